This is an optimization exercise on Yosys and OpenROAD, whose aim is small area, a short achievable clock period and few clock cycles per item, not a production implementation.
At most, simulation tests tie the RTL to the original design; equivalence was not proved.
Order is by start time. A run may have started before the one above it ended, and the first run may already hold edits.
The series may have gaps, and a smaller design here may also do less where the tests do not look.
For run 1, only the layout was checked, not whether the RTL still works.

$ cat design/flow/config.mk
export PLATFORM = sky130hd
export DESIGN_NAME = rv_alu_mc
export DESIGN_NICKNAME = rv_alu_mc
export VERILOG_FILES = /design/flow/design.v
export SDC_FILE = /design/flow/constraint.sdc
export NUM_CORES = 4
export LEC_CHECK = 0
export CAP_MARGIN = 20
export CORE_MARGIN = 2
export CORE_UTILIZATION = 40
export SLEW_MARGIN = 20
$ cat design/flow/constraint.sdc
create_clock -name core_clock -period 8.0 [get_ports {clk}]
set_input_delay 1.6000 -clock core_clock [delete_from_list [all_inputs] [get_ports {clk}]]
set_output_delay 1.6000 -clock core_clock [all_outputs]
set_load 0.01 [all_outputs]
$ cat design/flow/design.v
module rv_alu_mc #(
    parameter int WIDTH    = 32,
    parameter bit ENABLE_M = 1'b1
) (
    input  logic             clk,
    input  logic             rst_n,
    input  logic             in_valid,
    output logic             in_ready,
    input  logic [6:0]       opcode,
    input  logic [2:0]       funct3,
    input  logic [6:0]       funct7,
    input  logic [WIDTH-1:0] op1,
    input  logic [WIDTH-1:0] op2,
    output logic             out_valid,
    input  logic             out_ready,
    output logic [WIDTH-1:0] rez,
    output logic             busy
);
    localparam int MND = 2;                           
    localparam int NCL = (17 + MND - 1) / MND;        
    localparam int NCS = (7 + MND - 1) / MND;         
    localparam int LW  = 2 * MND * NCL;               
    localparam int SB  = 2 * MND * NCS;               
    localparam int SW  = 33 + 2 * MND;                
    localparam int BW  = (LW > 32) ? LW : 32;
    localparam logic [2:0] K_ALU = 3'd0, K_MUL = 3'd1, K_NGA = 3'd2, K_NGB = 3'd3,
                           K_DVN = 3'd4, K_DIV = 3'd5, K_NGR = 3'd6, K_NGQ = 3'd7;
    localparam int O_ADD = 0, O_SUB = 1, O_SLT = 2, O_SLTU = 3, O_XOR = 4, O_OR = 5,
                   O_AND = 6, O_SLL = 7, O_SRL = 8, O_SRA = 9, O_PASS = 10;
    logic             s1_q, ov_q;
    logic [2:0]       kind_q;
    logic [10:0]      aop_q;
    logic [4:0]       cnt_q;
    logic             hi_q, short_q, rem_q, neg_q, dz_q, pb_q, sb_q;
    logic [32:0]      a_q;      
    logic [BW-1:0]    b_q;      
    logic [32:0]      m_q;      
    logic [31:0]      rez_q;
    logic        is_op, is_imm, is_m, base_op, add_op, f_mul, f_rem, s1, s2, sa, sb_;
    logic        short1, short2;
    logic [10:0] aop;
    logic [32:0] a33, b33;
    always_comb begin
        is_op   = (opcode == 7'b0110011);
        is_imm  = (opcode == 7'b0010011);
        is_m    = ENABLE_M && is_op && (funct7 == 7'b0000001);
        base_op = is_imm || (is_op && !is_m);
        add_op  = (opcode == 7'b0000011) || (opcode == 7'b0100011) || (opcode == 7'b1100111) ||
                  (opcode == 7'b1101111) || (opcode == 7'b0010111) || (opcode == 7'b1100011);
        aop = '0;
        if (base_op) begin
            case (funct3)
                3'd0: if (is_op && funct7[5]) aop[O_SUB] = 1'b1; else aop[O_ADD] = 1'b1;
                3'd1: aop[O_SLL] = 1'b1;
                3'd2: aop[O_SLT] = 1'b1;
                3'd3: aop[O_SLTU] = 1'b1;
                3'd4: aop[O_XOR] = 1'b1;
                3'd5: if (funct7[5]) aop[O_SRA] = 1'b1; else aop[O_SRL] = 1'b1;
                3'd6: aop[O_OR] = 1'b1;
                default: aop[O_AND] = 1'b1;
            endcase
        end else if (add_op) begin
            aop[O_ADD] = 1'b1;
        end else begin
            aop[O_PASS] = 1'b1;
        end
        f_mul = !funct3[2];
        f_rem = funct3[1];
        s1  = (funct3[1:0] != 2'b11) && op1[31];
        s2  = !funct3[1] && op2[31];
        a33 = {s1, op1};
        b33 = {s2, op2};
        short1 = (a33[32:SB-1] == '0) || (a33[32:SB-1] == '1);
        short2 = (b33[32:SB-1] == '0) || (b33[32:SB-1] == '1);
        sa  = !funct3[0] && op1[31];
        sb_ = !funct3[0] && op2[31];
    end
    logic          k_mul, k_alu, k_sub, t0_en, t0_inv, t1_en, t1_inv, cin;
    logic          dig_force;
    logic [SW-1:0] t0, bs, bc, bt, ymag, sumw;
    logic [SW:0]   bsum;
    logic [32:0]   sum;
    logic          lt_s, lt_u;
    always_comb begin
        k_mul  = (kind_q == K_MUL);
        k_alu  = (kind_q == K_ALU);
        k_sub  = (k_alu && !aop_q[O_ADD]) || (kind_q == K_DIV);
        t0_en  = (kind_q != K_NGB) && (kind_q != K_NGQ);
        t0_inv = (kind_q == K_NGA) || (kind_q == K_NGR);
        t1_en  = k_alu || (kind_q == K_DIV) || (kind_q == K_NGB);
        t1_inv = k_sub || (kind_q == K_NGB);
        cin    = k_sub || (kind_q == K_NGA) || (kind_q == K_NGB) || (kind_q == K_NGR);
        dig_force = (kind_q == K_NGQ);      
        t0 = t0_en ? SW'($signed(a_q)) : '0;
        if (t0_inv) t0[31:0] = ~a_q[31:0];
        bs = t0;
        bc = '0;
        for (int j = 0; j < MND; j++) begin
            logic d2, d1, d0, ng, one, two;
            d2  = k_mul && b_q[2*j+1];
            d1  = k_mul && b_q[2*j];
            d0  = k_mul && ((j == 0) ? pb_q : b_q[(j == 0) ? 0 : 2*j-1]);
            if (j == 0 && dig_force) begin
                d2 = 1'b1; d1 = 1'b0; d0 = 1'b1;
            end
            ng  = d2 && !(d1 && d0);
            one = d1 ^ d0;
            two = (d2 && !d1 && !d0) || (!d2 && d1 && d0);
            ymag = one ? SW'($signed(m_q)) : (two ? SW'($signed({m_q, 1'b0})) : '0);
            bt   = ((ymag ^ {SW{ng}}) << (2*j)) | ({SW{ng}} & ((SW'(1) << (2*j)) - SW'(1)));
            if (j == 0) begin
                if (t1_en) bt = SW'({1'b0, b_q[31:0] ^ {32{t1_inv}}});
                bc = bt;
            end else begin
                logic [SW-1:0] ns, nc;
                ns = bs ^ bc ^ bt;
                nc = ((bs & bc) | (bs & bt) | (bc & bt)) << 1;
                nc[0] = k_mul && b_q[2*j-1] &&
                        !(b_q[2*j-2] && ((j == 1) ? pb_q : b_q[(j == 1) ? 0 : 2*j-3]));
                if (j == 1 && dig_force) nc[0] = 1'b1;
                bs = ns;
                bc = nc;
            end
        end
        begin
            logic d2, d1, d0, c;
            d2 = b_q[2*MND-1];
            d1 = b_q[2*MND-2];
            d0 = (MND == 1) ? pb_q : b_q[(MND == 1) ? 0 : 2*MND-3];
            c  = k_mul ? (d2 && !(d1 && d0)) : (MND == 1) ? (cin || dig_force) : cin;
            bsum = {bs, 1'b1} + {bc, c};
        end
        sumw = bsum[SW:1];
        sum  = sumw[32:0];
        lt_u = !sum[32];
        lt_s = (a_q[31] ^ b_q[31]) ? a_q[31] : sum[31];
    end
    logic [32:0]   h_n;
    logic [LW-1:0] l_n;
    logic [31:0]   mul_res;
    always_comb begin
        h_n = sumw[SW-1:2*MND];
        l_n = {sumw[2*MND-1:0], b_q[LW-1:2*MND]};
        if (short_q) begin
            if (hi_q) mul_res = 32'($signed(h_n) >>> (32 - SB));
            else      mul_res = {h_n[31-SB:0], l_n[LW-1:LW-SB]};
        end else begin
            if (hi_q) mul_res = {h_n[63-LW:0], l_n[LW-1:32]};
            else      mul_res = l_n[31:0];
        end
    end
    logic        qbit;
    logic [31:0] r_n, q_n;
    always_comb begin
        qbit = sum[32];
        r_n  = qbit ? sum[31:0] : a_q[31:0];
        q_n  = {m_q[30:0], qbit};
    end
    function automatic logic [5:0] clz32(input logic [31:0] v);
        clz32 = 6'd32;
        for (int i = 0; i < 32; i++) if (v[i]) clz32 = 6'(31 - i);
    endfunction
    function automatic logic [31:0] rev32(input logic [31:0] v);
        for (int i = 0; i < 32; i++) rev32[i] = v[31 - i];
    endfunction
    logic [5:0]  za, zb;
    logic [6:0]  kdiff;
    logic [4:0]  kal;
    logic        k_dvn, sh_left, sh_fill;
    logic [4:0]  sh_amt;
    logic [31:0] sh_in, sh_r, sh_out;
    always_comb begin
        k_dvn = (kind_q == K_DVN);
        za    = clz32(a_q[31:0]);
        zb    = clz32(b_q[31:0]);
        kdiff = {1'b0, zb} - {1'b0, za};
        kal   = (kdiff[6] || dz_q) ? 5'd0 : kdiff[4:0];
        sh_left = k_dvn || aop_q[O_SLL];
        sh_fill = !k_dvn && aop_q[O_SRA] && a_q[31];
        sh_amt  = k_dvn ? kal : b_q[4:0];
        sh_in   = k_dvn ? b_q[31:0] : a_q[31:0];
        sh_r    = 32'($signed({sh_fill, (sh_left ? rev32(sh_in) : sh_in)}) >>> sh_amt);
        sh_out  = sh_left ? rev32(sh_r) : sh_r;
    end
    logic [31:0] alu_res;
    always_comb begin
        alu_res = ({32{aop_q[O_ADD] | aop_q[O_SUB]}} & sum[31:0])
                | ({32{aop_q[O_SLT]}}  & {31'b0, lt_s})
                | ({32{aop_q[O_SLTU]}} & {31'b0, lt_u})
                | ({32{aop_q[O_XOR]}}  & (a_q[31:0] ^ b_q[31:0]))
                | ({32{aop_q[O_OR]}}   & (a_q[31:0] | b_q[31:0]))
                | ({32{aop_q[O_AND]}}  & (a_q[31:0] & b_q[31:0]))
                | ({32{aop_q[O_SLL] | aop_q[O_SRL] | aop_q[O_SRA]}} & sh_out)
                | ({32{aop_q[O_PASS]}} & a_q[31:0]);
    end
    logic done, adv, acc;
    always_comb begin
        case (kind_q)
            K_ALU, K_NGR, K_NGQ: done = 1'b1;
            K_MUL:               done = (cnt_q == 5'd0);
            K_DIV:               done = (cnt_q == 5'd0) && !neg_q;
            default:             done = 1'b0;
        endcase
        adv      = !ov_q || out_ready;
        in_ready = !s1_q || (done && adv);
        acc      = in_valid && in_ready;
        out_valid = ov_q;
        busy      = s1_q && !ov_q;
        rez       = rez_q;
    end
    always_ff @(posedge clk or negedge rst_n) begin
        if (!rst_n) begin
            s1_q <= 1'b0;
            ov_q <= 1'b0;
        end else begin
            if (s1_q && done && adv) ov_q <= 1'b1;
            else if (out_ready)      ov_q <= 1'b0;
            if (acc)                 s1_q <= 1'b1;
            else if (done && adv)    s1_q <= 1'b0;
        end
    end
    always_ff @(posedge clk) begin
        if (acc) begin
            pb_q  <= 1'b0;
            hi_q  <= funct3[1:0] != 2'b00;
            rem_q <= f_rem;
            dz_q  <= (op2 == '0);
            sb_q  <= sb_;
            neg_q <= f_rem ? sa : ((sa ^ sb_) && (op2 != '0));
            aop_q <= is_m ? '0 : aop;
            if (is_m && f_mul) begin
                kind_q  <= K_MUL;
                short_q <= short1 || short2;
                cnt_q   <= 5'((short1 || short2) ? NCS - 1 : NCL - 1);
                a_q     <= '0;
                if (short2 || !short1) begin
                    b_q <= BW'($signed(b33));
                    m_q <= a33;
                end else begin
                    b_q <= BW'($signed(a33));
                    m_q <= b33;
                end
            end else begin
                kind_q <= !is_m ? K_ALU : sa ? K_NGA : sb_ ? K_NGB : K_DVN;
                a_q    <= {1'b0, op1};
                b_q    <= BW'(op2);
            end
        end else if (s1_q) begin
            case (kind_q)
                K_MUL: if (!done || adv) begin
                    a_q   <= h_n;
                    b_q   <= BW'(l_n);
                    pb_q  <= b_q[2*MND-1];
                    cnt_q <= cnt_q - 5'd1;
                end
                K_NGA: begin
                    kind_q <= sb_q ? K_NGB : K_DVN;
                    a_q    <= {1'b0, sum[31:0]};
                end
                K_NGB: begin
                    kind_q <= K_DVN;
                    b_q    <= BW'(sum[31:0]);
                end
                K_DVN: begin
                    kind_q <= K_DIV;
                    b_q    <= BW'(sh_out);
                    m_q    <= '0;
                    cnt_q  <= kal;
                end
                K_DIV: if (cnt_q != 5'd0 || neg_q || adv) begin
                    a_q   <= {1'b0, r_n};
                    b_q   <= BW'(b_q[31:1]);
                    m_q   <= {1'b0, q_n};
                    cnt_q <= cnt_q - 5'd1;
                    if (cnt_q == 5'd0 && neg_q) kind_q <= rem_q ? K_NGR : K_NGQ;
                end
                default: ;
            endcase
        end
        if (s1_q && done && adv) begin
            case (kind_q)
                K_ALU:   rez_q <= alu_res;
                K_MUL:   rez_q <= mul_res;
                K_DIV:   rez_q <= (dz_q && !rem_q) ? '1 : rem_q ? r_n : q_n;
                default: rez_q <= sum[31:0];
            endcase
        end
    end
endmodule
$ cat design/flow/run.sh
#!/bin/bash
# synth_recipe.tcl (not shown) runs the flow's synth.tcl, then flattens the netlist and writes it again
# the make line also repeats each setting of config.mk as NAME=value (left out here)
make -C /OpenROAD-flow-scripts/flow DESIGN_CONFIG=/design/flow/config.mk WORK_HOME=/design/flow/orfs CLKGATE_MAP_FILE= SYNTH_SCRIPT=/design/flow/synth_recipe.tcl finish
==> results.ini, run 1 <==
[run_status]
outcome=failed layout checks
failed_checks=negative setup slack

[floorplan]
design.die.area_um2=59700
die_height_um=244
pin_count=120
initial_core_util=0.403
fp.dieW_um=244
core_um2=57400
rows=88

[clock_tree]
post_cts_buffers=0
clock_path_buffers=2
cts_buffers=17
cts_max_level=4
cts_num_sinks=162
cts_tree=built
clkSlewWorstSetupHoldPaths_ps=90
postCtsHoldBufs=0
clock_latency_ps=530
cts_root_buf=clkbuf_16

[placed_design]
gp_congestion=1.15
dpl.hpwl_um=116000
port_buffers=119

[sta]
fin_crit_ps=8090
layout_setup_ws_ps=-94.5
max_freq_ghz=0.124
hold_violations=0
rsz0062_at_grt=false
fin_skew_ps=38.2
report.final.slew_viol_count=0
max-slew-margin-rel=0.150
worst_pin_slew_ps=1260
timing.final.crit_share=1.01
setup_viol_count_final=2

[cells_and_area]
nets=3278
area_delta_synth_final_pct=13.4
num-fill-cells=5797
drive_gt1_frac=0.0968
finalCoreUtilization=0.457
final-seq-area_um2=4840
multi_input_area_um2=16900

[synth]
synthTopCellsByArea=edfxtp_1, mux2i_1, o21ai_0, ha_1, a21oi_1
synthFlopType=edfxtp_1
synth.most_common_cell=nand2_1
ys_seq_area_frac=0.210
syn-num-nets=3239
yosys.area.top_type=edfxtp_1
yosysTopAreaCellShare=0.207
async_flop_share=0.0123
ys_seq_elements=162
synthesis.area_um2=23100
synth_cells=3005
synth_area_per_cell_um2=7.69
synth_top_cells_by_count=nand2_1, o21ai_0, a21oi_1
synth.distinct_cells=98
ys.warnings.count=1
synth_edf_count=159

[critical_path]
worst_path_largest_cell_delay_ps=990
cp_common_cell=nor2_1
r2r_cells=21
cpMaxStageDelayCell=a211oi_1
r2r_end=rez_q[6]$_DFFE_PP_
crit_fanout=37
rr_startpoint=kind_q[1]$_DFFE_PP_
critPathLaunchType=register
critical_path_class=reg2reg
path_cells=nor2_1 > nand2_1 > nor2_1 > ha_2 > buf_4 > nor2_1 > a21oi_1 > xnor2_1 > o21ai_0 > fa_1 > ha_1 > and2_1 > nand2_1 > a211oi_1 > o31a_1 > a31oi_1 > xnor2_1 > buf_4 > mux4_2 > a211oi_1 > o21ai_0
crit_required_ps=8180
cp.arrival_ps=8280
r2r_setup_slack_ps=-90
crit_path_end_kind=register

[hold_path]
hold_end=kind_q[2]$_DFFE_PP_
hold_start=sb_q$_DFFE_PP_
hold_depth=1
min_path_type=reg2reg

[routing]
drt_wl_total_um=152000
ant_nets=0
drc=0
drtIter0Drc=5151
topRoutingLayerUsed=met5
route.met2.wl_um=58400
detail_route.vias_per_cell=7.42
vias=28500
route.met3.wl_um=23800
post_drt_wl_per_cell_um=39.7
dr.pass1.iters=10
drt-met1-wl_um=56300

[global_routing]
track_usage=0.496
overflow=0
grt_max_degree=72
grt_pass1_vias=25900
grt_pass1_wl_um=206000
antenna_found_initial=25

[job]
max-cap-violations=0

## flip-flops by register name, summed over array words and instances (netlist names)
name / flops
short_q: 1
s1_q: 1
rem_q: 1
sb_q: 1
cnt_q: 5
aop_q: 11
pb_q: 1
neg_q: 1
a_q: 33
rez_q: 32
hi_q: 1
m_q: 33
ov_q: 1
kind_q: 3
dz_q: 1
b_q: 36
## worst max path at each step
| stage | cells after the start | endpoint | slack (ps) | from |
|---|---|---|---|---|
| 2_1_floorplan | 24 | rez_q[22]$_DFFE_PP_ | 1310 | kind_q[1]$_DFFE_PP_ |
| 3_3_place_gp | 22 | rez_q[15]$_DFFE_PP_ | 410 | kind_q[1]$_DFFE_PP_ |
| 3_5_place_dp | 22 | rez_q[15]$_DFFE_PP_ | 290 | kind_q[1]$_DFFE_PP_ |
| 4_1_cts | 22 | rez_q[15]$_DFFE_PP_ | 270 | kind_q[1]$_DFFE_PP_ |
| 5_1_grt | 25 | rez_q[12]$_DFFE_PP_ | 40 | a_q[1]$_DFFE_PP_ |
| 6_report | 21 | rez_q[6]$_DFFE_PP_ | -90 | kind_q[1]$_DFFE_PP_ |
## cells in the final DEF, fill, tap and decap left out, types with 27 or more instances in the layout
cell type        count
o211ai_1            41
inv_1              105
edfxtp_1           159
a21oi_1            273
o21ai_0            282
xnor2_1            118
nand2_1            303
o22ai_1             39
nor2_1             274
mux2i_1            205
nand3_1             88
ha_1               109
buf_4              166
nor4_1              27
nor3_1              70
clkdlybuf4s50_1    119
a211oi_1            48
o221ai_1            28
fa_1                38
a21o_1              31
a221oi_1            44
## metal layers
metal,vias up,track usage
met5,-,0
li1,11300,-
met4,20,0.357
met2,2643,0.672
met1,13700,0.619
met3,751,0.220
## cells by family after synthesis
group           Yosys count  share of synthesized area
flops                   162                      0.210
compound gates         1036                      0.290
buf+inv                 376                     0.0641
simple gates            905                      0.178
mux                     239                      0.113
xor+xnor                138                     0.0523
fa+ha+maj               149                     0.0931
## area by class of cell
type                    instances  area share
well taps                     765      0.0365
clock inverters                14     0.00602
multi-input cells            2467       0.645
inverters                     110      0.0158
flip-flops and latches        162       0.185
repair buffers                286      0.0938
clock buffers                  18      0.0168
diodes                         14     0.00134
## critical path: cells and delay by family (launching register included)
family                   cells  cell delay, ps
AND/OR/NAND/NOR              6            1330
multiplexers                 1             460
AO/OA/AOI/OAI                7            3180
adder cells (fa/ha/maj)      3            1500
XOR/XNOR                     2             270
flip-flops                   1             510
buffers and inverters        2             490
## through the flow
stage / instances / hold slack [ps] / setup TNS (ps) / setup slack (ps) / instance area [um2]
3_3_place_gp: 3788 / 653 / 0 / 411 / 25500
2_1_floorplan: 3005 / 526 / 0 / 1310 / 23100
6_report: 3836 / 671 / -130 / -94.5 / 26200
3_5_place_dp: 3789 / 650 / 0 / 294 / 25500
5_1_grt: 3823 / 699 / 0 / 44.1 / 26200
4_1_cts: 3821 / 649 / 0 / 268 / 26100
## timing repair
action                     4_1_cts  5_1_grt
setup endpoints to repair        0        4
gates resized for setup          0        5
hold endpoints to repair         0        0
Power of run 1 is not shown: default switching activity piles up to over one toggle a cycle in this logic, so the estimate is an artifact.
==> inputs of run 2 (changes only) <==
==> design/flow/design.v (replaced) <==
module rv_alu_mc #(
    parameter int WIDTH    = 32,
    parameter bit ENABLE_M = 1'b1
) (
    input  logic             clk,
    input  logic             rst_n,
    input  logic             in_valid,
    output logic             in_ready,
    input  logic [6:0]       opcode,
    input  logic [2:0]       funct3,
    input  logic [6:0]       funct7,
    input  logic [WIDTH-1:0] op1,
    input  logic [WIDTH-1:0] op2,
    output logic             out_valid,
    input  logic             out_ready,
    output logic [WIDTH-1:0] rez,
    output logic             busy
);
    localparam int MND = 2;                           
    localparam int NCL = (17 + MND - 1) / MND;        
    localparam int NCS = (7 + MND - 1) / MND;         
    localparam int LW  = 2 * MND * NCL;               
    localparam int SB  = 2 * MND * NCS;               
    localparam int SW  = 33 + 2 * MND;                
    localparam int BW  = (LW > 32) ? LW : 32;
    localparam int K_ALU = 0, K_MUL = 1, K_NGA = 2, K_NGB = 3, K_DVN = 4, K_DIV = 5,
                   K_NGR = 6, K_NGQ = 7;
    localparam int O_ADD = 0, O_SUB = 1, O_SLT = 2, O_SLTU = 3, O_XOR = 4, O_OR = 5,
                   O_AND = 6, O_SLL = 7, O_SRL = 8, O_SRA = 9, O_PASS = 10;
    logic             s1_q, ov_q;
    logic [7:0]       kind_q, kind_d;
    logic [10:0]      aop_q;
    logic             t0_en_q, t0_inv_q, t1_en_q, t1_inv_q, t1_up_q, cin_q;
    logic [MND-1:0]   one_q, two_q, ng_q, one_d, two_d, ng_d;   
    logic [4:0]       cnt_q;
    logic             last_q;
    logic             hi_q, short_q, rem_q, neg_q, dz_q, sb_q;
    logic [5:0]       za_q, zb_q;       
    logic             pa_q, pb_q;       
    logic [32:0]      a_q;      
    logic [BW-1:0]    b_q;      
    logic [32:0]      m_q;      
    logic [31:0]      rez_q;
    logic             sel_sum_q, m_sl_q, m_sh_q, m_ll_q, m_lh_q, d_r_q, d_q_q, d_1_q;   
    function automatic logic [5:0] clz32(input logic [31:0] v);
        clz32 = 6'd32;
        for (int i = 0; i < 32; i++) if (v[i]) clz32 = 6'(31 - i);
    endfunction
    function automatic logic neg_pow2(input logic [31:0] v);
        neg_pow2 = &(v[31:1] | ~v[30:0]);
    endfunction
    function automatic logic [2:0] booth(input logic d2, input logic d1, input logic d0);
        booth = {d2 && !(d1 && d0), d1 ^ d0, (d2 && !d1 && !d0) || (!d2 && d1 && d0)};
    endfunction
    logic        is_op, is_imm, is_m, base_op, add_op, f_mul, f_rem, s1, s2, sa, sb_;
    logic        short1, short2, swap;
    logic [10:0] aop;
    logic [32:0] a33, b33, xm;
    always_comb begin
        is_op   = (opcode == 7'b0110011);
        is_imm  = (opcode == 7'b0010011);
        is_m    = ENABLE_M && is_op && (funct7 == 7'b0000001);
        base_op = is_imm || (is_op && !is_m);
        add_op  = (opcode == 7'b0000011) || (opcode == 7'b0100011) || (opcode == 7'b1100111) ||
                  (opcode == 7'b1101111) || (opcode == 7'b0010111) || (opcode == 7'b1100011);
        aop = '0;
        if (base_op) begin
            case (funct3)
                3'd0: if (is_op && funct7[5]) aop[O_SUB] = 1'b1; else aop[O_ADD] = 1'b1;
                3'd1: aop[O_SLL] = 1'b1;
                3'd2: aop[O_SLT] = 1'b1;
                3'd3: aop[O_SLTU] = 1'b1;
                3'd4: aop[O_XOR] = 1'b1;
                3'd5: if (funct7[5]) aop[O_SRA] = 1'b1; else aop[O_SRL] = 1'b1;
                3'd6: aop[O_OR] = 1'b1;
                default: aop[O_AND] = 1'b1;
            endcase
        end else if (add_op) begin
            aop[O_ADD] = 1'b1;
        end else begin
            aop[O_PASS] = 1'b1;
        end
        f_mul = !funct3[2];
        f_rem = funct3[1];
        s1  = (funct3[1:0] != 2'b11) && op1[31];
        s2  = !funct3[1] && op2[31];
        a33 = {s1, op1};
        b33 = {s2, op2};
        short1 = (a33[32:SB-1] == '0) || (a33[32:SB-1] == '1);
        short2 = (b33[32:SB-1] == '0) || (b33[32:SB-1] == '1);
        swap   = short1 && !short2;         
        xm     = swap ? a33 : b33;
        sa  = !funct3[0] && op1[31];
        sb_ = !funct3[0] && op2[31];
    end
    logic [SW-1:0] y1, y2, t0, bs, bc, bt, sumw;
    logic [SW:0]   bsum;
    logic [32:0]   sum;
    logic          lt_s, lt_u;
    always_comb begin
        y1 = SW'($signed(m_q));
        y2 = SW'($signed({m_q, 1'b0}));
        t0 = t0_en_q ? SW'($signed(a_q)) : '0;
        if (t0_inv_q) t0[31:0] = ~a_q[31:0];
        bs = t0;
        bc = '0;
        for (int j = 0; j < MND; j++) begin
            bt = ({SW{one_q[j]}} & y1) | ({SW{two_q[j]}} & y2);
            if (j == 0) begin
                bt[31:0]     = (bt[31:0] | ({32{t1_en_q}} & b_q[31:0])) ^ {32{ng_q[0] || t1_inv_q}};
                bt[SW-1:32]  = (bt[SW-1:32] ^ {(SW-32){ng_q[0]}}) | {(SW-32){t1_up_q}};
                bc = bt;
            end else begin
                logic [SW-1:0] ns, nc;
                bt = ((bt ^ {SW{ng_q[j]}}) << (2*j)) | ({SW{ng_q[j]}} & ((SW'(1) << (2*j)) - SW'(1)));
                ns = bs ^ bc ^ bt;
                nc = ((bs & bc) | (bs & bt) | (bc & bt)) << 1;
                nc[0] = ng_q[j-1];
                bs = ns;
                bc = nc;
            end
        end
        bsum = {bs, 1'b1} + {bc, ng_q[MND-1] || cin_q};
        sumw = bsum[SW:1];
        sum  = sumw[32:0];
        lt_u = !sum[32];
        lt_s = (a_q[31] ^ b_q[31]) ? a_q[31] : sum[31];
    end
    logic [32:0]   h_n;
    logic [LW-1:0] l_n;
    always_comb begin
        h_n = sumw[SW-1:2*MND];
        l_n = {sumw[2*MND-1:0], b_q[LW-1:2*MND]};
    end
    logic        qbit;
    logic [31:0] r_n, q_n;
    always_comb begin
        qbit = !sumw[SW-1];
        r_n  = qbit ? sum[31:0] : a_q[31:0];
        q_n  = {m_q[30:0], qbit};
    end
    function automatic logic [31:0] rev32(input logic [31:0] v);
        for (int i = 0; i < 32; i++) rev32[i] = v[31 - i];
    endfunction
    logic [6:0]  kdiff;
    logic [4:0]  kal;
    logic        k_dvn, sh_left, sh_fill;
    logic [4:0]  sh_amt;
    logic [31:0] sh_in, sh_r, sh_out;
    always_comb begin
        k_dvn = kind_q[K_DVN];
        kdiff = {1'b0, zb_q} - {1'b0, za_q} + 7'(pa_q) - 7'(pb_q);
        kal   = (kdiff[6] || dz_q) ? 5'd0 : kdiff[4:0];
        sh_left = k_dvn || aop_q[O_SLL];
        sh_fill = aop_q[O_SRA] && a_q[31];
        sh_amt  = k_dvn ? kal : b_q[4:0];
        sh_in   = k_dvn ? b_q[31:0] : a_q[31:0];
        sh_r    = 32'($signed({sh_fill, (sh_left ? rev32(sh_in) : sh_in)}) >>> sh_amt);
        sh_out  = sh_left ? rev32(sh_r) : sh_r;
    end
    logic [31:0] rez_d;
    always_comb begin
        rez_d   = ({32{sel_sum_q}} & sum[31:0])
                | ({32{m_sl_q}} & {h_n[31-SB:0], l_n[LW-1:LW-SB]})
                | ({32{m_sh_q}} & 32'($signed(h_n) >>> (32 - SB)))
                | ({32{m_ll_q}} & l_n[31:0])
                | ({32{m_lh_q}} & {h_n[63-LW:0], l_n[LW-1:32]})
                | ({32{d_r_q && kind_q[K_DIV]}} & r_n)
                | ({32{d_q_q && kind_q[K_DIV]}} & q_n)
                | ({32{d_1_q && kind_q[K_DIV]}})
                | ({32{aop_q[O_SLT]}}  & {31'b0, lt_s})
                | ({32{aop_q[O_SLTU]}} & {31'b0, lt_u})
                | ({32{aop_q[O_XOR]}}  & (a_q[31:0] ^ b_q[31:0]))
                | ({32{aop_q[O_OR]}}   & (a_q[31:0] | b_q[31:0]))
                | ({32{aop_q[O_AND]}}  & (a_q[31:0] & b_q[31:0]))
                | ({32{aop_q[O_SLL] | aop_q[O_SRL] | aop_q[O_SRA]}} & sh_out)
                | ({32{aop_q[O_PASS]}} & a_q[31:0]);
    end
    logic done, adv, acc, mul_adv, div_adv;
    always_comb begin
        done = kind_q[K_ALU] || kind_q[K_NGR] || kind_q[K_NGQ] || (kind_q[K_MUL] && last_q) ||
               (kind_q[K_DIV] && last_q && !neg_q);
        adv      = !ov_q || out_ready;
        in_ready = !s1_q || (done && adv);
        acc      = in_valid && in_ready;
        mul_adv  = s1_q && kind_q[K_MUL] && (!last_q || adv);
        div_adv  = s1_q && kind_q[K_DIV] && (!last_q || neg_q || adv);
        out_valid = ov_q;
        busy      = s1_q && !ov_q;
        rez       = rez_q;
    end
    always_ff @(posedge clk or negedge rst_n) begin
        if (!rst_n) begin
            s1_q <= 1'b0;
            ov_q <= 1'b0;
        end else begin
            if (s1_q && done && adv) ov_q <= 1'b1;
            else if (out_ready)      ov_q <= 1'b0;
            if (acc)                 s1_q <= 1'b1;
            else if (done && adv)    s1_q <= 1'b0;
        end
    end
    logic sub_d, mul_first, sbd;
    always_comb begin
        kind_d    = kind_q;
        sub_d     = !aop_q[O_ADD];
        mul_first = 1'b0;
        sbd       = acc ? sb_ : sb_q;
        one_d = '0;
        two_d = '0;
        ng_d  = '0;
        if (acc) begin
            kind_d = '0;
            sub_d  = !aop[O_ADD];
            if (!is_m)      kind_d[K_ALU] = 1'b1;
            else if (f_mul) kind_d[K_MUL] = 1'b1;
            else if (sa)    kind_d[K_NGA] = 1'b1;
            else            kind_d[K_DVN] = 1'b1;
            if (is_m && f_mul) begin
                mul_first = 1'b1;
                for (int j = 0; j < MND; j++)
                    {ng_d[j], one_d[j], two_d[j]} =
                        booth(xm[2*j+1], xm[2*j], (j == 0) ? 1'b0 : xm[(j == 0) ? 0 : 2*j-1]);
            end
        end else if (s1_q) begin
            if (kind_q[K_NGA]) begin
                kind_d = '0;
                kind_d[K_DVN] = 1'b1;
            end
            if (kind_q[K_DVN]) kind_d = 8'(1) << K_DIV;
            if (kind_q[K_DIV] && last_q && neg_q) begin
                kind_d = rem_q ? 8'(1) << K_NGR : 8'(1) << K_NGQ;
                if (!rem_q) begin
                    one_d[0] = 1'b1;      
                    ng_d[0]  = 1'b1;
                end
            end
            if (kind_q[K_MUL]) begin
                if (mul_adv) begin
                    for (int j = 0; j < MND; j++)
                        {ng_d[j], one_d[j], two_d[j]} =
                            booth(b_q[2*MND+2*j+1], b_q[2*MND+2*j], b_q[2*MND+2*j-1]);
                end else begin
                    one_d = one_q;
                    two_d = two_q;
                    ng_d  = ng_q;
                end
            end
        end
    end
    always_ff @(posedge clk) begin
        kind_q   <= kind_d;
        one_q    <= one_d;
        two_q    <= two_d;
        ng_q     <= ng_d;
        t0_en_q  <= !(kind_d[K_NGQ] || mul_first);
        t0_inv_q <= kind_d[K_NGA] || kind_d[K_NGR];
        t1_en_q  <= kind_d[K_ALU] || kind_d[K_DIV];
        t1_inv_q <= (kind_d[K_ALU] && sub_d) || (kind_d[K_DIV] && !sbd);
        t1_up_q  <= kind_d[K_DIV];
        cin_q    <= (kind_d[K_ALU] && sub_d) || (kind_d[K_DIV] && !sbd) || kind_d[K_NGA] ||
                    kind_d[K_NGR];
        sel_sum_q <= (kind_d[K_ALU] && (acc ? (aop[O_ADD] || aop[O_SUB])
                                            : (aop_q[O_ADD] || aop_q[O_SUB]))) ||
                     kind_d[K_NGR] || kind_d[K_NGQ];
    end
    always_ff @(posedge clk) begin
        if (acc) begin
            hi_q  <= funct3[1:0] != 2'b00;
            rem_q <= f_rem;
            dz_q  <= (op2 == '0);
            sb_q  <= sb_;
            za_q  <= clz32(op1 ^ {32{sa}});
            zb_q  <= clz32(op2 ^ {32{sb_}});
            pa_q  <= sa && neg_pow2(op1);
            pb_q  <= sb_ && neg_pow2(op2);
            neg_q <= f_rem ? sa : ((sa ^ sb_) && (op2 != '0));
            aop_q <= is_m ? '0 : aop;
            a_q   <= {1'b0, op1};
            m_sl_q <= is_m && f_mul && (short1 || short2) && funct3[1:0] == 2'b00;
            m_sh_q <= is_m && f_mul && (short1 || short2) && funct3[1:0] != 2'b00;
            m_ll_q <= is_m && f_mul && !(short1 || short2) && funct3[1:0] == 2'b00;
            m_lh_q <= is_m && f_mul && !(short1 || short2) && funct3[1:0] != 2'b00;
            d_r_q  <= f_rem;
            d_q_q  <= !f_rem && (op2 != '0);
            d_1_q  <= !f_rem && (op2 == '0);
            if (is_m && f_mul) begin
                short_q <= short1 || short2;
                cnt_q   <= 5'((short1 || short2) ? NCS - 1 : NCL - 1);
                last_q  <= 1'b0;
                b_q     <= BW'($signed(xm));
                m_q     <= swap ? b33 : a33;
            end else begin
                b_q     <= BW'(op2);
            end
        end else if (s1_q) begin
            if (mul_adv) begin
                a_q    <= h_n;
                b_q    <= BW'(l_n);
                cnt_q  <= cnt_q - 5'd1;
                last_q <= (cnt_q == 5'd1);
            end
            if (kind_q[K_NGA]) a_q <= {1'b0, sum[31:0]};
            if (kind_q[K_DVN]) begin
                b_q    <= BW'({sb_q, sh_out});
                m_q    <= '0;
                cnt_q  <= kal;
                last_q <= (kal == 5'd0);
            end
            if (div_adv) begin
                a_q    <= {1'b0, r_n};
                b_q    <= BW'({b_q[32], b_q[32:1]});
                m_q    <= {1'b0, q_n};
                cnt_q  <= cnt_q - 5'd1;
                last_q <= (cnt_q == 5'd1);
            end
        end
        if (s1_q && done && adv) begin
            rez_q <= rez_d;
        end
    end
endmodule
--- a/design/flow/config.mk
+++ b/design/flow/config.mk
@@ -7,2 +7,3 @@
 export LEC_CHECK = 0
+export ABC_AREA = 1
 export CAP_MARGIN = 20
@@ -10,2 +11,3 @@
 export CORE_UTILIZATION = 40
+export SETUP_SLACK_MARGIN = 3.0
 export SLEW_MARGIN = 20
==> results.ini, run 2 <==
[run_status]
outcome=no timing/DRC/antenna violations

[synth]
async_flop_share=0.0102  ; -0.00214
synthTopCellsByArea=edfxtp_1, nand2_1, o21ai_0, inv_1, ha_1
ys_seq_elements=196  ; +21%
synth_area_per_cell_um2=6.86  ; -11%
synthFlopType=edfxtp_1
yosys.area.top_type=edfxtp_1
synth.most_common_cell=nand2_1
synth.distinct_cells=71  ; -28%
yosysTopAreaCellShare=0.241  ; +0.0344
ys.warnings.count=1  ; unchanged
syn-num-nets=3530  ; +9.0%
synth_top_cells_by_count=nand2_1, inv_1, o21ai_0
synth_cells=3287  ; +9.4%
synth_edf_count=181  ; +14%
synthesis.area_um2=22500  ; -2.4%
ys_seq_area_frac=0.255  ; +0.0451

[global_routing]
antenna_found_initial=7  ; -72%
overflow=0  ; unchanged
grt_pass1_wl_um=172000  ; -17%
track_usage=0.419  ; -0.0764
grt_pass1_vias=23800  ; -8.0%
grt_max_degree=87  ; +21%

[sta]
report.final.slew_viol_count=0  ; unchanged
timing.final.crit_share=0.634  ; -0.378
fin_crit_ps=5070  ; -3030 ps
setup_tns_ps=0  ; +130 ps
max-slew-margin-rel=0.110  ; -0.0397
max_freq_ghz=0.197  ; +60%
hold_violations=0  ; unchanged
worst_pin_slew_ps=1330  ; +66.6 ps
setup_viol_count_final=0  ; -2
fin_skew_ps=21.1  ; -17.1 ps
rsz0062_at_grt=true

[placed_design]
dpl.hpwl_um=94400  ; -18%
port_buffers=119  ; unchanged
gp_congestion=1.07  ; -7.0%

[clock_tree]
cts_buffers=17  ; unchanged
clkSlewWorstSetupHoldPaths_ps=90  ; about the same
clock_path_buffers=2  ; unchanged
cts_tree=built
cts_root_buf=clkbuf_16
cts_num_sinks=196  ; +21%
cts_max_level=4  ; unchanged
clock_latency_ps=530  ; about the same

[critical_path]
cpMaxStageDelayCell=fa_1
critical_path_class=reg2reg
crit_path_end_kind=register
cp.arrival_ps=5290  ; -2990 ps
crit_fanout=10  ; -73%
r2r_setup_slack_ps=2930  ; +3030 ps
r2r_cells=24  ; +14%
crit_required_ps=8220  ; +40 ps
path_cells=clkinvlp_4 > buf_4 > o22ai_2 > xor2_1 > fa_1 > inv_1 > ha_1 > a21oi_2 > nor2_1 > a211oi_2 > nand2_2 > nor2_4 > inv_1 > a21oi_4 > nor2_1 > nor2_2 > o21ai_4 > nand3_1 > nand2_1 > xor2_1 > buf_4 > o21ai_1 > o21ai_0 > nand3b_1
r2r_end=rez_q[28]$_DFFE_PP_
critPathLaunchType=register
rr_startpoint=one_q[1]$_DFFE_PP_
worst_path_largest_cell_delay_ps=550  ; -440 ps
worst-path-buf-inv=5  ; +3
path_delay_family=compound AO/OA/AOI/OAI gates
crit_cells=24  ; +14%

[hold_path]
hold_start=kind_q[6]$_DFF_P_
min_path_type=reg2reg
hold_depth=2  ; +1
hold_end=kind_q[6]$_DFF_P_

[floorplan]
design.die.area_um2=58300  ; -2.4%
core_um2=56100  ; -2.3%
pin_count=120  ; unchanged
rows=87  ; -1.1%
initial_core_util=0.402  ; -0.000493
fp.dieW_um=241  ; -1.2%
die_height_um=241  ; -1.2%

[routing]
post_drt_wl_per_cell_um=29.9  ; -25%
detail_route.vias_per_cell=6.40  ; -14%
ant_nets=0  ; unchanged
drc=0  ; unchanged
dr.pass1.iters=7  ; -3
drtIter0Drc=4092  ; -21%
drt_wl_total_um=125000  ; -18%
vias=26700  ; -6.0%

[cells_and_area]
final-seq-area_um2=5750  ; +19%
drive_gt1_frac=0.110  ; +0.0136
num-fill-cells=5758  ; -0.67%
reg_top3=b_q x36, a_q x33, m_q x33
final_common_cell=nand2_1
max_flop_register=b_q
nets=3644  ; +11%
multi_input_area_um2=15500  ; -8.4%
final_cell_mix=nand2_1, inv_1, o21ai_0
largest_register_ff_count=36  ; unchanged
area_delta_synth_final_pct=19.3

[job]
max-cap-violations=0  ; unchanged

[run 2: cell count changes after synthesis, moves of 73 or more]
cell and delta:
a21oi_1 -130, clkbuf_1 -73, inv_1 +292, mux2i_1 -205
nand2_1 +491, nand3_1 +79, xnor2_1 -104, xor2_1 +123
[run 2: worst reg2reg max path: stages, from the launching register on]
cell	delay, ps
edfxtp_1	530
clkinvlp_4	220
buf_4	210
o22ai_2	200
xor2_1	120
fa_1	550
inv_1	50
ha_1	200
a21oi_2	160
nor2_1	60
a211oi_2	330
nand2_2	130
nor2_4	120
inv_1	70
a21oi_4	220
nor2_1	80
nor2_2	200
o21ai_4	110
nand3_1	90
nand2_1	60
xor2_1	150
buf_4	190
o21ai_1	260
o21ai_0	160
nand3b_1	290
[run 2: routing by layer]
| metal | vias up | track usage | share of wire |
|---|---|---|---|
| met5 | - | 0 | 0.000088 |
| met4 | 2 | 0.287 | 0.086 |
| met3 | 560 | 0.146 | 0.15 |
| met2 | 2275 | 0.590 | 0.40 |
| met1 | 12400 | 0.537 | 0.37 |
| li1 | 11500 | - | - |
[run 2: worst max path at each step]
stage / startpoint / endpoint / slack, ps
after floorplan: out_ready / cnt_q[0]$_DFFE_PP_ / 3400
after global placement: one_q[1]$_DFFE_PP_ / rez_q[11]$_DFFE_PP_ / 1610
after detailed placement: ng_q[0]$_DFFE_PP_ / rez_q[1]$_DFFE_PP_ / 1660
after CTS: two_q[1]$_DFFE_PP_ / rez_q[0]$_DFFE_PP_ / 3000
after global routing: zb_q[0]$_SDFFCE_PP0P_ / rez_q[16]$_DFFE_PP_ / 2910
final: one_q[1]$_DFFE_PP_ / rez_q[28]$_DFFE_PP_ / 2930
[run 2: area by class of cell]
type / count / area share
clock inverters: 14 / 0.00633
inverters: 415 / 0.0622
multi-input cells: 2505 / 0.576
repair buffers: 258 / 0.0877
clock buffers: 18 / 0.0163
well taps: 756 / 0.0352
repair inverters: 8 / 0.00214
diodes: 7 / 0.000652
flip-flops and latches: 196 / 0.214
[run 2: timing repair]
item	CTS	global route
endpoints found under the hold margin	0	0
setup endpoints to repair	95	100
hold buffers	0	0
gates cloned	9	5
gates resized for setup	98	137
setup buffers	42	40
pin swaps	8	26
[run 2: cell families (layout without fill, tap and decap cells)]
family	after synthesis	in the layout	share of synthesized area
AND/OR/NAND/NOR	1294	1299	0.237
flip-flops	196	196	0.255
AO/OA/AOI/OAI	891	891	0.245
XOR/XNOR	157	157	0.0610
buffers and inverters	591	713	0.101
adder cells (fa/ha/maj)	158	158	0.101
other	0	7	0
[run 2: per-stage QoR]
step                      cell area, um2  hold slack, ps  instances   util  worst slack, ps
after floorplan                    22500             445       3287      -             3400
after global placement             24400             500       4042  0.436             1610
after detailed placement           24400             490       4042  0.436             1660
after CTS                          25900             513       4125  0.461             3000
after global routing               26900             537       4170  0.479             2910
final                              26900             515       4177  0.480             2930
Testbench counts for the RTL of run 2, summed over its fixed seeds: cycles 51,245, items 16,000.
Power of run 2 is left out for the same reason.
==> inputs of run 3 (changes only) <==
--- a/design/flow/design.v
+++ b/design/flow/design.v
@@ -32,3 +32,4 @@
     logic [10:0]      aop_q;
-    logic             t0_en_q, t0_inv_q, t1_en_q, t1_inv_q, t1_up_q, cin_q;
+    logic             t0_en_q, t1_en_q, t1_inv_q, t1_up_q, cin_q;
+    logic             sa_q;             
     logic [MND-1:0]   one_q, two_q, ng_q, one_d, two_d, ng_d;   
@@ -38,3 +39,2 @@
     logic [5:0]       za_q, zb_q;       
-    logic             pa_q, pb_q;       
     logic [32:0]      a_q;      
@@ -58,2 +58,5 @@
     logic [32:0] a33, b33, xm;
+    logic [5:0]  za, zb;
+    logic        k0, run;
+    logic [31:0] bor;
     always_comb begin
@@ -94,4 +97,12 @@
         sb_ = !funct3[0] && op2[31];
+        za  = clz32(op1 ^ {32{sa}}) - 6'(sa && neg_pow2(op1));
+        zb  = clz32(op2 ^ {32{sb_}}) - 6'(sb_ && neg_pow2(op2));
+        run = 1'b0;
+        for (int i = 31; i >= 0; i--) begin
+            run    = run | (op2[i] ^ sb_);
+            bor[i] = run;
+        end
+        k0  = !(|(op1 & ~bor));
     end
-    logic [SW-1:0] y1, y2, t0, bs, bc, bt, sumw;
+    logic [SW-1:0] y1, y2, t0, ta, bs, bc, bt, sumw;
     logic [SW:0]   bsum;
@@ -103,3 +114,3 @@
         t0 = t0_en_q ? SW'($signed(a_q)) : '0;
-        if (t0_inv_q) t0[31:0] = ~a_q[31:0];
+        ta = {{(SW-32){t1_up_q}}, ({32{t1_en_q}} & b_q[31:0]) ^ {32{t1_inv_q}}};
         bs = t0;
@@ -109,5 +120,3 @@
             if (j == 0) begin
-                bt[31:0]     = (bt[31:0] | ({32{t1_en_q}} & b_q[31:0])) ^ {32{ng_q[0] || t1_inv_q}};
-                bt[SW-1:32]  = (bt[SW-1:32] ^ {(SW-32){ng_q[0]}}) | {(SW-32){t1_up_q}};
-                bc = bt;
+                bc = bt ^ {SW{ng_q[0]}};
             end else begin
@@ -122,3 +131,3 @@
         end
-        bsum = {bs, 1'b1} + {bc, ng_q[MND-1] || cin_q};
+        bsum = {bs, 1'b1} + {bc | ta, ng_q[MND-1] || cin_q};
         sumw = bsum[SW:1];
@@ -135,6 +144,7 @@
     logic        qbit;
-    logic [31:0] r_n, q_n;
+    logic [32:0] r_n;
+    logic [31:0] q_n;
     always_comb begin
-        qbit = !sumw[SW-1];
-        r_n  = qbit ? sum[31:0] : a_q[31:0];
+        qbit = sumw[SW-1] ^ !sa_q;
+        r_n  = qbit ? sumw[32:0] : a_q;
         q_n  = {m_q[30:0], qbit};
@@ -151,3 +161,3 @@
         k_dvn = kind_q[K_DVN];
-        kdiff = {1'b0, zb_q} - {1'b0, za_q} + 7'(pa_q) - 7'(pb_q);
+        kdiff = {1'b0, zb_q} - {1'b0, za_q};
         kal   = (kdiff[6] || dz_q) ? 5'd0 : kdiff[4:0];
@@ -167,3 +177,3 @@
                 | ({32{m_lh_q}} & {h_n[63-LW:0], l_n[LW-1:32]})
-                | ({32{d_r_q && kind_q[K_DIV]}} & r_n)
+                | ({32{d_r_q && kind_q[K_DIV]}} & r_n[31:0])
                 | ({32{d_q_q && kind_q[K_DIV]}} & q_n)
@@ -202,3 +212,3 @@
     end
-    logic sub_d, mul_first, sbd;
+    logic sub_d, mul_first, sbd, sad, divx_d, dec_d;
     always_comb begin
@@ -208,2 +218,3 @@
         sbd       = acc ? sb_ : sb_q;
+        sad       = acc ? sa : sa_q;
         one_d = '0;
@@ -216,4 +227,4 @@
             else if (f_mul) kind_d[K_MUL] = 1'b1;
-            else if (sa)    kind_d[K_NGA] = 1'b1;
-            else            kind_d[K_DVN] = 1'b1;
+            else if (sa || !k0) kind_d[K_DVN] = 1'b1;
+            else            kind_d[K_DIV] = 1'b1;
             if (is_m && f_mul) begin
@@ -225,6 +236,2 @@
         end else if (s1_q) begin
-            if (kind_q[K_NGA]) begin
-                kind_d = '0;
-                kind_d[K_DVN] = 1'b1;
-            end
             if (kind_q[K_DVN]) kind_d = 8'(1) << K_DIV;
@@ -237,2 +244,7 @@
             end
+            if (kind_q[K_NGQ]) begin      
+                one_d = one_q;
+                two_d = two_q;
+                ng_d  = ng_q;
+            end
             if (kind_q[K_MUL]) begin
@@ -249,2 +261,5 @@
         end
+        divx_d = acc ? (is_m && !f_mul)
+                     : ((kind_q[K_DVN] || kind_q[K_DIV]) && !(s1_q && kind_q[K_DIV] && last_q && neg_q));
+        dec_d  = acc && is_m && !f_mul && sa;
     end
@@ -256,8 +271,6 @@
         t0_en_q  <= !(kind_d[K_NGQ] || mul_first);
-        t0_inv_q <= kind_d[K_NGA] || kind_d[K_NGR];
         t1_en_q  <= kind_d[K_ALU] || kind_d[K_DIV];
-        t1_inv_q <= (kind_d[K_ALU] && sub_d) || (kind_d[K_DIV] && !sbd);
-        t1_up_q  <= kind_d[K_DIV];
-        cin_q    <= (kind_d[K_ALU] && sub_d) || (kind_d[K_DIV] && !sbd) || kind_d[K_NGA] ||
-                    kind_d[K_NGR];
+        t1_inv_q <= (kind_d[K_ALU] && sub_d) || (divx_d && (sad == sbd)) || dec_d;
+        t1_up_q  <= (divx_d && !sad) || dec_d;
+        cin_q    <= (kind_d[K_ALU] && sub_d) || (divx_d && (sad == sbd) && !dec_d) || kind_d[K_NGR];
         sel_sum_q <= (kind_d[K_ALU] && (acc ? (aop[O_ADD] || aop[O_SUB])
@@ -272,9 +285,8 @@
             sb_q  <= sb_;
-            za_q  <= clz32(op1 ^ {32{sa}});
-            zb_q  <= clz32(op2 ^ {32{sb_}});
-            pa_q  <= sa && neg_pow2(op1);
-            pb_q  <= sb_ && neg_pow2(op2);
+            sa_q  <= is_m && !f_mul && sa;
+            za_q  <= za;
+            zb_q  <= zb;
             neg_q <= f_rem ? sa : ((sa ^ sb_) && (op2 != '0));
             aop_q <= is_m ? '0 : aop;
-            a_q   <= {1'b0, op1};
+            a_q   <= {is_m && !f_mul && sa, op1};
             m_sl_q <= is_m && f_mul && (short1 || short2) && funct3[1:0] == 2'b00;
@@ -293,3 +305,6 @@
             end else begin
-                b_q     <= BW'(op2);
+                b_q     <= BW'({is_m && sb_, op2});
+                m_q     <= '0;
+                cnt_q   <= '0;
+                last_q  <= 1'b1;
             end
@@ -302,4 +317,4 @@
             end
-            if (kind_q[K_NGA]) a_q <= {1'b0, sum[31:0]};
             if (kind_q[K_DVN]) begin
+                if (sa_q) a_q <= sumw[32:0];
                 b_q    <= BW'({sb_q, sh_out});
@@ -310,3 +325,3 @@
             if (div_adv) begin
-                a_q    <= {1'b0, r_n};
+                a_q    <= r_n;
                 b_q    <= BW'({b_q[32], b_q[32:1]});
==> design/flow/flow/run.sh (new file) <==
#!/bin/bash
# The standard layout (standard.sh: standard synthesis, floorplan, placement, CTS,
# routing), with one change: the buffer that placement puts on every input and output port is
# sky130_fd_sc_hd__buf_2 instead of the cell the resizer picks by default.
set -euo pipefail
export BUFFER_PORTS_ARGS="-buffer_cell sky130_fd_sc_hd__buf_2"
bash standard.sh > standard.log 2>&1
==> design/flow/standard.sh (new file) <==
#!/bin/bash
# synth_recipe.tcl (not shown) runs the flow's synth.tcl, then flattens the netlist and writes it again
# the make line also repeats each setting of config.mk as NAME=value (left out here)
make -C /OpenROAD-flow-scripts/flow DESIGN_CONFIG=/design/flow/config.mk WORK_HOME=/design/flow/orfs CLKGATE_MAP_FILE= SYNTH_SCRIPT=/design/flow/synth_recipe.tcl "${@:-finish}"
--- a/design/flow/config.mk
+++ b/design/flow/config.mk
@@ -8,6 +8,6 @@
 export ABC_AREA = 1
-export CAP_MARGIN = 20
+export CAP_MARGIN = 30
 export CORE_MARGIN = 2
 export CORE_UTILIZATION = 40
-export SETUP_SLACK_MARGIN = 3.0
-export SLEW_MARGIN = 20
+export SETUP_SLACK_MARGIN = 3.3
+export SLEW_MARGIN = 30
removed: design/flow/run.sh
==> results.ini, run 3 <==
[clock_tree]
cts_num_sinks=194  ; -1.0%
cts_root_buf=clkbuf_16
cts_max_level=4  ; unchanged
cts_buffers=17  ; unchanged
clock_path_buffers=2  ; unchanged
postCtsHoldBufs=0  ; unchanged
clkSlewWorstSetupHoldPaths_ps=90  ; about the same
cts_tree=built
clock_latency_ps=520  ; about the same

[cells_and_area]
final_cell_mix=nand2_1, inv_1, o21ai_0
area_delta_synth_final_pct=20.0
final_common_cell=nand2_1
max_flop_register=b_q
insertedDiodeCount=0  ; -7
drive_gt1_frac=0.188  ; +0.0777
final_cell_count_no_fill=4274  ; +2.3%
num-fill-cells=5848  ; +1.6%
nets=3743  ; +2.7%
finalCoreUtilization=0.488  ; +0.00801
largest_register_ff_count=36  ; unchanged
reg_top3=b_q x36, a_q x33, m_q x33

[floorplan]
core_um2=56600  ; +0.97%
pin_count=120  ; unchanged
fp.dieW_um=244  ; +0.98%
rows=87  ; unchanged
die_height_um=244  ; +0.98%
initial_core_util=0.406  ; +0.00411
design.die.area_um2=59400  ; +2.0%

[sta]
timing.final.crit_share=0.623  ; -0.0107
max_freq_ghz=0.201  ; +1.7%
report.final.slew_viol_count=0  ; unchanged
max-slew-margin-rel=0.164  ; +0.0535
setup_viol_count_final=0  ; unchanged
worst_pin_slew_ps=1240  ; -88.8 ps
rsz0062_at_grt=true
setup_tns_ps=0  ; unchanged
hold_violations=0  ; unchanged
fin_crit_ps=4980  ; -85.8 ps
layout_setup_ws_ps=3020  ; +85.8 ps
fin_skew_ps=18.5  ; -2.57 ps

[placed_design]
place_ws_ps=1970  ; +312 ps
dpl.hpwl_um=92600  ; -2.0%
port_buffers=119  ; unchanged
dp.cells=4087  ; +1.1%
gp_congestion=1.08  ; +1.2%

[synth]
synth.distinct_cells=72  ; +1.4%
synth_top_cells_by_count=nand2_1, inv_1, o21ai_0
synthFlopType=edfxtp_1
ys_seq_area_frac=0.248  ; -0.00675
synth_area_per_cell_um2=6.85  ; about the same
synth_cells=3355  ; +2.1%
yosys.area.top_type=edfxtp_1
synth_edf_count=181  ; unchanged
async_flop_share=0.0103  ; +0.000105
ys.warnings.count=1  ; unchanged
synth.most_common_cell=nand2_1
yosysTopAreaCellShare=0.236  ; -0.00474
ys_seq_elements=194  ; -1.0%
synthesis.area_um2=23000  ; +2.0%
synthTopCellsByArea=edfxtp_1, nand2_1, o21ai_0, ha_1, inv_1
syn-num-nets=3593  ; +1.8%

[global_routing]
grt_pass1_vias=24600  ; +3.3%
overflow=0  ; unchanged
antenna_found_initial=8  ; +1
grt_max_degree=80  ; -8.0%
grt_pass1_wl_um=174000  ; +0.94%
track_usage=0.405  ; -0.0142

[routing]
post_drt_wl_per_cell_um=29.6  ; -1.2%
drc=0  ; unchanged
ant_nets=0  ; unchanged
detail_route.vias_per_cell=6.49  ; +1.3%
vias=27700  ; +3.7%
drt_wl_total_um=126000  ; +1.0%
drtIter0Drc=4508  ; +10%
dr.pass1.iters=9  ; +2

[critical_path]
cp.arrival_ps=5150  ; -140 ps
critPathLaunchType=register
crit_path_end_kind=register
crit_required_ps=8170  ; -50 ps
crit_fanout=6  ; -4
critical_path_class=reg2reg

[run_status]
outcome=no timing/DRC/antenna violations

[hold_path]
min_path_type=reg2reg

[job]
max-cap-violations=0  ; unchanged

[run 3: cell count changes after synthesis, sizes merged, moves of 28 or more]
cell,delta
inv,-28
nand3,-62
o2111ai,+30
nand2,+64
nor2,-38
a21oi,+51
o21ai,+45
o211ai,+46
[run 3: cell type report]
cell class / instances / area, um2 / area share
repair buffers: 306 / 2200 / 0.0796
clock buffers: 18 / 439 / 0.0159
inverters: 390 / 1550 / 0.0560
flip-flops and latches: 194 / 5710 / 0.207
multi-input cells: 2588 / 16500 / 0.599
well taps: 756 / 946 / 0.0343
clock inverters: 14 / 184 / 0.00666
repair inverters: 8 / 51.3 / 0.00186
[run 3: final timing paths]
path                       cells after the start              startpoint                 end  slack [ps]
hold reg to reg                                2  aop_q[1]$_SDFFCE_PP0P_   sel_sum_q$_DFF_P_         560
setup / recovery                              25      two_q[1]$_DFFE_PP_  rez_q[1]$_DFFE_PP_        3020
max in group asynchronous                      1                   rst_n    s1_q$_DFFE_PN0P_        7050
hold / removal                                 2  aop_q[1]$_SDFFCE_PP0P_   sel_sum_q$_DFF_P_         560
min in group asynchronous                      1                   rst_n    ov_q$_DFFE_PN0P_         850
setup reg to reg                              25      two_q[1]$_DFFE_PP_  rez_q[1]$_DFFE_PP_        3020
[run 3: timing repair]
item,in CTS,in global routing
cloned,13,5
setup buffers,44,93
resized for setup,76,317
pin swaps,26,87
endpoints found under the setup margin,109,132
[run 3: kinds of logic after synthesis]
kind of cell             share of synthesized area
XOR/XNOR                                    0.0639
adder cells (fa/ha/maj)                     0.0957
multiplexers                               0.00174
AND/OR/NAND/NOR                              0.226
buffers and inverters                        0.102
AO/OA/AOI/OAI                                0.262
flip-flops                                   0.248
[run 3: metrics by stage]
step | hold slack, ps | area (um2)
global placement | 559 | 24100
global route | 623 | 27600
detailed placement | 542 | 24100
finish | 558 | 27600
CTS | 562 | 25500
floorplan | 483 | 23000
[run 3: routing by layer]
layer  vias up  GRT usage  wire length, um
met4        16      0.243             9860
met5         -    0.00654              147
met1     12900      0.518            46200
met3       576      0.151            19300
met2      2337      0.577            50800
li1      11900          -                -
[run 3: critical path: stages, from the launching register on]
cell and delay, ps:
edfxtp_1 520, clkinvlp_4 250, buf_6 170, o22ai_4 140, xor2_2 100, fa_1 410, a21oi_1 150, o21ai_0 130
ha_1 380, a21oi_2 190, o21ai_2 100, nand2_1 70, o211ai_1 120, nand3_1 130, o2111ai_2 140, nand2_1 120
nand3_2 90, xor2_2 180, or2_4 260, buf_4 160, nand2_8 120, buf_4 170, nand2_2 50, o21ai_2 80
or2_4 140, nand3b_1 260
Testbench counts for the RTL of run 3, summed over its fixed seeds: cycles 48,965, items 16,000.
Power of run 3 is left out for the same reason.
==> inputs of run 4 (changes only) <==
==> design/flow/run.sh (new file) <==
#!/bin/bash
# synth_recipe.tcl (not shown) runs the flow's synth.tcl, then flattens the netlist and writes it again
# the make line also repeats each setting of config.mk as NAME=value (left out here)
make -C /OpenROAD-flow-scripts/flow DESIGN_CONFIG=/design/flow/config.mk WORK_HOME=/design/flow/orfs CLKGATE_MAP_FILE= SYNTH_SCRIPT=/design/flow/synth_recipe.tcl finish
removed: design/flow/flow/run.sh
removed: design/flow/standard.sh
==> results.ini, run 4 <==
[floorplan]
rows=87  ; unchanged
design.die.area_um2=59400  ; unchanged
fp.dieW_um=244  ; unchanged
die_height_um=244  ; unchanged
pin_count=120  ; unchanged
initial_core_util=0.406  ; unchanged
core_um2=56600  ; unchanged

[cells_and_area]
reg_top3=b_q x36, a_q x33, m_q x33
area_delta_synth_final_pct=21.5
drive_gt1_frac=0.147  ; -0.0414
largest_register_ff_count=36  ; unchanged
max_flop_register=b_q
final_common_cell=nand2_1
num-fill-cells=5672  ; -3.0%
final_cell_mix=nand2_1, inv_1, o21ai_0
nets=3721  ; -0.59%

[synth]
synthTopCellsByArea=edfxtp_1, nand2_1, o21ai_0, ha_1, inv_1
synth.most_common_cell=nand2_1
async_flop_share=0.0103  ; unchanged
yosysTopAreaCellShare=0.236  ; unchanged
ys_seq_area_frac=0.248  ; unchanged
synth_edf_count=181  ; unchanged
synth_top_cells_by_count=nand2_1, inv_1, o21ai_0
synth.distinct_cells=72  ; unchanged
synthesis.area_um2=23000  ; unchanged
synthFlopType=edfxtp_1
ys_seq_elements=194  ; unchanged
synth_cells=3355  ; unchanged
yosys.area.top_type=edfxtp_1
ys.warnings.count=1  ; unchanged
synth_area_per_cell_um2=6.85  ; unchanged
syn-num-nets=3593  ; unchanged

[clock_tree]
cts_max_level=4  ; unchanged
cts_root_buf=clkbuf_16
clkSlewWorstSetupHoldPaths_ps=80  ; about the same
cts_buffers=17  ; unchanged
cts_num_sinks=194  ; unchanged
cts_tree=built
clock_latency_ps=530  ; about the same
clock_path_buffers=2  ; unchanged

[job]
max-cap-violations=0  ; unchanged

[routing]
route.met3.wl_um=20200  ; +4.2%
drc=0  ; unchanged
ant_nets=0  ; unchanged
drt-met1-wl_um=43600  ; -5.6%
route.met2.wl_um=49000  ; -3.6%
detail_route.vias_per_cell=6.48  ; -0.15%
dr.pass1.iters=9  ; unchanged
post_drt_wl_per_cell_um=28.9  ; -2.2%
drt_wl_total_um=123000  ; -2.7%
vias=27600  ; -0.60%
drtIter0Drc=5192  ; +15%
topRoutingLayerUsed=met5

[sta]
fin_crit_ps=4870  ; -108 ps
hold_violations=0  ; unchanged
timing.final.crit_share=0.609  ; -0.0135
rsz0062_at_grt=true
fin_skew_ps=22.0  ; +3.45 ps
report.final.slew_viol_count=0  ; unchanged
setup_viol_count_final=0  ; unchanged
max_freq_ghz=0.205  ; +2.2%
setup_tns_ps=0  ; unchanged
max-slew-margin-rel=0.187  ; +0.0232
worst_pin_slew_ps=1210  ; -30.4 ps
hold_ws_ps=565  ; +7.24 ps

[hold_path]
min_path_type=reg2reg
hold_start=sb_q$_DFF_P_
hold_end=sb_q$_DFF_P_
hold_depth=2  ; unchanged

[placed_design]
dpl.hpwl_um=89600  ; -3.2%
port_buffers=119  ; unchanged
gp_congestion=1.08  ; +0.10%

[run_status]
outcome=no timing/DRC/antenna violations

[critical_path]
r2r_cells=22  ; -12%
r2r_end=rez_q[25]$_DFFE_PP_
critical_path_class=reg2reg
crit_path_end_kind=register
crit_fanout=10  ; +4
critPathLaunchType=register
rr_startpoint=one_q[1]$_DFFE_PP_
crit_required_ps=8160  ; about the same
r2r_setup_slack_ps=3130  ; +110 ps
cp.arrival_ps=5030  ; -120 ps

[global_routing]
track_usage=0.398  ; -0.00714
grt_max_degree=78  ; -2.5%
grt_pass1_vias=24400  ; -0.98%
overflow=0  ; unchanged
grt_pass1_wl_um=171000  ; -1.3%
antenna_found_initial=7  ; -1

[run 4: worst max-delay path: stages, from the launching register on]
cell and delay, ps:
edfxtp_1 460, buf_6 170, clkinvlp_4 80, buf_6 150
o22ai_2 100, xor2_1 190, fa_1 570, inv_1 80
ha_4 300, nand2_1 110, nor3_4 210, nand2_2 100
nor4_4 310, nand3_1 150, nand3_2 170, xor2_4 210
or2_4 310, nand2_8 140, buf_4 170, nand2_1 70
o21ai_2 80, nand2_1 70, nand4_1 310
[run 4: worst max path at each step]
stage                       start                  end  slack (ps)  cells after the start
3_3_place_gp            funct3[0]    za_q[4]$_DFFE_PP_        1820                     42
3_5_place_dp   one_q[1]$_DFFE_PP_  rez_q[22]$_DFFE_PP_        1820                     24
4_1_cts                   op2[22]    b_q[18]$_DFFE_PP_        3230                     14
5_1_grt        one_q[1]$_DFFE_PP_  rez_q[13]$_DFFE_PP_        3040                     23
6_report       one_q[1]$_DFFE_PP_  rez_q[25]$_DFFE_PP_        3130                     22
2_1_floorplan           out_ready     b_q[0]$_DFFE_PP_        3410                     12
[run 4: cell type report]
type	instances	area, um2	area share
Inverter	390	1550	0.0553
Tap cell	756	946	0.0339
Clock inverter	15	186	0.00667
Timing Repair inverter	6	60.1	0.00215
Clock buffer	17	425	0.0152
Multi-Input combinational cell	2586	16300	0.584
Timing Repair Buffer	288	2730	0.0976
Sequential cell	194	5710	0.204
Antenna cell	3	7.51	0.000269
[run 4: metal layers]
layer  GRT usage  vias up
met1       0.496    12700
met3       0.165      626
met5           0        -
met4       0.244        6
li1            -    11800
met2       0.569     2452
[run 4: logic make-up after synthesis]
kind of cell | synth area share
AO/OA/AOI/OAI | 0.262
XOR/XNOR | 0.0639
adder cells (fa/ha/maj) | 0.0957
buffers and inverters | 0.102
flip-flops | 0.248
multiplexers | 0.00174
AND/OR/NAND/NOR | 0.226
[run 4: timing repair]
action,in CTS,in global routing
setup buffers,53,63
gates resized for setup,126,286
endpoints found under the setup margin,141,155
gates cloned,12,2
hold buffers,0,0
pin swaps,36,65
[run 4: per-stage QoR]
step / cells / worst slack [ps] / util / cell area (um2)
detailed placement: 4089 / 1820 / 0.436 / 24700
global route: 4253 / 3040 / 0.493 / 27900
CTS: 4186 / 3230 / 0.465 / 26300
global placement: 4088 / 1820 / 0.436 / 24700
finish: 4255 / 3130 / 0.494 / 27900
floorplan: 3355 / 3410 / - / 23000
Power of run 4 is left out for the same reason.
==> inputs of run 5 (changes only) <==
==> design/flow/flow/run.sh (new file) <==
#!/bin/bash
# The standard layout (standard.sh: standard synthesis, floorplan, placement, CTS,
# routing) with two changes:
#  - the buffer that placement puts on every input and output port is sky130_fd_sc_hd__buf_2
#    instead of the cell the resizer picks by default;
#  - timing repair aims at 3.3 ns of setup slack up to and including CTS, and at 3.0 ns in the
#    repair after global routing, which otherwise spends much area for little gain.
set -euo pipefail
export BUFFER_PORTS_ARGS="-buffer_cell sky130_fd_sc_hd__buf_2"
SETUP_SLACK_MARGIN=3.3 bash standard.sh cts > standard_to_cts.log 2>&1
SETUP_SLACK_MARGIN=3.0 bash standard.sh > standard_from_cts.log 2>&1
==> design/flow/standard.sh (new file) <==
#!/bin/bash
# synth_recipe.tcl (not shown) runs the flow's synth.tcl, then flattens the netlist and writes it again
# the make line also repeats each setting of config.mk as NAME=value (left out here)
make -C /OpenROAD-flow-scripts/flow DESIGN_CONFIG=/design/flow/config.mk WORK_HOME=/design/flow/orfs CLKGATE_MAP_FILE= SYNTH_SCRIPT=/design/flow/synth_recipe.tcl "${@:-finish}"
--- a/design/flow/config.mk
+++ b/design/flow/config.mk
@@ -11,3 +11,2 @@
 export CORE_UTILIZATION = 40
-export SETUP_SLACK_MARGIN = 3.3
 export SLEW_MARGIN = 30
removed: design/flow/run.sh
==> results.ini, run 5 <==
[sta]
max_freq_ghz=0.200  ; -2.7%
hold_ws_ps=558  ; -6.93 ps
fin_crit_ps=5010  ; +135 ps
rsz0062_at_grt=true
hold_violations=0  ; unchanged
setup_tns_ps=0  ; unchanged
worst_pin_slew_ps=1230  ; +18.5 ps
max-slew-margin-rel=0.172  ; -0.0152
timing.final.crit_share=0.626  ; +0.0169
setup_viol_count_final=0  ; unchanged
report.final.slew_viol_count=0  ; unchanged
fin_skew_ps=16.5  ; -5.47 ps

[cells_and_area]
max_flop_register=b_q
final_common_cell=nand2_1
drive_gt1_frac=0.123  ; -0.0233
area_delta_synth_final_pct=12.2
finalCoreUtilization=0.456  ; -0.0378
final_cell_mix=nand2_1, inv_1, o21ai_0
nets=3668  ; -1.4%
largest_register_ff_count=36  ; unchanged
reg_top3=b_q x36, a_q x33, m_q x33
num-fill-cells=6052  ; +6.7%

[routing]
vias=27100  ; -1.6%
dr.pass1.iters=8  ; -1
drc=0  ; unchanged
detail_route.vias_per_cell=6.46  ; -0.37%
post_drt_wl_per_cell_um=29.4  ; +1.8%
drtIter0Drc=4728  ; -8.9%
ant_nets=0  ; unchanged
drt_wl_total_um=124000  ; +0.52%

[clock_tree]
cts_buffers=17  ; unchanged
cts_root_buf=clkbuf_16
clock_path_buffers=2  ; unchanged
cts_tree=built
postCtsHoldBufs=0  ; unchanged
clock_latency_ps=520  ; about the same
clkSlewWorstSetupHoldPaths_ps=90  ; about the same
cts_max_level=4  ; unchanged
cts_num_sinks=194  ; unchanged

[global_routing]
track_usage=0.405  ; +0.00714
grt_max_degree=80  ; +2.6%
grt_pass1_wl_um=174000  ; +1.3%
grt_pass1_vias=24600  ; +0.98%
antenna_found_initial=8  ; +1
overflow=0  ; unchanged

[floorplan]
rows=87  ; unchanged
core_um2=56600  ; unchanged
design.die.area_um2=59400  ; unchanged
die_height_um=244  ; unchanged
initial_core_util=0.406  ; unchanged
pin_count=120  ; unchanged
fp.dieW_um=244  ; unchanged

[critical_path]
cp.arrival_ps=5190  ; +160 ps
rr_startpoint=two_q[1]$_DFFE_PP_
crit_required_ps=8180  ; +20 ps
critPathLaunch=two_q[1]$_DFFE_PP_
crit_path_end_kind=register
crit_fanout=4  ; -6
critical_path_class=reg2reg
critPathLaunchType=register

[synth]
synth_top_cells_by_count=nand2_1, inv_1, o21ai_0
synthFlopType=edfxtp_1
ys_seq_area_frac=0.248  ; unchanged
ys_seq_elements=194  ; unchanged
synthesis.area_um2=23000  ; unchanged
ys.warnings.count=1  ; unchanged
yosysTopAreaCellShare=0.236  ; unchanged
yosys.area.top_type=edfxtp_1
synth_cells=3355  ; unchanged
async_flop_share=0.0103  ; unchanged
synth.distinct_cells=72  ; unchanged
synth_area_per_cell_um2=6.85  ; unchanged
synth.most_common_cell=nand2_1
synth_edf_count=181  ; unchanged
synthTopCellsByArea=edfxtp_1, nand2_1, o21ai_0, ha_1, inv_1
syn-num-nets=3593  ; unchanged

[run_status]
outcome=no timing/DRC/antenna violations

[placed_design]
port_buffers=119  ; unchanged
gp_congestion=1.08  ; -0.10%
dpl.hpwl_um=92600  ; +3.3%

[hold_path]
hold_start=aop_q[1]$_SDFFCE_PP0P_
min_path_type=reg2reg

[job]
max-cap-violations=0  ; unchanged

## run 5: cell types whose count changed in the layout (fill, tap and decap cells not counted), moves of 15 or more
cell,change
o22ai_1,+15
nand2_1,+24
ha_1,+16
nand2_2,-21
o21ai_0,+39
buf_2,+116
clkdlybuf4s50_1,-95
o21ai_2,-26
buf_4,-23
dlymetal6s2s_1,-18
## run 5: critical path, stage by stage (launching register included)
cell        delay (ps)
edfxtp_1           510
clkinvlp_4         210
buf_4              170
o22ai_2            140
xor2_1             220
fa_1               470
ha_1               330
buf_4              150
nand2_1             50
inv_1               60
a21oi_4            160
o21ai_2             90
a21boi_2           190
o21ai_2            130
a21oi_2            190
o21ai_2            100
nand2_1             80
nand3_2            100
nand2_1             90
nand2_1            110
or2_2              320
nand2_4            120
o21ai_1            120
a21oi_2            270
nand4_1            280
## run 5: final timing paths
kind,endpoint,cells after the start,slack (ps)
hold / removal,sel_sum_q$_DFF_P_,2,560
setup reg to reg,rez_q[25]$_DFFE_PP_,24,2990
hold reg to reg,sel_sum_q$_DFF_P_,2,560
min in group asynchronous,ov_q$_DFFE_PN0P_,1,850
max in group asynchronous,s1_q$_DFFE_PN0P_,1,7050
setup / recovery,rez_q[25]$_DFFE_PP_,24,2990
## run 5: what timing repair did
action | in CTS | in global routing
setup endpoints to repair | 109 | 79
resized for setup | 76 | 39
cloned | 13 | 1
setup buffers | 44 | 22
pin swaps | 26 | 24
## run 5: area by class of cell
class,instances,area (um2),share of cell area
Antenna cell,2,5.00,0.000194
Clock buffer,18,439,0.0170
Clock inverter,14,184,0.00713
Inverter,390,1520,0.0589
Multi-Input combinational cell,2586,15400,0.598
Sequential cell,194,5710,0.221
Tap cell,756,946,0.0367
Timing Repair Buffer,235,1510,0.0586
Timing Repair inverter,6,41.3,0.00160
## run 5: cells by family (layout without fill, tap and decap cells)
family                     count (synthesis)  in the layout  share of synthesized area
and+or+nand+nor                         1264           1271                      0.226
AOI/OAI and AO/OA                        991            992                      0.262
buffers and inverters                    583            663                      0.102
DFF                                      194            194                      0.248
xor gates and xnor gates                 166            166                     0.0639
adders and majority gates                153            153                     0.0957
muxes                                      4              4                    0.00174
other                                      0              2                          0
## run 5: stage by stage
step	cells	setup slack, ps	instance area (um2)
5_1_grt	4200	2920	25800
3_3_place_gp	4086	2090	24100
3_5_place_dp	4087	1970	24100
4_1_cts	4176	3290	25500
2_1_floorplan	3355	3410	23000
6_report	4201	2990	25800
## run 5: routing by layer
| metal | track usage | vias up | wire length (um) |
|---|---|---|---|
| met5 | 0.00654 | - | 271 |
| met4 | 0.243 | 14 | 9620 |
| met3 | 0.151 | 515 | 19200 |
| met2 | 0.577 | 2250 | 49400 |
| met1 | 0.518 | 12600 | 45200 |
| li1 | - | 11700 | - |
Power of run 5 is left out for the same reason.
==> inputs of run 6 (changes only) <==
==> design/flow/run.sh (new file) <==
#!/bin/bash
# synth_recipe.tcl (not shown) runs the flow's synth.tcl, then flattens the netlist and writes it again
# the make line also repeats each setting of config.mk as NAME=value (left out here)
make -C /OpenROAD-flow-scripts/flow DESIGN_CONFIG=/design/flow/config.mk WORK_HOME=/design/flow/orfs CLKGATE_MAP_FILE= SYNTH_SCRIPT=/design/flow/synth_recipe.tcl finish
--- a/design/flow/config.mk
+++ b/design/flow/config.mk
@@ -11,2 +11,3 @@
 export CORE_UTILIZATION = 40
+export SETUP_SLACK_MARGIN = 3.0
 export SLEW_MARGIN = 30
removed: design/flow/flow/run.sh
removed: design/flow/standard.sh
==> results.ini, run 6 <==
[sta]
max-slew-margin-rel=0.190  ; +0.0180
layout_setup_ws_ps=3020  ; +27.0 ps
setup_tns_ps=0  ; unchanged
worst_pin_slew_ps=1210  ; -22.7 ps
max_freq_ghz=0.201  ; +0.54%
hold_violations=0  ; unchanged
rsz0062_at_grt=true
fin_skew_ps=22.5  ; +6.06 ps
fin_crit_ps=4980  ; -27.0 ps
setup_viol_count_final=0  ; unchanged
report.final.slew_viol_count=0  ; unchanged
timing.final.crit_share=0.623  ; -0.00338

[critical_path]
r2r_cells=20  ; -17%
worst_path_largest_cell_delay_ps=750  ; +240 ps
path_cells=buf_4 > buf_4 > buf_6 > xor2_1 > fa_1 > a21oi_1 > o21ai_0 > ha_1 > a21oi_1 > o21ai_2 > nand2_1 > o211ai_1 > nand3_1 > o2111ai_1 > a21oi_2 > xor2_1 > nor2_1 > a21oi_1 > o2111a_1 > o211ai_1
cpMaxStageDelayCell=xor2_1
r2r_setup_slack_ps=3020  ; +30 ps
crit_fanout=16  ; +12
worst-path-buf-inv=3  ; -1
cp.arrival_ps=5170  ; -20 ps
critical_path_class=reg2reg
rr_startpoint=ng_q[1]$_DFFE_PP_
path_delay_family=compound AO/OA/AOI/OAI gates
r2r_end=rez_q[0]$_DFFE_PP_
crit_required_ps=8190  ; about the same
critPathLaunchType=register
critPathLaunch=ng_q[1]$_DFFE_PP_
cp_common_cell=a21oi_1
crit_path_end_kind=register

[clock_tree]
clock_path_buffers=2  ; unchanged
cts_tree=built
cts_num_sinks=194  ; unchanged
clock_latency_ps=530  ; about the same
clkSlewWorstSetupHoldPaths_ps=80  ; about the same
postCtsHoldBufs=0  ; unchanged
cts_buffers=17  ; unchanged
cts_root_buf=clkbuf_16
cts_max_level=4  ; unchanged

[cells_and_area]
largest_register_ff_count=36  ; unchanged
drive_gt1_frac=0.0986  ; -0.0249
final_common_cell=nand2_1
final_cell_mix=nand2_1, inv_1, o21ai_0
reg_top3=b_q x36, a_q x33, m_q x33
nets=3685  ; +0.46%
final_cell_count_no_fill=4217  ; +0.38%
max_flop_register=b_q
area_delta_synth_final_pct=16.3

[synth]
synth_top_cells_by_count=nand2_1, inv_1, o21ai_0
syn-num-nets=3593  ; unchanged
synth.distinct_cells=72  ; unchanged
synth_cells=3355  ; unchanged
ys_seq_elements=194  ; unchanged
synthFlopType=edfxtp_1
ys_seq_area_frac=0.248  ; unchanged
synthesis.area_um2=23000  ; unchanged
synth_edf_count=181  ; unchanged
synthTopCellsByArea=edfxtp_1, nand2_1, o21ai_0, ha_1, inv_1
async_flop_share=0.0103  ; unchanged
yosysTopAreaCellShare=0.236  ; unchanged
ys.warnings.count=1  ; unchanged
synth_area_per_cell_um2=6.85  ; unchanged
synth.most_common_cell=nand2_1
yosys.area.top_type=edfxtp_1

[placed_design]
port_buffers=119  ; unchanged
dp.cells=4089  ; +0.049%
gp_congestion=1.08  ; +0.10%
dpl.hpwl_um=89600  ; -3.2%
place_ws_ps=1820  ; -146 ps

[global_routing]
antenna_found_initial=7  ; -1
grt_pass1_wl_um=168000  ; -3.3%
track_usage=0.389  ; -0.0164
grt_max_degree=78  ; -2.5%
busiest_layer=met2
overflow=0  ; unchanged
use_met3=0.144  ; -0.00672
grtUsageMet2=0.564  ; -0.0130
grt_pass1_vias=23800  ; -3.1%
met1_usage=0.492  ; -0.0269

[floorplan]
core_um2=56600  ; unchanged
die_height_um=244  ; unchanged
initial_core_util=0.406  ; unchanged
fp.dieW_um=244  ; unchanged
rows=87  ; unchanged
design.die.area_um2=59400  ; unchanged
pin_count=120  ; unchanged

[routing]
detail_route.vias_per_cell=6.43  ; -0.32%
ant_nets=0  ; unchanged
vias=27100  ; +0.059%
drt_wl_total_um=121000  ; -2.0%
post_drt_wl_per_cell_um=28.7  ; -2.4%
drtIter0Drc=5087  ; +7.6%
dr.pass1.iters=9  ; +1
drc=0  ; unchanged

[run_status]
outcome=no timing/DRC/antenna violations

[hold_path]
hold_start=sb_q$_DFF_P_
hold_end=sb_q$_DFF_P_
hold_depth=2  ; unchanged
min_path_type=reg2reg

[job]
max-cap-violations=0  ; unchanged

run 6: cell counts after synthesis:
Identical to the previous run, type by type.
run 6: per-layer routing:
layer,part of all wire,vias up
li1,-,11700
met3,0.16,573
met5,0.00057,-
met1,0.36,12500
met2,0.40,2272
met4,0.074,10
run 6: worst max-delay path by stage:
stage	to	cells after the start
2_1_floorplan	b_q[0]$_DFFE_PP_	12
3_3_place_gp	za_q[4]$_DFFE_PP_	42
3_5_place_dp	rez_q[22]$_DFFE_PP_	24
4_1_cts	rez_q[22]$_DFFE_PP_	22
5_1_grt	rez_q[22]$_DFFE_PP_	26
6_report	rez_q[0]$_DFFE_PP_	20
run 6: layout make-up:
cell class | count | area [um2]
inverter | 390 | 1560
clock inverter | 15 | 186
antenna | 1 | 2.50
timing repair buffer | 254 | 2310
fill | 5822 | 29900
sequential | 194 | 5710
tap | 756 | 946
clock buffer | 17 | 425
timing repair inverter | 5 | 41.3
multi-input combinational | 2585 | 15600
run 6: through the flow:
stage	cell area (um2)	hold WS (ps)	utilization
finish	26700	575	0.473
global route	26700	595	0.473
CTS	25600	553	0.453
detailed placement	24700	533	0.436
global placement	24700	528	0.436
floorplan	23000	483	-
run 6: cell families after synthesis:
logic type / Yosys count / synth area share
flip-flops: 194 / 0.248
multiplexers: 4 / 0.00174
buffers and inverters: 583 / 0.102
AND/OR/NAND/NOR: 1264 / 0.226
AO/OA/AOI/OAI: 991 / 0.262
adder cells (fa/ha/maj): 153 / 0.0957
XOR/XNOR: 166 / 0.0639
run 6: what timing repair did:
item,in CTS,in global routing
hold endpoints to repair,0,0
gates resized for setup,29,151
endpoints found under the setup margin,127,143
cloned,5,7
pin swaps,4,33
setup buffers,18,65
run 6: worst reg2reg max path: stages, from the launching register on:
cell       delay, ps
edfxtp_1         410
buf_4            150
buf_4            140
buf_6            180
xor2_1           200
fa_1             420
a21oi_1          100
o21ai_0          100
ha_1             390
a21oi_1          180
o21ai_2           90
nand2_1           70
o211ai_1         160
nand3_1          110
o2111ai_1        140
a21oi_2          250
xor2_1           750
nor2_1           200
a21oi_1          190
o2111a_1         210
o211ai_1         210
Power of run 6 is left out for the same reason.

port drivers added, routing unchanged:
The flow's constraints put no driver on any port. The routed layouts listed below were extracted and timed again, unchanged, in two steps.
Step 1: set_driving_cell puts a clkbuf_16 on clk and a buf_2 on each other input, an assumption about the parent block.
Step 2 adds t to the input delays and takes it off the output delays; t is the mean of the earliest and latest rising clock arrival at the registers after step 1. Input paths then give back, and output paths get back, about the clock's delay inside the block.
a / b / c = ideal / step 1 / step 2; a / b = the first two.
run	t, ns	setup WS [ns]	worst setup path at the end	worst register clock-pin slew, ns
run 1	0.576	-0.094 / -0.094 / -0.094	register to register	0.10 / 0.10
run 2	0.583	2.931 / 2.931 / 2.516	input to register	0.10 / 0.10
run 3	0.568	3.017 / 3.017 / 2.824	input to register	0.09 / 0.09
run 4	0.583	3.125 / 3.125 / 2.880	input to register	0.09 / 0.09
run 5	0.570	2.990 / 2.990 / 2.750	input to register	0.09 / 0.09
run 6	0.581	3.017 / 3.017 / 2.552	input to register	0.09 / 0.09
The setup slack of run 6, which loses most, moves by 0.000 ns with the drivers and by -0.465 ns with both steps.
